Background: an optimization exercise with open tools, aiming at small area. Do not read the settings as production practice. At most, simulation tests tie the RTL to the original design; equivalence was not proved. The runs stand in the order in which they began. Some may have run side by side, so a run need not build on the results above it, and the first need not be the original design. The series may have gaps, and a smaller design here may also do less where the tests do not look. For runs 2 to 4, only the layout was checked, not whether the RTL still works. Power and IR drop assume default switching activity.

<file path="config.mk">
export PLATFORM = sky130hd
export DESIGN_NAME = result_checker
export DESIGN_NICKNAME = result_checker
export VERILOG_FILES = /design/flow/design.v
export SDC_FILE = /design/flow/constraint.sdc
export NUM_CORES = 4
export LEC_CHECK = 0
export CAP_MARGIN = 20
export CORE_MARGIN = 2
export CORE_UTILIZATION = 40
export SLEW_MARGIN = 20
</file>
<file path="constraint.sdc">
create_clock -name core_clock -period 7.0 [get_ports {clk}]
set_input_delay 1.4000 -clock core_clock [delete_from_list [all_inputs] [get_ports {clk}]]
set_output_delay 1.4000 -clock core_clock [all_outputs]
set_load 0.01 [all_outputs]
</file>
<file path="design.v">
package rc_pkg;
  localparam logic [1:0] S_IDLE = 2'd0;
  localparam logic [1:0] S_RUN  = 2'd1;
  localparam logic [1:0] S_DONE = 2'd2;
  localparam logic [1:0] S_TOUT = 2'd3;
  typedef enum logic [1:0] {
    ST_IDLE = S_IDLE,
    ST_RUN  = S_RUN,
    ST_DONE = S_DONE,
    ST_TOUT = S_TOUT
  } rc_state_t;
  function automatic int entry_w(input int data_w);
    entry_w = 2 * data_w;
  endfunction
  function automatic int addr_w(input int depth);
    addr_w = (depth > 1) ? $clog2(depth) : 1;
  endfunction
endpackage
module result_table
#(
  parameter int DATA_W = 32,
  parameter int DEPTH  = 32,
  parameter int AW     = rc_pkg::addr_w(DEPTH)
) (
  input  logic                       clk,
  input  logic                       we,
  input  logic [AW-1:0]              waddr,
  input  logic [rc_pkg::entry_w(DATA_W)-1:0] wdata,
  input  logic [AW-1:0]              raddr,
  output logic [rc_pkg::entry_w(DATA_W)-1:0] rdata
);
  localparam int EW = rc_pkg::entry_w(DATA_W);
  logic [EW-1:0] mem [DEPTH];
  always_ff @(posedge clk) begin
    if (we) mem[waddr] <= wdata;
  end
  assign rdata = mem[raddr];
endmodule
module result_checker
#(
  parameter int DATA_W  = 32,
  parameter int DEPTH   = 32,
  parameter int IDX_W   = $clog2(DEPTH + 1),
  parameter int TIMEOUT = 64
) (
  input  logic              clk,
  input  logic              reset,
  input  logic              exp_we,
  input  logic [IDX_W-1:0]  exp_addr,
  input  logic [DATA_W-1:0] exp_data,
  input  logic [DATA_W-1:0] exp_mask,
  input  logic [IDX_W-1:0]  exp_count,
  input  logic              start,
  input  logic              res_valid,
  input  logic [DATA_W-1:0] res_data,
  output logic              busy,
  output logic              done,
  output logic              timeout,
  output logic              all_pass,
  output logic [IDX_W-1:0]  pass_count,
  output logic [IDX_W-1:0]  fail_count,
  output logic [IDX_W-1:0]  first_fail_idx,
  output logic [DATA_W-1:0] first_fail_data,
  output logic [1:0]        fsm_state
);
  localparam int AW   = rc_pkg::addr_w(DEPTH);
  localparam int EW   = rc_pkg::entry_w(DATA_W);
  localparam int WD_W = $clog2(TIMEOUT + 1);
  rc_pkg::rc_state_t         state, state_nxt;
  logic [IDX_W-1:0]  count, idx, cnt_in;
  logic [WD_W-1:0]   watchdog;
  logic              start_run, take, tick;
  logic              table_we, mismatch;
  logic [EW-1:0]     entry;
  assign table_we = exp_we && (exp_addr < IDX_W'(DEPTH));
  assign cnt_in   = (exp_count > IDX_W'(DEPTH)) ? IDX_W'(DEPTH) : exp_count;
  result_table #(.DATA_W(DATA_W), .DEPTH(DEPTH), .AW(AW)) u_table (
    .clk   (clk),
    .we    (table_we),
    .waddr (exp_addr[AW-1:0]),
    .wdata ({exp_mask, exp_data}),
    .raddr (idx[AW-1:0]),
    .rdata (entry)
  );
  assign mismatch = |((res_data ^ entry[DATA_W-1:0]) & entry[EW-1:DATA_W]);
  always_ff @(posedge clk or negedge reset) begin
    if (!reset) state <= rc_pkg::ST_IDLE;
    else        state <= state_nxt;
  end
  always_comb begin
    state_nxt = state;
    start_run = 1'b0;
    take      = 1'b0;
    tick      = 1'b0;
    case (state)
      rc_pkg::ST_IDLE, rc_pkg::ST_DONE, rc_pkg::ST_TOUT: begin
        if (start) begin
          start_run = 1'b1;
          state_nxt = (cnt_in == '0) ? rc_pkg::ST_DONE : rc_pkg::ST_RUN;
        end
      end
      rc_pkg::ST_RUN: begin
        if (res_valid) begin
          take = 1'b1;
          if (idx == count - IDX_W'(1)) state_nxt = rc_pkg::ST_DONE;
        end else begin
          tick = 1'b1;
          if (watchdog == WD_W'(TIMEOUT - 1)) state_nxt = rc_pkg::ST_TOUT;
        end
      end
      default: state_nxt = rc_pkg::ST_IDLE;
    endcase
  end
  always_ff @(posedge clk or negedge reset) begin
    if (!reset) begin
      count           <= '0;
      idx             <= '0;
      pass_count      <= '0;
      fail_count      <= '0;
      first_fail_idx  <= '0;
      first_fail_data <= '0;
      watchdog        <= '0;
    end else if (start_run) begin
      count           <= cnt_in;
      idx             <= '0;
      pass_count      <= '0;
      fail_count      <= '0;
      first_fail_idx  <= '0;
      first_fail_data <= '0;
      watchdog        <= '0;
    end else if (take) begin
      idx      <= idx + IDX_W'(1);
      watchdog <= '0;
      if (mismatch) begin
        fail_count <= fail_count + IDX_W'(1);
        if (fail_count == '0) begin
          first_fail_idx  <= idx;
          first_fail_data <= res_data;
        end
      end else begin
        pass_count <= pass_count + IDX_W'(1);
      end
    end else if (tick) begin
      watchdog <= watchdog + WD_W'(1);
    end
  end
  assign busy      = (state == rc_pkg::ST_RUN);
  assign done      = (state == rc_pkg::ST_DONE) || (state == rc_pkg::ST_TOUT);
  assign timeout   = (state == rc_pkg::ST_TOUT);
  assign all_pass  = (state == rc_pkg::ST_DONE) && (fail_count == '0);
  assign fsm_state = state;
endmodule
</file>
<file path="run.sh">
#!/bin/bash
# synth_recipe.tcl (not shown) runs the flow's synth.tcl, then flattens the netlist and writes it again
# the make line also repeats each setting of config.mk as NAME=value (left out here)
make -C /OpenROAD-flow-scripts/flow DESIGN_CONFIG=/design/flow/config.mk WORK_HOME=/design/flow/orfs CLKGATE_MAP_FILE= SYNTH_SCRIPT=/design/flow/synth_recipe.tcl finish
</file>
==> results of run 1 <==
==> cell families after synthesis <==
family          Yosys count
flops                  2119
xor+xnor                284
fa+ha+maj                 6
compound gates          334
buf+inv                 250
mux                     666
simple gates            489
==> per-layer routing <==
metal / global-route usage [%] / wire, um / vias to the layer above / share of wire, %
met5: 0 / 113 / - / 0.048
met4: 6.32 / 6570 / 18 / 2.8
met3: 5.00 / 20500 / 317 / 8.7
met2: 34.6 / 111000 / 1869 / 47
met1: 30.4 / 96100 / 22900 / 41
li1: - / - / 17400 / -
==> flip-flops by register name (all words and copies together), names as in the netlist <==
name / cells
pass_count: 6
state: 2
first_fail_data: 32
idx: 6
first_fail_idx: 6
count: 6
u_table.mem: 2048
watchdog: 7
fail_count: 6
==> cell usage after synthesis (7+ instances only) <==
cell,number
mux2i_1,263
o32ai_1,10
xnor2_1,155
o21ai_1,13
a31oi_1,22
inv_1,23
nor4_1,11
mux4_1,8
buf_6,27
a221oi_1,25
clkbuf_1,64
and3_1,7
nand2_1,191
dfrtp_1,71
mux2_2,36
nand4_1,10
mux4_2,358
nor3_1,30
o211ai_1,15
and2_1,12
o31ai_1,14
buf_8,15
a21oi_1,28
buf_2,47
edfxtp_1,2048
nand3_1,105
a22oi_1,55
buf_4,34
xor2_1,129
o21ai_0,81
nand2b_1,7
o22ai_1,16
buf_1,22
buf_12,7
nand3b_1,12
nor2_1,78
a32oi_1,9
==> per-stage QoR <==
step | instance area, sq um | power (mW)
global route | 95400 | 34.7
floorplan | 83300 | 20.2
finish | 95400 | 33.6
detailed placement | 88800 | 22.9
global placement | 88700 | 22.9
CTS | 95500 | 33.9
==> final cells by class <==
type | count | area, sq um | area share, %
inverters | 34 | 135 | 0.142
repair buffers | 307 | 2950 | 3.09
clock buffers | 272 | 5770 | 6.05
multi-input cells | 1779 | 18700 | 19.7
flip-flops and latches | 2119 | 63300 | 66.4
clock inverters | 118 | 965 | 1.01
well taps | 2788 | 3490 | 3.66
diodes | 11 | 27.5 | 0.0289
==> worst max-delay path by stage <==
stage                             from                         endpoint  slack, ns  cells past startpoint
floorplan                  exp_addr[5]     u_table.mem[14][0]$_DFFE_PP_       1.65                      4
CTS                 idx[1]$_DFFE_PN0P_    first_fail_idx[0]$_DFFE_PN0P_       1.08                     12
global route        idx[1]$_DFFE_PN0P_    first_fail_idx[0]$_DFFE_PN0P_       0.99                     14
global placement           res_data[9]  first_fail_data[30]$_DFFE_PN0P_       0.30                     13
detailed placement         res_data[9]    first_fail_idx[0]$_DFFE_PN0P_       0.71                     13
finish              idx[0]$_DFFE_PN0P_    first_fail_idx[0]$_DFFE_PN0P_       1.09                     14
==> where the power goes <==
part           internal, mW  switching (mW)  total [mW]
registers              14.1           0.396        14.5
logic                  3.48            4.61        8.08
clock network          6.18            4.83        11.0
total                  23.8            9.83        33.6
==> critical path, stage by stage (launching register included) <==
cell and delay, ns:
dfrtp_4 0.93, buf_12 0.39, mux4_2 0.57, mux2_2 0.31, o211ai_1 0.30, o31ai_1 0.20
buf_4 0.22, a2111oi_1 0.68, buf_4 0.24, nand3_1 0.24, or4_4 0.58, nand3_4 0.40
buf_12 0.28, nand3_1 0.11, o21ai_0 0.13
==> reports/qor.yml, run 1 <==
clock_tree:
  root_buffer: "clkbuf_16"
  cts_setup_buffers: 0
  numCtsBuffers: 213
  ctsResizeCount: 0
  clkTransAtPathRegs_ns: 0.06
  clkLatencyLatePin_ns: 0.85
  cts_hold_buf: 0
  cts_max_level: 4
  cts_buffer_depth: 3
  cts_tree: "built"
  clock_sinks: 2119
cells_and_area:
  fill_cells: 17400
  drive_above_1_share_pct: 20.6
  fin_util_pct: 46.1
  layout_commonest_cell: "edfxtp_1"
  nets: 4573
  mostFrequentLayoutCells: "edfxtp_1, mux4_2, mux2i_1"
  area_delta_synth_final_pct: 14.5
  layout.cells.non_filler: 7428
logic_synthesis:
  syn_nets: 4267
  synthAdderAreaFrac_pct: 0.0901
  synth-xor-area-share_pct: 2.98
  yosysTopAreaCell: "edfxtp_1"
  syn_avg_cell_area_sq_um: 20.1
  ys_warn_count: 2
  seq_area_frac_synth_pct: 75.9
  ys_ff_latch: 2119
  yosys.area_share.simple_pct: 2.73
  synth_top_area_share_pct: 73.8
  synth_cell_type_count: 77
  synth_comb_area_leader: "multiplexers"
  synthMuxAreaShare_pct: 13.6
  synth_edf_count: 2048
  ys.flop_type: "edfxtp_1"
  netlist_top_cells_area: "edfxtp_1, mux4_2, mux2i_1"
  syn_area_sq_mm: 0.0833
  synth-compound-area-share_pct: 2.74
  async_reset_ff_share_pct: 3.35
  syn_inst: 4148
place:
  dp_cells: 7024
  post-place-ws_ns: 0.712
  hpwl_um: 133000
  place_congestion: 0.774
  io_buffer_count: 168
min_path:
  hold_end: "watchdog[4]$_DFFE_PN0P_"
  hp-start: "watchdog[4]$_DFFE_PN0P_"
  hp-class: "reg -> reg"
  hold_depth: 1
die:
  core_sq_mm: 0.207
  die-area_sq_mm: 0.212
  ioPinCount: 169
  die_x_um: 460
  initial_core_util_pct: 40.2
  fp.dieH_um: 460
  rows: 167
global_route:
  grt_usage_pct: 21.9
  grt_max_degree: 70
  antenna_found_initial: 28
  grt_pass1_wl_um: 325000
  grt_pass1_vias: 42100
  overflow: 0
route:
  drt_iter0_markers: 4891
  routed_wl_um: 234000
  firstDrtPassIters: 6
  vias: 42600
  ant_nets: 0
  wl_per_cell_um: 31.5
  via_per_inst: 5.73
  drc: 0
setup_path:
  crit_type: "reg -> reg"
  timing.rr.end: "first_fail_idx[0]$_DFFE_PN0P_"
  crit_fanout: 47
  r2r_slack_ns: 1.09
  r2r_cells: 14
  critical_path_required_ns: 7.73
  reg2reg_from: "idx[0]$_DFFE_PN0P_"
  end_kind: "flop"
  arrival_ns: 6.65
  cp-start-kind: "flop"
run:
  maxCapViolations: 0
sta:
  worst_pin_slew_ns: 1.20
  setup_ws_ns: 1.09
  finalCritPeriodShare_pct: 84.5
  rsz0062_at_grt: "false"
  hold_violations: 0
  hold_ws_ns: 0.492
  max_freq_mhz: 169
  setup_viol: 0
  finalSetupTns_ns: 0
  relSlewSlack_pct: 19.6
  drv_slew: 0
  min_period_ns: 5.91
  skew_ns: 0.0395
outcome:
  outcome: "timing/DRC/antenna clean"
pwr:
  p_per_area_mw_per_mm2: 352
  p_leak_nw: 30.4
  ir_worst_vdd_mv: 0.228
==> run 2, diff against run 1 <==
==> design.v (replaced) <==
package rc_pkg;
  localparam logic [1:0] S_IDLE = 2'd0;
  localparam logic [1:0] S_RUN  = 2'd1;
  localparam logic [1:0] S_DONE = 2'd2;
  localparam logic [1:0] S_TOUT = 2'd3;
  localparam int GROUPS = 10;
  localparam int PK_W   = 5 * GROUPS + 4;
endpackage
module result_table
#(
  parameter int DATA_W = 32,
  parameter int DEPTH  = 32,
  parameter int AW     = 5
) (
  input  logic              clk,
  input  logic              we,
  input  logic [AW-1:0]     waddr,
  input  logic [DATA_W-1:0] wmask,
  input  logic [DATA_W-1:0] wdata,
  input  logic [AW-1:0]     raddr,
  input  logic [DATA_W-1:0] res,
  output logic              mismatch
);
  localparam int PW = rc_pkg::PK_W;
  localparam int G  = rc_pkg::GROUPS;
  function automatic logic [4:0] enc3(input logic [2:0] m, input logic [2:0] d);
    logic [1:0] e;
    logic [2:0] x;
    x = d;
    case (m)
      3'b111: e = 2'd0;
      3'b110: begin e = 2'd3; x[0] = 1'b0; end
      3'b101: begin e = 2'd2; x[1] = 1'b0; end
      3'b011: begin e = 2'd1; x[2] = 1'b0; end
      3'b100: begin e = 2'd2; x[0] = 1'b0; x[1] = 1'b1; end
      3'b010: begin e = 2'd3; x[0] = 1'b1; x[2] = 1'b0; end
      3'b001: begin e = 2'd1; x[1] = 1'b0; x[2] = 1'b1; end
      default: begin e = 2'd2; x = 3'b011; end
    endcase
    enc3 = {e, x};
  endfunction
  function automatic logic [2:0] ign3(input logic [4:0] c);
    logic [1:0] e;
    logic [2:0] x;
    {e, x} = c;
    case (e)
      2'd0: ign3 = 3'b000;
      2'd1: ign3 = x[2] ? 3'b110 : 3'b100;
      2'd2: ign3 = !x[1] ? 3'b010 : (x[0] ? 3'b111 : 3'b011);
      default: ign3 = !x[0] ? 3'b001 : 3'b101;
    endcase
  endfunction
  logic [PW-1:0] wpk;
  always_comb begin
    for (int g = 0; g < G; g++)
      wpk[5*g +: 5] = enc3(wmask[3*g +: 3], wdata[3*g +: 3]);
    wpk[PW-1 -: 4] = {wmask[31:30], wdata[31:30]};
  end
  logic [DEPTH-1:0] wsel, rsel;
  always_comb begin
    for (int k = 0; k < DEPTH; k++) begin
      wsel[k] = we && (waddr == AW'(k));
      rsel[k] = (raddr == AW'(k));
    end
  end
  logic [PW-1:0] rows [DEPTH];
  logic [PW-1:0] rpk;
  for (genvar k = 0; k < DEPTH; k++) begin : g_row
    logic [PW-1:0] row;
    always_ff @(posedge clk) begin
      if (wsel[k]) row <= wpk;
    end
    assign rows[k] = row;
  end
  always_comb begin
    rpk = '0;
    for (int k = 0; k < DEPTH; k++)
      rpk = rpk | (rows[k] & {PW{rsel[k]}});
  end
  logic [DATA_W-1:0] care, expv;
  always_comb begin
    for (int g = 0; g < G; g++) begin
      care[3*g +: 3] = ~ign3(rpk[5*g +: 5]);
      expv[3*g +: 3] = rpk[5*g +: 3];
    end
    care[31:30] = rpk[PW-1 -: 2];
    expv[31:30] = rpk[PW-3 -: 2];
  end
  assign mismatch = |((res ^ expv) & care);
endmodule
module result_checker
#(
  parameter int DATA_W  = 32,
  parameter int DEPTH   = 32,
  parameter int IDX_W   = $clog2(DEPTH + 1),
  parameter int TIMEOUT = 64
) (
  input  logic              clk,
  input  logic              reset,
  input  logic              exp_we,
  input  logic [IDX_W-1:0]  exp_addr,
  input  logic [DATA_W-1:0] exp_data,
  input  logic [DATA_W-1:0] exp_mask,
  input  logic [IDX_W-1:0]  exp_count,
  input  logic              start,
  input  logic              res_valid,
  input  logic [DATA_W-1:0] res_data,
  output logic              busy,
  output logic              done,
  output logic              timeout,
  output logic              all_pass,
  output logic [IDX_W-1:0]  pass_count,
  output logic [IDX_W-1:0]  fail_count,
  output logic [IDX_W-1:0]  first_fail_idx,
  output logic [DATA_W-1:0] first_fail_data,
  output logic [1:0]        fsm_state
);
  localparam int AW = 5;
  logic [1:0]       state, state_nxt;
  logic [IDX_W-1:0] idx;         
  logic [IDX_W-1:0] fails;
  logic [AW-1:0]    last_idx;    
  logic [5:0]       watchdog;    
  logic [AW-1:0]    ff_idx;
  logic [DATA_W-1:0] ff_data;
  logic             is_run, start_run, take, tick, mismatch, first_fail;
  result_table #(.DATA_W(DATA_W), .DEPTH(DEPTH), .AW(AW)) u_table (
    .clk      (clk),
    .we       (exp_we && !exp_addr[5]),
    .waddr    (exp_addr[AW-1:0]),
    .wmask    (exp_mask),
    .wdata    (exp_data),
    .raddr    (idx[AW-1:0]),
    .res      (res_data),
    .mismatch (mismatch)
  );
  assign is_run     = (state == rc_pkg::S_RUN);
  assign start_run  = start && !is_run;
  assign take       = is_run && res_valid;
  assign tick       = is_run && !res_valid;
  assign first_fail = take && mismatch && (fails == '0);
  always_comb begin
    state_nxt = state;
    if (start_run)
      state_nxt = (exp_count == '0) ? rc_pkg::S_DONE : rc_pkg::S_RUN;
    else if (take && (idx[AW-1:0] == last_idx))
      state_nxt = rc_pkg::S_DONE;
    else if (tick && (watchdog == 6'(TIMEOUT - 1)))
      state_nxt = rc_pkg::S_TOUT;
  end
  always_ff @(posedge clk or negedge reset) begin
    if (!reset) begin
      state <= rc_pkg::S_IDLE;
      idx   <= '0;
      fails <= '0;
    end else begin
      state <= state_nxt;
      if (start_run) begin
        idx   <= '0;
        fails <= '0;
      end else if (take) begin
        idx <= idx + IDX_W'(1);
        if (mismatch) fails <= fails + IDX_W'(1);
      end
    end
  end
  always_ff @(posedge clk) begin
    if (start_run) last_idx <= exp_count[5] ? AW'(DEPTH - 1) : exp_count[AW-1:0] - AW'(1);
    if (start_run || take) watchdog <= '0;
    else if (tick)         watchdog <= watchdog + 6'd1;
    if (first_fail) begin
      ff_idx  <= idx[AW-1:0];
      ff_data <= res_data;
    end
  end
  assign busy            = is_run;
  assign done            = state[1];
  assign timeout         = (state == rc_pkg::S_TOUT);
  assign all_pass        = (state == rc_pkg::S_DONE) && (fails == '0);
  assign fsm_state       = state;
  assign fail_count      = fails;
  assign pass_count      = idx - fails;
  assign first_fail_idx  = {1'b0, ff_idx & {AW{fails != '0}}};
  assign first_fail_data = ff_data & {DATA_W{fails != '0}};
endmodule
==> run 2 against run 1 <==
Compared with the run above: critical path type unchanged; die area fell by 16%; clock skew fell by 0.0077 ns; highest routed layer unchanged; largest cell class unchanged; largest power group unchanged; still clean; wire length rose by 22%; sequential power fell by 17%.
==> reports/qor.yml, run 2 <==
global_route:
  grt_pass1_wl_um: 376000  # was 325000 um
  grt_max_degree: 76  # was 70
  grt_pass1_vias: 42700  # was 42100
  grt_usage_pct: 31.0  # was 21.9%
  overflow: 0  # unchanged
  antenna_found_initial: 23  # was 28
outcome:
  outcome: "timing/DRC/antenna clean"  # unchanged
setup_path:
  r2r_slack_ns: 0.58  # was 1.09 ns
  path_common_cell: "nand4_1"
  critical_path_required_ns: 7.54  # was 7.73 ns
  cp-start-kind: "flop"  # unchanged
  crit_chain: "buf_4 > nand2_1 > a21oi_1 > a2111oi_2 > nand4_1 > or3b_1 > o2bb2ai_1 > a222oi_1 > a2111oi_1 > nand4_1 > and3_2 > buf_12"  # was buf_12 > mux4_2 > mux2_2 > o211ai_1 > o31ai_1 > buf_4 > a2111oi_1 > buf_4 > nand3_1 > or4_4 > nand3_4 > buf_12 > nand3_1 > o21ai_0
  arrival_ns: 6.96  # was 6.65 ns
  max_stage_delay_ns: 1.15  # was 0.93 ns
  critPathLaunch: "idx[2]$_DFFE_PN0P_"  # was idx[0]$_DFFE_PN0P_
  crit_type: "reg -> reg"  # unchanged
  end_kind: "flop"  # unchanged
  cpMaxStageDelayCell: "dfrtp_4"  # unchanged
  reg2reg_from: "idx[2]$_DFFE_PN0P_"  # was idx[0]$_DFFE_PN0P_
  crit_fanout: 75  # was 47
logic_synthesis:
  synth.most_common_cell: "edfxtp_1"  # unchanged
  synthMuxAreaShare_pct: 4.40  # was 13.6%
  syn_avg_cell_area_sq_um: 17.4  # was 20.1 sq um
  yosys.area_share.simple_pct: 5.97  # was 2.73%
  async_reset_ff_share_pct: 0.782  # was 3.35%
  synth_common_cells: "edfxtp_1, a22oi_1, mux2i_1"  # was edfxtp_1, mux4_2, mux2i_1
  synth_cell_type_count: 93  # was 77
  yosysTopAreaCell: "edfxtp_1"  # unchanged
  netlist_top_cells_area: "edfxtp_1, a22oi_1, mux2i_1"  # was edfxtp_1, mux4_2, mux2i_1
  synth-compound-area-share_pct: 10.2  # was 2.74%
  synth_top_area_share_pct: 75.7  # was 73.8%
  ys_warn_count: 3  # was 2
  syn_area_sq_mm: 0.0702  # was 0.0833 sq mm
  syn_nets: 4154  # was 4267
  ys.flop_type: "edfxtp_1"  # unchanged
  synth_comb_area_leader: "compound AO/OA/AOI/OAI gates"  # was multiplexers
  seq_area_frac_synth_pct: 76.4  # was 75.9%
  ys_ff_latch: 1790  # was 2119
  synth_edf_count: 1770  # was 2048
  synth-xor-area-share_pct: 0.524  # was 2.98%
  synthAdderAreaFrac_pct: 0.296  # was 0.0901%
  syn_inst: 4025  # was 4148
route:
  drc: 0  # unchanged
  wl_per_cell_um: 41.5  # was 31.5 um
  wl_met3_um: 42800  # was 20500 um
  wl_met1_um: 99200  # was 96100 um
  firstDrtPassIters: 14  # was 6
  via_per_inst: 6.75  # was 5.73
  met2_wirelength_um: 120000  # was 111000 um
  ant_nets: 0  # unchanged
  drt_iter0_markers: 10000  # was 4891
  top_layer: "met5"  # unchanged
  vias: 46300  # was 42600
  routed_wl_um: 285000  # was 234000 um
sta:
  relSlewSlack_pct: 15.4  # was 19.6%
  worst_pin_slew_ns: 1.26  # was 1.20 ns
  max_freq_mhz: 156  # was 169 MHz
  setup_viol: 0  # unchanged
  finalCritPeriodShare_pct: 91.7  # was 84.5%
  min_period_ns: 6.42  # was 5.91 ns
  rsz0062_at_grt: "false"  # unchanged
  skew_ns: 0.0318  # was 0.0395 ns
  hold_ws_ns: 0.496  # was 0.492 ns
  hold_violations: 0  # unchanged
  drv_slew: 0  # unchanged
  finalSetupTns_ns: 0  # unchanged
clock_tree:
  cts_buffer_depth: 3  # unchanged
  cts_max_level: 4  # unchanged
  cts_setup_buffers: 0  # unchanged
  clkTransAtPathRegs_ns: 0.06  # about the same
  ctsResizeCount: 0  # unchanged
  clock_sinks: 1790  # was 2119
  clkLatencyLatePin_ns: 0.84  # was 0.85 ns
  numCtsBuffers: 179  # was 213
  cts_tree: "built"  # unchanged
  root_buffer: "clkbuf_16"  # unchanged
  cts_hold_buf: 0  # unchanged
place:
  hpwl_um: 177000  # was 133000 um
  place_congestion: 0.988  # was 0.774
  io_buffer_count: 167  # was 168
  dp_cells: 6516  # was 7024
die:
  initial_core_util_pct: 40.3  # was 40.2%
  die-area_sq_mm: 0.179  # was 0.212 sq mm
  core_sq_mm: 0.174  # was 0.207 sq mm
  die_x_um: 423  # was 460 um
  rows: 153  # was 167
  ioPinCount: 169  # unchanged
  fp.dieH_um: 423  # was 460 um
cells_and_area:
  reg_top3: "u_table.g_row.row: 1728 flops, ff_data: 32 flops"  # was u_table.mem: 2048 flops, first_fail_data: 32 flops, watchdog: 7 flops
  layout_commonest_cell: "edfxtp_1"  # unchanged
  drive_above_1_share_pct: 17.0  # was 20.6%
  mostFrequentLayoutCells: "edfxtp_1, a22oi_1, buf_4"  # was edfxtp_1, mux4_2, mux2i_1
  layout.cells.non_filler: 6864  # was 7428
  fin_util_pct: 47.1  # was 46.1%
  largest_register_ffs: 1728  # was 2048
  area_delta_synth_final_pct: 17.0  # was 14.5%
  nets: 4502  # was 4573
  regMostFlops: "u_table.g_row.row"  # was u_table.mem
pwr:
  ir_worst_vdd_mv: 0.285  # was 0.228 mV
  p_leak_nw: 25.3  # was 30.4 nW
  p_per_area_mw_per_mm2: 314  # was 352 mW/mm^2
min_path:
  hp-start: "watchdog[5]$_SDFFE_PP0P_"  # was watchdog[4]$_DFFE_PN0P_
  hp-class: "reg -> reg"  # unchanged
run:
  maxCapViolations: 0  # unchanged
[run 2: worst paths after layout]
| path | end | depth (start not counted) |
|---|---|---|
| worst max-delay path | ff_data[17]$_DFFE_PP_ | 12 |
| worst min-delay path | watchdog[5]$_SDFFE_PP0P_ | 2 |
| worst max register to register | ff_data[17]$_DFFE_PP_ | 12 |
| worst min register to register | watchdog[5]$_SDFFE_PP0P_ | 2 |
| max in group asynchronous | idx[3]$_DFFE_PN0P_ | 1 |
| min in group asynchronous | fails[2]$_DFFE_PN0P_ | 1 |
[run 2: logic make-up (layout without fill, tap and decap cells)]
family | count (synthesis) | in the layout
flip-flops | 1790 | 1790
AO/OA/AOI/OAI | 937 | 937
AND/OR/NAND/NOR | 668 | 668
buffers and inverters | 286 | 785
multiplexers | 285 | 285
XOR/XNOR | 42 | 42
adder cells (fa/ha/maj) | 16 | 16
other | 1 | 16
[run 2: routing by layer]
layer	track usage [%]	vias to the layer above
met4	19.9	20
li1	-	17400
met1	40.5	23300
met3	9.77	1044
met5	0	-
met2	44.7	4542
[run 2: metrics by stage]
step / area, sq um / worst slack, ns / total power, mW
CTS: 82000 / 0.870 / 25.6
floorplan: 70200 / 1.98 / 14.1
global route: 82100 / 0.526 / 26.2
global placement: 76200 / 0.973 / 16.2
detailed placement: 76300 / 0.885 / 16.3
finish: 82100 / 0.584 / 25.8
[run 2: power breakdown]
part / total (mW) / switching (mW) / internal [mW]
clock network: 9.54 / 4.21 / 5.33
registers: 12.1 / 0.0804 / 12.0
logic: 4.18 / 2.90 / 1.28
[run 2: cell type report]
class                      instances  area (sq um)
sequential                      1790         53600
clock inverter                   111          1050
tap                             2325          2910
clock buffer                     221          4720
fill                           14700         92100
multi-input combinational       1949         15700
timing repair buffer             411          3870
inverter                          42           158
antenna                           15          37.5
[run 2: worst max-delay path: cells and delay by family (launching register included)]
kind / cells / cell delay (ns)
AND/OR/NAND/NOR: 5 / 2.24
AO/OA/AOI/OAI: 5 / 1.75
flip-flops: 1 / 1.15
buffers and inverters: 2 / 0.83
==> run 3, diff against run 2 <==
--- a/design.v
+++ b/design.v
@@ -72,10 +72,23 @@
     end
     assign rows[k] = row;
   end
-  always_comb begin
-    rpk = '0;
-    for (int k = 0; k < DEPTH; k++)
-      rpk = rpk | (rows[k] & {PW{rsel[k]}});
+  for (genvar b = 0; b < PW; b++) begin : g_rd
+    logic [11:0] y;
+    logic [2:0]  z;
+    for (genvar j = 0; j < 10; j++) begin : g_ao
+      rc_ao222n u_ao (
+        .a1(rsel[3*j]),   .b1(rows[3*j][b]),
+        .a2(rsel[3*j+1]), .b2(rows[3*j+1][b]),
+        .a3(rsel[3*j+2]), .b3(rows[3*j+2][b]),
+        .y (y[j])
+      );
+    end
+    rc_nand2 u_n30 (.a(rsel[30]), .b(rows[30][b]), .y(y[10]));
+    rc_nand2 u_n31 (.a(rsel[31]), .b(rows[31][b]), .y(y[11]));
+    rc_nand4 u_n0 (.a(y[0]), .b(y[1]), .c(y[2]),  .d(y[3]),  .y(z[0]));
+    rc_nand4 u_n1 (.a(y[4]), .b(y[5]), .c(y[6]),  .d(y[7]),  .y(z[1]));
+    rc_nand4 u_n2 (.a(y[8]), .b(y[9]), .c(y[10]), .d(y[11]), .y(z[2]));
+    assign rpk[b] = |z;
   end
   logic [DATA_W-1:0] care, expv;
   always_comb begin
@@ -87,6 +100,15 @@
     expv[31:30] = rpk[PW-3 -: 2];
   end
   assign mismatch = |((res ^ expv) & care);
+endmodule
+module rc_ao222n (input logic a1, b1, a2, b2, a3, b3, output logic y);
+  assign y = ~((a1 & b1) | (a2 & b2) | (a3 & b3));
+endmodule
+module rc_nand4 (input logic a, b, c, d, output logic y);
+  assign y = ~(a & b & c & d);
+endmodule
+module rc_nand2 (input logic a, b, output logic y);
+  assign y = ~(a & b);
 endmodule
 module result_checker
 #(
--- a/config.mk
+++ b/config.mk
@@ -8,4 +8,8 @@
 export CAP_MARGIN = 20
 export CORE_MARGIN = 2
 export CORE_UTILIZATION = 40
+export CTS_BUF_LIST = sky130_fd_sc_hd__clkbuf_16
+export CTS_CLUSTER_DIAMETER = 100
+export CTS_CLUSTER_SIZE = 30
 export SLEW_MARGIN = 20
+export SYNTH_HIERARCHICAL = 1
==> run 3 against run 2 <==
Compared with the run above: combinational power fell by 31%; setup slack improved by 0.080 ns; highest routed layer is now met4; clock skew rose by 0.0031 ns; global-route usage fell by 9.1 points; flip-flop and latch count did not move; synthesized area fell by 9.2%.
==> reports/qor.yml, run 3 <==
pwr:
  power_frac_seq_pct: 60.5  # was 46.8%
  combPwrFrac_pct: 14.5  # was 16.2%
  internal_power_mw: 14.9  # was 18.6 mW
  p_per_area_mw_per_mm2: 277  # was 314 mW/mm^2
  ir_worst_vdd_mv: 0.194  # was 0.285 mV
  p_leak_nw: 21.5  # was 25.3 nW
  clockPowerShare_pct: 25.1  # was 37.0%
  total_power_mw: 20.0  # was 25.8 mW
  swShare_pct: 25.5  # was 27.9%
  power.switching_mw: 5.10  # was 7.19 mW
clock_tree:
  clkLatencyLatePin_ns: 0.73  # was 0.84 ns
  cts_tree: "built"  # unchanged
  cts_hold_buf: 0  # unchanged
  clkTransAtPathRegs_ns: 0.11  # was 0.06 ns
  root_buffer: "clkbuf_16"  # unchanged
  cts_setup_buffers: 0  # unchanged
  ctsResizeCount: 0  # unchanged
  clock_sinks: 1790  # unchanged
  cts_buffer_depth: 3  # unchanged
  numCtsBuffers: 70  # was 179
  cts_max_level: 3  # was 4
cells_and_area:
  mostFrequentLayoutCells: "edfxtp_1, a222oi_1, nand4_1"  # was edfxtp_1, a22oi_1, buf_4
  area_delta_synth_final_pct: 13.2  # was 17.0%
  layout.cells.non_filler: 5638  # was 6864
  layout_commonest_cell: "edfxtp_1"  # unchanged
  regMostFlops: "u_table.g_row.row"  # unchanged
  largest_register_ffs: 1728  # unchanged
  drive_above_1_share_pct: 10.3  # was 17.0%
  fin_util_pct: 45.6  # was 47.1%
  reg_top3: "u_table.g_row.row: 1728 flops, ff_data: 32 flops"  # unchanged
  nets: 3665  # was 4502
route:
  via_per_inst: 6.41  # was 6.75
  firstDrtPassIters: 9  # was 14
  routed_wl_um: 183000  # was 285000 um
  ant_nets: 0  # unchanged
  wl_per_cell_um: 32.5  # was 41.5 um
  drt_iter0_markers: 7211  # was 10000
  drc: 0  # unchanged
  vias: 36200  # was 46300
place:
  dp_cells: 5536  # was 6516
  place_congestion: 0.859  # was 0.988
  io_buffer_count: 167  # unchanged
  hpwl_um: 112000  # was 177000 um
logic_synthesis:
  ys.flop_type: "edfxtp_1"  # unchanged
  netlist_top_cells_area: "edfxtp_1, a222oi_1, nand4_1"  # was edfxtp_1, a22oi_1, mux2i_1
  seq_area_frac_synth_pct: 84.1  # was 76.4%
  ys_warn_count: 10  # was 3
  yosysTopAreaCell: "edfxtp_1"  # unchanged
  synth_common_cells: "edfxtp_1, a222oi_1, nand4_1"  # was edfxtp_1, a22oi_1, mux2i_1
  syn_avg_cell_area_sq_um: 20.2  # was 17.4 sq um
  async_reset_ff_share_pct: 0.782  # unchanged
  synth_top_area_share_pct: 83.4  # was 75.7%
  syn_area_sq_mm: 0.0637  # was 0.0702 sq mm
  synth_edf_count: 1770  # unchanged
  synth.most_common_cell: "edfxtp_1"  # unchanged
  synth_cell_type_count: 66  # was 93
  ys_ff_latch: 1790  # unchanged
  syn_nets: 3280  # was 4154
  syn_inst: 3155  # was 4025
sta:
  relSlewSlack_pct: 23.7  # was 15.4%
  setup_viol: 0  # unchanged
  finalCritPeriodShare_pct: 90.5  # was 91.7%
  max_freq_mhz: 158  # was 156 MHz
  min_period_ns: 6.34  # was 6.42 ns
  finalSetupTns_ns: 0  # unchanged
  skew_ns: 0.0349  # was 0.0318 ns
  drv_slew: 0  # unchanged
  rsz0062_at_grt: "false"  # unchanged
  hold_ws_ns: 0.521  # was 0.496 ns
  worst_pin_slew_ns: 1.14  # was 1.26 ns
  hold_violations: 0  # unchanged
die:
  core_sq_mm: 0.158  # was 0.174 sq mm
  fp.dieH_um: 403  # was 423 um
  die_x_um: 403  # was 423 um
  ioPinCount: 169  # unchanged
  die-area_sq_mm: 0.163  # was 0.179 sq mm
  rows: 146  # was 153
  initial_core_util_pct: 40.2  # was 40.3%
global_route:
  grt_pass1_vias: 34100  # was 42700
  grt_pass1_wl_um: 256000  # was 376000 um
  overflow: 0  # unchanged
  grt_usage_pct: 21.9  # was 31.0%
  grt_max_degree: 55  # was 76
  antenna_found_initial: 7  # was 23
setup_path:
  crit_fanout: 20  # was 75
  critical_path_required_ns: 7.44  # was 7.54 ns
  crit_type: "reg -> reg"  # unchanged
  arrival_ns: 6.77  # was 6.96 ns
  cp-start-kind: "flop"  # unchanged
  end_kind: "flop"  # unchanged
min_path:
  hp-class: "reg -> reg"  # unchanged
outcome:
  outcome: "timing/DRC/antenna clean"  # unchanged
run:
  maxCapViolations: 0  # unchanged
run 3: cell types whose count changed in the layout (fill, tap and decap cells not counted), moves of 44 or more:
cell and change:
a222oi_1 +476, a22oi_1 -321, mux2i_1 -175, clkbuf_16 -109, nand4_1 +106, mux2_2 -87
buf_4 -82, a22o_1 -55, nand2_1 +51, a21oi_1 -50, nand3b_1 -49, o22ai_1 -47
a2bb2oi_1 -44
run 3: cell families after synthesis:
kind of cell / after synthesis / share of synthesized area, %
flip-flops: 1790 / 84.1
AO/OA/AOI/OAI: 658 / 9.60
AND/OR/NAND/NOR: 596 / 4.93
XOR/XNOR: 52 / 0.715
buffers and inverters: 40 / 0.269
adder cells (fa/ha/maj): 12 / 0.247
multiplexers: 6 / 0.102
other: 1 / 0.00588
run 3: power by group through the flow:
stage | Sequential (mW) | Clock [mW] | Combinational, mW
after floorplan | 12.3 | 0 | 1.35
after detailed placement | 12.3 | 0 | 2.86
final | 12.1 | 5.00 | 2.89
after CTS | 12.1 | 5.08 | 2.87
after global routing | 12.1 | 5.41 | 3.03
after global placement | 12.3 | 0 | 2.84
run 3: critical path: stages (launching register included):
cell and delay (ns):
dfrtp_1 0.58, nand2b_1 0.75, nor2_4 0.24, buf_4 0.35, buf_4 0.26, a222oi_1 0.45, nand4_1 0.27, or3_1 0.48
and2_1 0.16, o21ai_0 0.68, nand4_1 0.30, nor2_1 0.17, nand4_1 0.46, and3_2 0.57, buf_12 0.23
run 3: final timing paths:
path                                          startpoint                       end  slack [ns]  depth (start not counted)
worst min-delay path            watchdog[1]$_SDFFE_PP0P_  watchdog[1]$_SDFFE_PP0P_        0.52                          2
max in group asynchronous                          reset        idx[5]$_DFFE_PN0P_        5.45                          1
worst max register to register        idx[4]$_DFFE_PN0P_     ff_data[10]$_DFFE_PP_        0.66                         14
min in group asynchronous                          reset        idx[0]$_DFFE_PN0P_        1.09                          1
worst max-delay path                  idx[4]$_DFFE_PN0P_     ff_data[10]$_DFFE_PP_        0.66                         14
worst min register to register  watchdog[1]$_SDFFE_PP0P_  watchdog[1]$_SDFFE_PP0P_        0.52                          2
run 3: cell type report:
type	count	area (sq um)
antenna	4	10.0
clock buffer	72	1800
clock inverter	22	143
fill	13200	86200
inverter	25	93.8
multi-input combinational	1325	10700
sequential	1790	53600
tap	2072	2590
timing repair buffer	328	3230
run 3: per-stage QoR:
step                cell area [sq um]  setup slack, ns
finish                          72200            0.664
global route                    72100            0.632
CTS                             72000            0.894
detailed placement              70100            0.934
global placement                69900            0.885
floorplan                       63700            0.723
run 3: modules after synthesis, one instance, submodules excluded, a selection:
module	cells inside	flops+latches
rc_ao222n	1	0
rc_nand2	1	0
rc_nand4	1	0
result_checker	246	62
run 3: routing by layer:
layer / global-route usage, % / wire [um]
met3: 4.53 / 21300
met1: 31.4 / 72900
met2: 34.8 / 85600
met4: 4.76 / 3330
met5: 0 / 0
==> run 4, diff against run 3 <==
--- a/config.mk
+++ b/config.mk
@@ -8,8 +8,8 @@
 export CAP_MARGIN = 20
 export CORE_MARGIN = 2
 export CORE_UTILIZATION = 40
-export CTS_BUF_LIST = sky130_fd_sc_hd__clkbuf_16
-export CTS_CLUSTER_DIAMETER = 100
-export CTS_CLUSTER_SIZE = 30
+export CTS_BUF_LIST = sky130_fd_sc_hd__clkbuf_8
+export CTS_CLUSTER_DIAMETER = 60
+export CTS_CLUSTER_SIZE = 16
 export SLEW_MARGIN = 20
 export SYNTH_HIERARCHICAL = 1
==> run 4 against run 3 <==
Compared with the run above: clock skew rose by 0.027 ns; clock power rose by 8.6%; sequential power barely moved; wire length rose by 1.1%; critical path type unchanged.
==> reports/qor.yml, run 4 <==
sta:
  hold_violations: 0  # unchanged
  skew_ns: 0.0619  # was 0.0349 ns
  setup_viol: 0  # unchanged
  rsz0062_at_grt: "false"  # unchanged
  finalCritPeriodShare_pct: 91.5  # was 90.5%
  max_freq_mhz: 156  # was 158 MHz
  drv_slew: 0  # unchanged
  finalSetupTns_ns: 0  # unchanged
  worst_pin_slew_ns: 1.21  # was 1.14 ns
  min_period_ns: 6.40  # was 6.34 ns
  relSlewSlack_pct: 18.7  # was 23.7%
logic_synthesis:
  yosysTopAreaCell: "edfxtp_1"  # unchanged
  synth_cell_type_count: 66  # unchanged
  seq_area_frac_synth_pct: 84.1  # unchanged
  netlist_top_cells_area: "edfxtp_1, a222oi_1, nand4_1"  # unchanged
  syn_area_sq_mm: 0.0637  # unchanged
  async_reset_ff_share_pct: 0.782  # unchanged
  ys.flop_type: "edfxtp_1"  # unchanged
  syn_inst: 3155  # unchanged
  synth_top_area_share_pct: 83.4  # unchanged
  synth.most_common_cell: "edfxtp_1"  # unchanged
  syn_avg_cell_area_sq_um: 20.2  # unchanged
  syn_nets: 3280  # unchanged
  ys_ff_latch: 1790  # unchanged
  synth_common_cells: "edfxtp_1, a222oi_1, nand4_1"  # unchanged
  ys_warn_count: 10  # unchanged
  synth_edf_count: 1770  # unchanged
setup_path:
  critical_path_required_ns: 7.64  # was 7.44 ns
  r2r_cells: 14  # unchanged
  crit_fanout: 21  # was 20
  arrival_ns: 7.04  # was 6.77 ns
  cpMaxStageDelayCell: "o21ai_0"  # was nand2b_1
  critPathBufInv: 3  # unchanged
  crit_chain: "nand2b_1 > nor2_4 > buf_4 > buf_4 > a222oi_1 > nand4_1 > or3_1 > and2_1 > o21ai_0 > nand4_1 > nor2_1 > nand4_1 > and3_2 > buf_12"  # unchanged
  crit_type: "reg -> reg"  # unchanged
  cp_top_family: "simple AND/OR/NAND/NOR gates"  # unchanged
  max_stage_delay_ns: 0.92  # was 0.75 ns
  cp-start-kind: "flop"  # unchanged
  end_kind: "flop"  # unchanged
  cp.depth: 14  # unchanged
  path_common_cell: "nand4_1"  # unchanged
  reg2reg_from: "idx[4]$_DFFE_PN0P_"  # unchanged
  critPathLaunch: "idx[4]$_DFFE_PN0P_"  # unchanged
die:
  die-area_sq_mm: 0.163  # unchanged
  core_sq_mm: 0.158  # unchanged
  die_x_um: 403  # unchanged
  fp.dieH_um: 403  # unchanged
  initial_core_util_pct: 40.2  # unchanged
  ioPinCount: 169  # unchanged
  rows: 146  # unchanged
clock_tree:
  cts_hold_buf: 0  # unchanged
  cts_setup_buffers: 0  # unchanged
  clock_sinks: 1790  # unchanged
  root_buffer: "clkbuf_8"  # was clkbuf_16
  clkTransAtPathRegs_ns: 0.09  # was 0.11 ns
  clkLatencyLatePin_ns: 0.93  # was 0.73 ns
  cts_buffer_depth: 3  # unchanged
  numCtsBuffers: 139  # was 70
  cts_tree: "built"  # unchanged
  cts_max_level: 4  # was 3
  ctsResizeCount: 0  # unchanged
cells_and_area:
  area_delta_synth_final_pct: 13.9  # was 13.2%
  reg_top3: "u_table.g_row.row: 1728 flops, ff_data: 32 flops"  # unchanged
  seq_area_sq_mm: 0.0536  # unchanged
  nets: 3732  # was 3665
  drive_above_1_share_pct: 12.7  # was 10.3%
  fill_cells: 13300  # was 13200
  regMostFlops: "u_table.g_row.row"  # unchanged
  layout_commonest_cell: "edfxtp_1"  # unchanged
  mostFrequentLayoutCells: "edfxtp_1, a222oi_1, nand4_1"  # unchanged
  multi_input_area_sq_mm: 0.0107  # unchanged
  largest_register_ffs: 1728  # unchanged
route:
  vias: 36300  # was 36200
  routed_wl_um: 185000  # was 183000 um
  ant_nets: 0  # unchanged
  via_per_inst: 6.32  # was 6.41
  firstDrtPassIters: 8  # was 9
  drt_iter0_markers: 6804  # was 7211
  wl_per_cell_um: 32.2  # was 32.5 um
  drc: 0  # unchanged
global_route:
  overflow: 0  # unchanged
  antenna_found_initial: 14  # was 7
  grt_pass1_vias: 35000  # was 34100
  grt_max_degree: 55  # unchanged
  grt_pass1_wl_um: 257000  # was 256000 um
  grt_usage_pct: 22.2  # was 21.9%
outcome:
  outcome: "timing/DRC/antenna clean"  # unchanged
place:
  io_buffer_count: 167  # unchanged
  place_congestion: 0.859  # unchanged
  hpwl_um: 112000  # unchanged
pwr:
  p_leak_nw: 21.7  # was 21.5 nW
  total_power_mw: 20.4  # was 20.0 mW
  p_per_area_mw_per_mm2: 281  # was 277 mW/mm^2
  ir_worst_vdd_mv: 0.171  # was 0.194 mV
min_path:
  hp-class: "reg -> reg"  # unchanged
  hp-start: "watchdog[1]$_SDFFE_PP0P_"  # unchanged
  hold_depth: 2  # unchanged
run:
  maxCapViolations: 0  # unchanged
==> run 4: cell count changes in the layout (fill, tap and decap cells not counted), sizes merged <==
cell	previous run	this run
buf	164	162
bufinv	0	3
clkbuf	72	144
clkinv	3	16
clkinvlp	0	5
diode	4	6
inv	44	54
==> run 4: path summary, 6_finish.rpt <==
path	end	slack [ns]
setup reg to reg	ff_data[14]$_DFFE_PP_	0.60
max in group asynchronous	idx[5]$_DFFE_PN0P_	5.63
min in group asynchronous	fails[4]$_DFFE_PN0P_	0.90
hold reg to reg	watchdog[1]$_SDFFE_PP0P_	0.52
setup / recovery	ff_data[14]$_DFFE_PP_	0.60
hold / removal	watchdog[1]$_SDFFE_PP0P_	0.52
==> run 4: through the flow <==
step	area [sq um]	hold WS, ns	cells	utilization (%)	setup WS [ns]
after CTS	72500	0.520	5733	45.8	0.916
final	72600	0.521	5741	45.8	0.596
after detailed placement	70100	0.510	5536	44.2	0.934
after global placement	69900	0.489	5530	44.1	0.885
after global routing	72600	0.565	5738	45.8	0.540
after floorplan	63700	0.474	3155	-	0.723
==> run 4: where the power goes <==
group / switching (mW) / internal (mW) / leakage (nW) / total [mW]
Sequential: 0.0791 / 12.0 / 16.0 / 12.1
Combinational: 1.95 / 0.966 / 4.45 / 2.91
Clock: 3.38 / 2.05 / 1.28 / 5.43
Total: 5.40 / 15.0 / 21.7 / 20.4
==> run 4: logic make-up (layout without fill, tap and decap cells) <==
family | after synthesis | count (layout) | synth area share (%)
xor+xnor | 52 | 52 | 0.715
mux | 6 | 6 | 0.102
other cells | 1 | 7 | 0.00588
compound gates | 658 | 658 | 9.60
flops | 1790 | 1790 | 84.1
simple gates | 596 | 596 | 4.93
fa+ha+maj | 12 | 12 | 0.247
buf+inv | 40 | 548 | 0.269
==> run 4: area by class of cell <==
type	instances	share of cell area (%)
well taps	2072	3.57
flip-flops and latches	1790	73.9
clock buffers	144	2.73
diodes	6	0.0207
inverters	25	0.129
clock inverters	53	0.593
multi-input cells	1325	14.7
repair buffers	326	4.38
==> run 4: worst min-delay path, cell delays in order (launching register included) <==
cell	delay [ns]
dfxtp_1	0.34
nand3b_1	0.08
o21ai_0	0.07
==> run 4: metal layers <==
metal	up-vias	wire length [um]	global-route usage [%]
met5	-	219	0.743
met4	10	5810	7.56
met3	297	23000	7.30
met2	2264	84100	34.1
met1	18700	72000	29.8
li1	15000	-	-
==> run 4: per-module statistics from Yosys, one instance, submodules excluded, excerpt <==
module          area (sq um)  cells inside  times used  flops+latches
rc_nand4                6.26             1         162              0
result_checker          2960           246           1             62
rc_nand2                3.75             1         108              0
rc_ao222n               10.0             1         540              0
==> run 5, diff against run 4 <==
--- a/design.v
+++ b/design.v
@@ -145,7 +145,7 @@
   logic [5:0]       watchdog;    
   logic [AW-1:0]    ff_idx;
   logic [DATA_W-1:0] ff_data;
-  logic             is_run, start_run, take, tick, mismatch, first_fail;
+  logic             is_run, start_run, take, tick, mismatch, no_fail;
   result_table #(.DATA_W(DATA_W), .DEPTH(DEPTH), .AW(AW)) u_table (
     .clk      (clk),
     .we       (exp_we && !exp_addr[5]),
@@ -160,7 +160,7 @@
   assign start_run  = start && !is_run;
   assign take       = is_run && res_valid;
   assign tick       = is_run && !res_valid;
-  assign first_fail = take && mismatch && (fails == '0);
+  assign no_fail    = (fails == '0);
   always_comb begin
     state_nxt = state;
     if (start_run)
@@ -190,7 +190,7 @@
     if (start_run) last_idx <= exp_count[5] ? AW'(DEPTH - 1) : exp_count[AW-1:0] - AW'(1);
     if (start_run || take) watchdog <= '0;
     else if (tick)         watchdog <= watchdog + 6'd1;
-    if (first_fail) begin
+    if (take && no_fail) begin
       ff_idx  <= idx[AW-1:0];
       ff_data <= res_data;
     end
@@ -198,10 +198,10 @@
   assign busy            = is_run;
   assign done            = state[1];
   assign timeout         = (state == rc_pkg::S_TOUT);
-  assign all_pass        = (state == rc_pkg::S_DONE) && (fails == '0);
+  assign all_pass        = (state == rc_pkg::S_DONE) && no_fail;
   assign fsm_state       = state;
   assign fail_count      = fails;
   assign pass_count      = idx - fails;
-  assign first_fail_idx  = {1'b0, ff_idx & {AW{fails != '0}}};
-  assign first_fail_data = ff_data & {DATA_W{fails != '0}};
-endmodule
+  assign first_fail_idx  = {1'b0, ff_idx & {AW{!no_fail}}};
+  assign first_fail_data = ff_data & {DATA_W{!no_fail}};
+endmodule
--- a/config.mk
+++ b/config.mk
@@ -8,8 +8,8 @@
 export CAP_MARGIN = 20
 export CORE_MARGIN = 2
 export CORE_UTILIZATION = 40
-export CTS_BUF_LIST = sky130_fd_sc_hd__clkbuf_8
-export CTS_CLUSTER_DIAMETER = 60
-export CTS_CLUSTER_SIZE = 16
+export CTS_BUF_LIST = sky130_fd_sc_hd__clkbuf_16
+export CTS_CLUSTER_DIAMETER = 100
+export CTS_CLUSTER_SIZE = 28
 export SLEW_MARGIN = 20
 export SYNTH_HIERARCHICAL = 1
==> run 5 against run 4 <==
Compared with the run above: utilization fell by 0.22 points; total power decreased by 1.7%; first-iteration DRC count up 3.0%; maximum frequency rose by 11%; clock power is 3% lower; register-to-register slack better by 0.61 ns; cell area fell by 0.61%; count of clock-buffer cells in the layout down 65; setup slack improved by 0.61 ns; synthesized area barely moved.
==> reports/qor.yml, run 5 <==
setup_path:
  cp-start-kind: "flop"  # unchanged
  crit_fanout: 26  # was 21
  arrival_ns: 6.41  # was 7.04 ns
  critPathLaunch: "idx[0]$_DFFE_PN0P_"  # was idx[4]$_DFFE_PN0P_
  crit_type: "reg -> reg"  # unchanged
  reg2reg_from: "idx[0]$_DFFE_PN0P_"  # was idx[4]$_DFFE_PN0P_
  r2r_cells: 16  # was 14
  end_kind: "flop"  # unchanged
  critical_path_required_ns: 7.62  # was 7.64 ns
  r2r_slack_ns: 1.21  # was 0.60 ns
  timing.rr.end: "fails[5]$_DFFE_PN0P_"  # was ff_data[14]$_DFFE_PP_
sta:
  finalCritPeriodShare_pct: 82.7  # was 91.5%
  drv_slew: 0  # unchanged
  rsz0062_at_grt: "false"  # unchanged
  relSlewSlack_pct: 19.6  # was 18.7%
  min_period_ns: 5.79  # was 6.40 ns
  skew_ns: 0.0414  # was 0.0619 ns
  finalSetupTns_ns: 0  # unchanged
  max_freq_mhz: 173  # was 156 MHz
  hold_violations: 0  # unchanged
  setup_ws_ns: 1.21  # was 0.596 ns
  worst_pin_slew_ns: 1.21  # about the same
  setup_viol: 0  # unchanged
global_route:
  antenna_found_initial: 5  # was 14
  grt_usage_pct: 22.2  # about the same
  grt_max_degree: 55  # unchanged
  overflow: 0  # unchanged
  grt_pass1_wl_um: 259000  # was 257000 um
  grt_pass1_vias: 34000  # was 35000
min_path:
  hold_depth: 2  # unchanged
  hp-start: "watchdog[5]$_SDFFE_PP0P_"  # was watchdog[1]$_SDFFE_PP0P_
  hp-class: "reg -> reg"  # unchanged
  hold_end: "watchdog[5]$_SDFFE_PP0P_"  # was watchdog[1]$_SDFFE_PP0P_
logic_synthesis:
  ys_ff_latch: 1790  # unchanged
  synth.most_common_cell: "edfxtp_1"  # unchanged
  syn_inst: 3153  # was 3155
  synth_top_area_share_pct: 83.5  # was 83.4%
  synth_common_cells: "edfxtp_1, a222oi_1, nand4_1"  # unchanged
  syn_area_sq_mm: 0.0637  # about the same
  seq_area_frac_synth_pct: 84.2  # was 84.1%
  syn_avg_cell_area_sq_um: 20.2  # about the same
  syn_nets: 3278  # was 3280
  netlist_top_cells_area: "edfxtp_1, a222oi_1, nand4_1"  # unchanged
  synth_edf_count: 1770  # unchanged
  yosysTopAreaCell: "edfxtp_1"  # unchanged
  async_reset_ff_share_pct: 0.782  # unchanged
  synth_cell_type_count: 58  # was 66
  ys.flop_type: "edfxtp_1"  # unchanged
  ys_warn_count: 10  # unchanged
pwr:
  p_per_area_mw_per_mm2: 278  # was 281 mW/mm^2
  ir_worst_vdd_mv: 0.257  # was 0.171 mV
  p_leak_nw: 21.5  # was 21.7 nW
route:
  via_per_inst: 6.42  # was 6.32
  drt_iter0_markers: 7011  # was 6804
  firstDrtPassIters: 10  # was 8
  routed_wl_um: 185000  # about the same
  vias: 36200  # was 36300
  wl_per_cell_um: 32.8  # was 32.2 um
  ant_nets: 0  # unchanged
  drc: 0  # unchanged
cells_and_area:
  layout_commonest_cell: "edfxtp_1"  # unchanged
  reg_top3: "u_table.g_row.row: 1728 flops, ff_data: 32 flops"  # unchanged
  drive_above_1_share_pct: 10.4  # was 12.7%
  area_delta_synth_final_pct: 13.3  # was 13.9%
  fill_cells: 13400  # was 13300
  nets: 3667  # was 3732
  regMostFlops: "u_table.g_row.row"  # unchanged
  mostFrequentLayoutCells: "edfxtp_1, a222oi_1, nand4_1"  # unchanged
  largest_register_ffs: 1728  # unchanged
outcome:
  outcome: "timing/DRC/antenna clean"  # unchanged
die:
  ioPinCount: 169  # unchanged
  rows: 146  # unchanged
  die_x_um: 403  # about the same
  die-area_sq_mm: 0.162  # was 0.163 sq mm
  core_sq_mm: 0.158  # about the same
  fp.dieH_um: 403  # about the same
  initial_core_util_pct: 40.2  # about the same
clock_tree:
  cts_max_level: 3  # was 4
  numCtsBuffers: 76  # was 139
  cts_buffer_depth: 3  # unchanged
  cts_hold_buf: 0  # unchanged
  ctsResizeCount: 0  # unchanged
  cts_setup_buffers: 0  # unchanged
  cts_tree: "built"  # unchanged
  clock_sinks: 1790  # unchanged
  clkTransAtPathRegs_ns: 0.11  # was 0.09 ns
  clkLatencyLatePin_ns: 0.74  # was 0.93 ns
  root_buffer: "clkbuf_16"  # was clkbuf_8
place:
  hpwl_um: 113000  # was 112000 um
  io_buffer_count: 167  # unchanged
  place_congestion: 0.837  # was 0.859
  post-place-ws_ns: 1.40  # was 0.934 ns
run:
  maxCapViolations: 0  # unchanged
run 5: changes by cell type after synthesis, sizes merged, moves of 2 or more:
| cell | change |
|---|---|
| xnor2 | -2 |
| nor2 | -3 |
| a21o | +2 |
| a31oi | +3 |
| nand3 | -3 |
| o31ai | +2 |
run 5: how the worst max path moves through the flow:
stage | end | slack (ns) | cells past startpoint
final | fails[5]$_DFFE_PN0P_ | 1.21 | 16
after global routing | fails[5]$_DFFE_PN0P_ | 0.90 | 16
after CTS | fails[5]$_DFFE_PN0P_ | 1.40 | 16
after detailed placement | fails[5]$_DFFE_PN0P_ | 1.40 | 16
after global placement | fails[5]$_DFFE_PN0P_ | 1.47 | 16
after floorplan | u_table.g_row[12].row[0]$_DFFE_PP_ | 0.72 | 4
run 5: where the power goes:
| part | switching, mW | leakage [nW] | internal (mW) |
|---|---|---|---|
| sequential | 0.0769 | 16.0 | 12.0 |
| clock | 3.18 | 1.09 | 2.09 |
| combinational | 1.80 | 4.45 | 0.940 |
run 5: cell families after synthesis:
kind of cell | Yosys count | share of synthesized area, %
AND/OR/NAND/NOR | 591 | 4.84
AO/OA/AOI/OAI | 662 | 9.65
XOR/XNOR | 51 | 0.701
flip-flops | 1790 | 84.2
buffers and inverters | 41 | 0.261
multiplexers | 5 | 0.0845
other | 1 | 0.00589
adder cells (fa/ha/maj) | 12 | 0.248
run 5: critical path, stage by stage (launching register included):
cell,delay [ns]
dfrtp_1,0.57
nand2b_1,0.74
nor2_4,0.31
buf_12,0.27
buf_4,0.22
a222oi_1,0.37
nand4_1,0.30
or3_1,0.51
and2_1,0.17
o21ai_0,0.60
nand4_1,0.18
nor2_1,0.17
nand4_1,0.37
and4b_1,0.46
nand4_1,0.15
xor2_1,0.15
nor2_1,0.05
run 5: Yosys stat by module (local to each module, per instance), excerpt:
module,flip-flops and latches,area [sq um],copies in the design,cells
rc_nand2,0,3.75,108,1
rc_ao222n,0,10.0,540,1
rc_nand4,0,6.26,162,1
result_checker,62,2900,1,244
run 5: through the flow:
stage	instance area (sq um)	instances	util (%)	hold WS (ns)	power, mW
floorplan	63700	3153	-	0.454	13.6
global placement	69800	5531	44.1	0.471	15.0
detailed placement	69900	5534	44.2	0.478	15.0
CTS	72100	5634	45.5	0.493	20.1
global route	72100	5636	45.6	0.516	20.6
finish	72100	5637	45.6	0.495	20.1
run 5: cell type report:
type                       instances  area [sq um]  share of cell area, %
clock inverter                    21           188                  0.260
multi-input combinational       1322         10500                   14.6
timing repair buffer             327          3120                   4.33
clock buffer                      79          1980                   2.74
inverter                          25          93.8                  0.130
antenna                            1          2.50                0.00347
tap                             2072          2590                   3.59
sequential                      1790         53600                   74.3
run 5: layer usage:
metal	share of wire (%)	global-route usage [%]	vias up
met5	0.084	0.416	-
met4	2.4	5.78	10
met3	12	5.20	224
met2	46	34.6	2249
met1	40	31.5	18900
li1	-	-	14900
==> run 6, diff against run 5 <==
==> flow/run.sh (new file) <==
#!/bin/bash
# The standard layout (standard.sh, unchanged synthesis and steps), with two settings
# passed to ORFS through the environment:
#  - the port buffers that global placement inserts use the smallest buffer, buf_1;
#  - clock tree synthesis clusters up to 28 sinks per clkbuf_16 and adds no dummy loads.
# All of make's output goes to standard.log here; ORFS keeps each step's log under orfs/logs.
set -euo pipefail
cd "$(dirname "${BASH_SOURCE[0]}")/.."
export BUFFER_PORTS_ARGS="-buffer_cell sky130_fd_sc_hd__buf_1"
export CTS_ARGS="-sink_clustering_enable -repair_clock_nets -dont_use_dummy_load -buf_list sky130_fd_sc_hd__clkbuf_16 -sink_clustering_size 28 -sink_clustering_max_diameter 100"
bash standard.sh > standard.log 2>&1
==> standard.sh (new file) <==
#!/bin/bash
# synth_recipe.tcl (not shown) runs the flow's synth.tcl, then flattens the netlist and writes it again
# the make line also repeats each setting of config.mk as NAME=value (left out here)
make -C /OpenROAD-flow-scripts/flow DESIGN_CONFIG=/design/flow/config.mk WORK_HOME=/design/flow/orfs CLKGATE_MAP_FILE= SYNTH_SCRIPT=/design/flow/synth_recipe.tcl "${@:-finish}"
--- a/config.mk
+++ b/config.mk
@@ -8,8 +8,5 @@
 export CAP_MARGIN = 20
 export CORE_MARGIN = 2
 export CORE_UTILIZATION = 40
-export CTS_BUF_LIST = sky130_fd_sc_hd__clkbuf_16
-export CTS_CLUSTER_DIAMETER = 100
-export CTS_CLUSTER_SIZE = 28
 export SLEW_MARGIN = 20
 export SYNTH_HIERARCHICAL = 1
removed: run.sh
==> run 6 against run 5 <==
Compared with the run above: still clean on timing, DRC and antenna; cell area fell by 2.0%; setup slack got worse by 0.049 ns; hold slack improved by 0.012 ns; sequential share of layout area rose by 1.5 points; utilization fell by 0.90 points; register-to-register slack got worse by 0.05 ns; combinational power fell by 4%; critical path type unchanged; critical endpoint unchanged.
==> reports/qor.yml, run 6 <==
outcome:
  outcome: "timing/DRC/antenna clean"  # unchanged
cells_and_area:
  fill_cells: 13400  # about the same
  layout_commonest_cell: "edfxtp_1"  # unchanged
  fin_util_pct: 44.7  # was 45.6%
  regMostFlops: "u_table.g_row.row"  # unchanged
  layout.cells.non_filler: 5592  # was 5637
  final_area_sq_mm: 0.0707  # was 0.0721 sq mm
  nets: 3645  # was 3667
  area_delta_synth_final_pct: 11.1  # was 13.3%
  reg_top3: "u_table.g_row.row: 1728 flops, ff_data: 32 flops"  # unchanged
  drive_above_1_share_pct: 9.35  # was 10.4%
  mostFrequentLayoutCells: "edfxtp_1, a222oi_1, nand4_1"  # unchanged
  largest_register_ffs: 1728  # unchanged
logic_synthesis:
  seq_area_frac_synth_pct: 84.2  # unchanged
  syn_nets: 3278  # unchanged
  syn_area_sq_mm: 0.0637  # unchanged
  syn_inst: 3153  # unchanged
  ys_ff_latch: 1790  # unchanged
  synth_common_cells: "edfxtp_1, a222oi_1, nand4_1"  # unchanged
  synth_top_area_share_pct: 83.5  # unchanged
  synth.most_common_cell: "edfxtp_1"  # unchanged
  syn_avg_cell_area_sq_um: 20.2  # unchanged
  synth_edf_count: 1770  # unchanged
  async_reset_ff_share_pct: 0.782  # unchanged
  synth_cell_type_count: 58  # unchanged
  ys_warn_count: 10  # unchanged
  yosysTopAreaCell: "edfxtp_1"  # unchanged
  ys.flop_type: "edfxtp_1"  # unchanged
  netlist_top_cells_area: "edfxtp_1, a222oi_1, nand4_1"  # unchanged
clock_tree:
  cts_max_level: 3  # unchanged
  numCtsBuffers: 75  # was 76
  cts_tree: "built"  # unchanged
  cts_setup_buffers: 0  # unchanged
  clock_sinks: 1790  # unchanged
  cts_hold_buf: 0  # unchanged
  cts_buffer_depth: 3  # unchanged
  clkTransAtPathRegs_ns: 0.11  # about the same
  ctsResizeCount: 0  # unchanged
  root_buffer: "clkbuf_16"  # unchanged
  clkLatencyLatePin_ns: 0.74  # about the same
place:
  placed_area_sq_mm: 0.0687  # was 0.0699 sq mm
  dp_cells: 5510  # was 5534
  io_buffer_count: 167  # unchanged
  place_congestion: 0.842  # was 0.837
  post-place-ws_ns: 1.28  # was 1.40 ns
  hpwl_um: 108000  # was 113000 um
global_route:
  grt_pass1_wl_um: 251000  # was 259000 um
  grt_usage_pct: 21.5  # was 22.2%
  grt_max_degree: 55  # unchanged
  overflow: 0  # unchanged
  grt_pass1_vias: 33500  # was 34000
  antenna_found_initial: 6  # was 5
run:
  maxCapViolations: 0  # unchanged
sta:
  drv_slew: 0  # unchanged
  worst_pin_slew_ns: 1.17  # was 1.21 ns
  hold_ws_ns: 0.507  # was 0.495 ns
  skew_ns: 0.0690  # was 0.0414 ns
  finalCritPeriodShare_pct: 83.4  # was 82.7%
  rsz0062_at_grt: "false"  # unchanged
  relSlewSlack_pct: 22.1  # was 19.6%
  max_freq_mhz: 171  # was 173 MHz
  finalSetupTns_ns: 0  # unchanged
  setup_ws_ns: 1.16  # was 1.21 ns
  setup_viol: 0  # unchanged
  min_period_ns: 5.84  # was 5.79 ns
  hold_violations: 0  # unchanged
route:
  via_per_inst: 6.42  # about the same
  drc: 0  # unchanged
  drt_iter0_markers: 6918  # was 7011
  routed_wl_um: 179000  # was 185000 um
  firstDrtPassIters: 10  # unchanged
  vias: 35900  # was 36200
  ant_nets: 0  # unchanged
  wl_per_cell_um: 32.1  # was 32.8 um
setup_path:
  arrival_ns: 6.41  # about the same
  crit_fanout: 29  # was 26
  timing.rr.end: "fails[5]$_DFFE_PN0P_"  # unchanged
  crit_type: "reg -> reg"  # unchanged
  cp-start-kind: "flop"  # unchanged
  critPathLaunch: "idx[0]$_DFFE_PN0P_"  # unchanged
  r2r_slack_ns: 1.16  # was 1.21 ns
  r2r_cells: 15  # was 16
  reg2reg_from: "idx[0]$_DFFE_PN0P_"  # unchanged
  critical_path_required_ns: 7.57  # was 7.62 ns
  end_kind: "flop"  # unchanged
min_path:
  hp-class: "reg -> reg"  # unchanged
  hold_depth: 2  # unchanged
  hp-start: "watchdog[0]$_SDFFE_PP0P_"  # was watchdog[5]$_SDFFE_PP0P_
  hold_end: "watchdog[0]$_SDFFE_PP0P_"  # was watchdog[5]$_SDFFE_PP0P_
die:
  rows: 146  # unchanged
  initial_core_util_pct: 40.2  # unchanged
  ioPinCount: 169  # unchanged
  die_x_um: 403  # unchanged
  fp.dieH_um: 403  # unchanged
  core_sq_mm: 0.158  # unchanged
  die-area_sq_mm: 0.162  # unchanged
pwr:
  ir_worst_vdd_mv: 0.259  # was 0.257 mV
  p_leak_nw: 20.8  # was 21.5 nW
  total_power_mw: 19.6  # was 20.1 mW
  p_per_area_mw_per_mm2: 278  # about the same
==> run 6: cell counts after synthesis <==
Identical to the previous run, type by type.
==> run 6: Yosys stat by module, one instance, submodules excluded, a selection <==
module | flops+latches | cell area, sq um
rc_ao222n | 0 | 10.0
rc_nand4 | 0 | 6.26
rc_nand2 | 0 | 3.75
result_checker | 62 | 2900
==> run 6: kinds of logic after synthesis <==
kind of cell	synth area share, %
flops	84.2
fa+ha+maj	0.248
buf+inv	0.261
simple gates	4.84
compound gates	9.65
mux	0.0845
xor+xnor	0.701
other cells	0.00589
==> run 6: where the power goes <==
group          total (mW)  leakage, nW  internal (mW)  switching, mW
Combinational        2.62         3.92          0.769           1.85
Clock                4.96        0.924           1.94           3.02
Sequential           12.1         16.0           12.0         0.0815
Total                19.6         20.8           14.7           4.96
==> run 6: final cells by class <==
type	count	area, sq um	share of cell area, %
Antenna cell	2	5.00	0.00708
Clock buffer	75	1880	2.65
Inverter	25	93.8	0.133
Multi-Input combinational cell	1322	10600	15.0
Sequential cell	1790	53600	75.8
Tap cell	2072	2590	3.67
Timing Repair Buffer	306	1950	2.76
==> run 6: layer usage <==
metal / vias up / routed length, um / global-route usage, %
li1: 14800 / - / -
met1: 18900 / 74800 / 31.7
met2: 2097 / 82200 / 33.3
met3: 152 / 19400 / 4.29
met4: 0 / 2900 / 4.23
met5: - / 0 / 0
==> run 6: worst max path at each step <==
stage / endpoint / slack, ns
finish: fails[5]$_DFFE_PN0P_ / 1.16
global route: fails[5]$_DFFE_PN0P_ / 1.03
CTS: fails[5]$_DFFE_PN0P_ / 1.25
detailed placement: fails[5]$_DFFE_PN0P_ / 1.28
global placement: fails[5]$_DFFE_PN0P_ / 1.39
floorplan: u_table.g_row[12].row[0]$_DFFE_PP_ / 0.72
==> run 6: critical path: stages, from the launching register on <==
cell	delay (ns)
dfrtp_1	0.63
nand2b_1	0.56
nor2_4	1.00
buf_4	0.52
a222oi_1	0.21
nand4_1	0.18
or3_1	0.23
a21oi_1	0.09
a21oi_1	0.20
o22ai_1	0.14
a221oi_1	0.64
nand4_1	0.49
and4b_1	0.46
nand4_1	0.14
xor2_1	0.15
nor2_1	0.05
==> run 7, diff against run 6 <==
--- a/design.v
+++ b/design.v
@@ -3,8 +3,9 @@
   localparam logic [1:0] S_RUN  = 2'd1;
   localparam logic [1:0] S_DONE = 2'd2;
   localparam logic [1:0] S_TOUT = 2'd3;
-  localparam int GROUPS = 10;
-  localparam int PK_W   = 5 * GROUPS + 4;
+  localparam int G3    = 4;
+  localparam int G5    = 4;
+  localparam int PK_W  = 5 * G3 + 8 * G5;
 endpackage
 module result_table
 #(
@@ -22,7 +23,10 @@
   output logic              mismatch
 );
   localparam int PW = rc_pkg::PK_W;
-  localparam int G  = rc_pkg::GROUPS;
+  localparam int G3 = rc_pkg::G3;
+  localparam int G5 = rc_pkg::G5;
+  localparam int B5 = 3 * G3;    
+  localparam int P5 = 5 * G3;    
   function automatic logic [4:0] enc3(input logic [2:0] m, input logic [2:0] d);
     logic [1:0] e;
     logic [2:0] x;
@@ -39,22 +43,27 @@
     endcase
     enc3 = {e, x};
   endfunction
-  function automatic logic [2:0] ign3(input logic [4:0] c);
-    logic [1:0] e;
-    logic [2:0] x;
-    {e, x} = c;
-    case (e)
-      2'd0: ign3 = 3'b000;
-      2'd1: ign3 = x[2] ? 3'b110 : 3'b100;
-      2'd2: ign3 = !x[1] ? 3'b010 : (x[0] ? 3'b111 : 3'b011);
-      default: ign3 = !x[0] ? 3'b001 : 3'b101;
+  function automatic logic [7:0] enc5(input logic [4:0] m, input logic [4:0] d);
+    logic [4:0] a;
+    logic [2:0] b;
+    a = enc3(m[2:0], d[2:0]);
+    case (m[4:3])
+      2'b11: b = {1'b0, d[4:3]};
+      2'b01: b = {2'b10, d[3]};
+      2'b10: b = {2'b11, d[4]};
+      default: begin
+        b = a[2:0];
+        a = {a[4], 2'b11, !a[4] || a[3], a[4] || a[3]};
+      end
     endcase
+    enc5 = {a, b};
   endfunction
   logic [PW-1:0] wpk;
   always_comb begin
-    for (int g = 0; g < G; g++)
+    for (int g = 0; g < G3; g++)
       wpk[5*g +: 5] = enc3(wmask[3*g +: 3], wdata[3*g +: 3]);
-    wpk[PW-1 -: 4] = {wmask[31:30], wdata[31:30]};
+    for (int g = 0; g < G5; g++)
+      wpk[P5 + 8*g +: 8] = enc5(wmask[B5 + 5*g +: 5], wdata[B5 + 5*g +: 5]);
   end
   logic [DEPTH-1:0] wsel, rsel;
   always_comb begin
@@ -90,16 +99,40 @@
     rc_nand4 u_n2 (.a(y[8]), .b(y[9]), .c(y[10]), .d(y[11]), .y(z[2]));
     assign rpk[b] = |z;
   end
-  logic [DATA_W-1:0] care, expv;
-  always_comb begin
-    for (int g = 0; g < G; g++) begin
-      care[3*g +: 3] = ~ign3(rpk[5*g +: 5]);
-      expv[3*g +: 3] = rpk[5*g +: 3];
-    end
-    care[31:30] = rpk[PW-1 -: 2];
-    expv[31:30] = rpk[PW-3 -: 2];
-  end
-  assign mismatch = |((res ^ expv) & care);
+  logic [G3-1:0] mm3;
+  logic [G5-1:0] mm5;
+  for (genvar g = 0; g < G3; g++) begin : g_c3
+    rc_mm3 u_mm (.c(rpk[5*g +: 5]), .r(res[3*g +: 3]), .mm(mm3[g]));
+  end
+  for (genvar g = 0; g < G5; g++) begin : g_c5
+    logic [4:0] a;
+    logic [2:0] b, es;
+    logic [1:0] r34;
+    logic       spare, mm_a, mm_s, mm_b;
+    assign {a, b} = rpk[P5 + 8*g +: 8];
+    assign r34    = res[B5 + 5*g + 3 +: 2];
+    assign spare  = a[3] && (a[4] ? (a[2] && a[0]) : (a[2] && a[1]));
+    rc_mm3 u_mm_a (.c(a), .r(res[B5 + 5*g +: 3]), .mm(mm_a));
+    rc_mm3 u_mm_s (.c({a[4], a[4] ? a[1] : a[0], b}), .r(res[B5 + 5*g +: 3]), .mm(mm_s));
+    assign mm_b   = (!(b[2] &&  b[1]) && (b[0] ^ r34[0]))
+                  | (!(b[2] && !b[1]) && ((b[2] ? b[0] : b[1]) ^ r34[1]));
+    assign mm5[g] = spare ? mm_s : (mm_a || mm_b);
+  end
+  assign mismatch = |mm3 || |mm5;
+endmodule
+module rc_mm3 (input logic [4:0] c, input logic [2:0] r, output logic mm);
+  logic [1:0] e;
+  logic [2:0] x, ign;
+  assign {e, x} = c;
+  always_comb begin
+    case (e)
+      2'd0: ign = 3'b000;
+      2'd1: ign = x[2] ? 3'b110 : 3'b100;
+      2'd2: ign = !x[1] ? 3'b010 : (x[0] ? 3'b111 : 3'b011);
+      default: ign = !x[0] ? 3'b001 : 3'b101;
+    endcase
+  end
+  assign mm = |((x ^ r) & ~ign);
 endmodule
 module rc_ao222n (input logic a1, b1, a2, b2, a3, b3, output logic y);
   assign y = ~((a1 & b1) | (a2 & b2) | (a3 & b3));
==> run 7 against run 6 <==
Compared with the run above: largest cell class unchanged; total power is 1.9% lower; setup slack lost 0.72 ns; synthesized area decreased by 1.9%; sequential share of layout area fell by 1.5 points.
==> reports/qor.yml, run 7 <==
clock_tree:
  cts_max_level: 3  # unchanged
  cts_buffer_depth: 3  # unchanged
  numCtsBuffers: 74  # was 75
  clock_sinks: 1726  # was 1790
  cts_tree: "built"  # unchanged
  cts_hold_buf: 0  # unchanged
  cts_setup_buffers: 0  # unchanged
  clkLatencyLatePin_ns: 0.71  # was 0.74 ns
  ctsResizeCount: 0  # unchanged
  root_buffer: "clkbuf_16"  # unchanged
  clkTransAtPathRegs_ns: 0.11  # about the same
logic_synthesis:
  syn_nets: 3342  # was 3278
  yosysTopAreaCell: "edfxtp_1"  # unchanged
  seq_area_frac_synth_pct: 82.8  # was 84.2%
  syn_inst: 3201  # was 3153
  synth_top_area_share_pct: 82.0  # was 83.5%
  ys.flop_type: "edfxtp_1"  # unchanged
  syn_avg_cell_area_sq_um: 19.5  # was 20.2 sq um
  netlist_top_cells_area: "edfxtp_1, a222oi_1, nand4_1"  # unchanged
  syn_area_sq_mm: 0.0624  # was 0.0637 sq mm
  async_reset_ff_share_pct: 0.811  # was 0.782%
  ys_ff_latch: 1726  # was 1790
  synth_edf_count: 1706  # was 1770
  synth_common_cells: "edfxtp_1, a222oi_1, nand4_1"  # unchanged
  synth_cell_type_count: 54  # was 58
  synth.most_common_cell: "edfxtp_1"  # unchanged
  ys_warn_count: 11  # was 10
cells_and_area:
  largest_register_ffs: 1664  # was 1728
  layout_commonest_cell: "edfxtp_1"  # unchanged
  nets: 3717  # was 3645
  reg_top3: "u_table.g_row.row: 1664 flops, ff_data: 32 flops"  # was u_table.g_row.row: 1728 flops, ff_data: 32 flops
  regMostFlops: "u_table.g_row.row"  # unchanged
  final_area_sq_mm: 0.0695  # was 0.0707 sq mm
  mostFrequentLayoutCells: "edfxtp_1, a222oi_1, nand4_1"  # unchanged
  diodes: 0  # was 2
  layout.cells.non_filler: 5632  # was 5592
  drive_above_1_share_pct: 9.82  # was 9.35%
  area_delta_synth_final_pct: 11.3  # was 11.1%
min_path:
  hp-class: "reg -> reg"  # unchanged
place:
  placed_area_sq_mm: 0.0677  # was 0.0687 sq mm
  hpwl_um: 110000  # was 108000 um
  place_congestion: 0.813  # was 0.842
  dp_cells: 5558  # was 5510
  io_buffer_count: 167  # unchanged
setup_path:
  path_common_cell: "nand4_1"  # unchanged
  end_kind: "flop"  # unchanged
  crit_chain: "nand2b_1 > nor2_4 > buf_4 > a222oi_1 > nand4_1 > or3_1 > o21ai_1 > o221ai_1 > nand4_1 > nor4_1 > nand3_1 > or4b_1 > and4b_1 > nand2_1 > xnor2_1 > nor2_1"  # was nand2b_1 > nor2_4 > buf_4 > a222oi_1 > nand4_1 > or3_1 > a21oi_1 > a21oi_1 > o22ai_1 > a221oi_1 > nand4_1 > and4b_1 > nand4_1 > xor2_1 > nor2_1
  critical_path_required_ns: 7.55  # was 7.57 ns
  endpoint: "fails[2]$_DFFE_PN0P_"  # was fails[5]$_DFFE_PN0P_
  reg2reg_from: "idx[0]$_DFFE_PN0P_"  # unchanged
  critPathLaunch: "idx[0]$_DFFE_PN0P_"  # unchanged
  max_stage_delay_ns: 0.94  # was 1.00 ns
  arrival_ns: 7.11  # was 6.41 ns
  timing.rr.end: "fails[2]$_DFFE_PN0P_"  # was fails[5]$_DFFE_PN0P_
  crit_fanout: 23  # was 29
  cpMaxStageDelayCell: "nor2_4"  # unchanged
  cp-start-kind: "flop"  # unchanged
  crit_type: "reg -> reg"  # unchanged
  r2r_slack_ns: 0.44  # was 1.16 ns
  r2r_cells: 16  # was 15
sta:
  worst_pin_slew_ns: 1.16  # was 1.17 ns
  skew_ns: 0.105  # was 0.0690 ns
  finalCritPeriodShare_pct: 93.7  # was 83.4%
  drv_slew: 0  # unchanged
  relSlewSlack_pct: 22.5  # was 22.1%
  finalSetupTns_ns: 0  # unchanged
  min_period_ns: 6.56  # was 5.84 ns
  hold_ws_ns: 0.503  # was 0.507 ns
  setup_viol: 0  # unchanged
  max_freq_mhz: 152  # was 171 MHz
  rsz0062_at_grt: "false"  # unchanged
  hold_violations: 0  # unchanged
global_route:
  grt_usage_pct: 22.4  # was 21.5%
  overflow: 0  # unchanged
  grt_max_degree: 53  # was 55
  grt_pass1_wl_um: 254000  # was 251000 um
  antenna_found_initial: 12  # was 6
  grt_pass1_vias: 34300  # was 33500
run:
  maxCapViolations: 0  # unchanged
route:
  drt_iter0_markers: 6939  # was 6918
  vias: 36200  # was 35900
  drc: 0  # unchanged
  wl_per_cell_um: 32.5  # was 32.1 um
  via_per_inst: 6.42  # about the same
  ant_nets: 0  # unchanged
  firstDrtPassIters: 7  # was 10
  routed_wl_um: 183000  # was 179000 um
die:
  die_x_um: 399  # was 403 um
  fp.dieH_um: 399  # was 403 um
  ioPinCount: 169  # unchanged
  die-area_sq_mm: 0.159  # was 0.162 sq mm
  initial_core_util_pct: 40.1  # was 40.2%
  rows: 145  # was 146
  core_sq_mm: 0.156  # was 0.158 sq mm
pwr:
  ir_worst_vdd_mv: 0.161  # was 0.259 mV
  p_per_area_mw_per_mm2: 277  # was 278 mW/mm^2
  total_power_mw: 19.3  # was 19.6 mW
  p_leak_nw: 21.1  # was 20.8 nW
outcome:
  outcome: "timing/DRC/antenna clean"  # unchanged
## run 7: per-stage QoR
step           worst slack [ns]  utilization, %
2_1_floorplan              1.61               -
4_1_cts                   0.644            44.7
6_report                  0.443            44.7
3_3_place_gp              0.621            43.4
3_5_place_dp              0.699            43.5
5_1_grt                   0.326            44.7
## run 7: per-layer routing
| layer | track usage [%] | vias up | wire length (um) |
|---|---|---|---|
| li1 | - | 14900 | - |
| met4 | 5.30 | 8 | 4610 |
| met1 | 31.5 | 18800 | 72200 |
| met5 | 0 | - | 54 |
| met2 | 35.8 | 2229 | 85600 |
| met3 | 4.81 | 230 | 20400 |
## run 7: power by group
part | internal [mW] | total, mW | switching, mW
Combinational | 0.828 | 2.73 | 1.90
Sequential | 11.6 | 11.7 | 0.0727
Clock | 1.91 | 4.86 | 2.95
Total | 14.3 | 19.3 | 4.93
## run 7: worst min path at each step
stage	from	endpoint	slack, ns	cells after the start
CTS	watchdog[2]$_SDFFE_PP0P_	watchdog[2]$_SDFFE_PP0P_	0.50	2
floorplan	watchdog[2]$_SDFFE_PP0P_	watchdog[2]$_SDFFE_PP0P_	0.45	2
detailed placement	watchdog[2]$_SDFFE_PP0P_	watchdog[2]$_SDFFE_PP0P_	0.49	2
global route	watchdog[5]$_SDFFE_PP0P_	watchdog[5]$_SDFFE_PP0P_	0.51	2
global placement	watchdog[2]$_SDFFE_PP0P_	watchdog[2]$_SDFFE_PP0P_	0.46	2
finish	watchdog[5]$_SDFFE_PP0P_	watchdog[5]$_SDFFE_PP0P_	0.50	2
## run 7: cell type report
class,instances,area [sq um]
repair buffers,321,2030
multi-input cells,1389,11100
flip-flops and latches,1726,51700
inverters,64,240
well taps,2058,2570
clock buffers,74,1850
fillers,13300,86200
## run 7: cells by family after synthesis
logic type / Yosys count / share of synthesized area, %
AO/OA/AOI/OAI: 679 / 9.91
XOR/XNOR: 48 / 0.673
adder cells (fa/ha/maj): 28 / 0.573
buffers and inverters: 86 / 0.541
flip-flops: 1726 / 82.8
multiplexers: 8 / 0.138
other: 1 / 0.00600
AND/OR/NAND/NOR: 625 / 5.37
## run 7: modules after synthesis, one instance, submodules excluded, excerpt
module          area [sq um]  flops+latches  times used  cells inside
rc_nand4                6.26              0         156             1
rc_nand2                3.75              0         104             1
result_checker          2900             62           1           242
rc_ao222n               10.0              0         520             1
rc_mm3                  75.1              0          12            11
## run 7: worst max-delay path, delay by kind of cell (launching register included)
family,cells,cell delay [ns]
XOR/XNOR,1,0.13
flip-flops,1,0.50
AO/OA/AOI/OAI,3,0.46
buffers and inverters,1,0.58
AND/OR/NAND/NOR,11,4.72
==> run 8, diff against run 7 <==
--- a/config.mk
+++ b/config.mk
@@ -5,8 +5,8 @@
 export SDC_FILE = /design/flow/constraint.sdc
 export NUM_CORES = 4
 export LEC_CHECK = 0
-export CAP_MARGIN = 20
+export CAP_MARGIN = 0
 export CORE_MARGIN = 2
 export CORE_UTILIZATION = 40
-export SLEW_MARGIN = 20
+export SLEW_MARGIN = 0
 export SYNTH_HIERARCHICAL = 1
==> run 8 against run 7 <==
Compared with the run above: still clean; register-to-register slack better by 0.19 ns; cell count about the same; maximum frequency is 3.0% higher; via count rose by 0.43%; wire length decreased by 0.15%; utilization barely moved; global-route usage decreased by 0.096 points; count of clock-buffer cells in the layout is the same; hold slack lost 0.0079 ns; critical path depth did not move; synthesized area did not move; critical endpoint unchanged; highest routed layer unchanged.
==> reports/qor.yml, run 8 <==
setup_path:
  critPathBufInv: 1  # unchanged
  cpMaxStageDelayCell: "nor2_4"  # unchanged
  r2r_cells: 16  # unchanged
  cp_top_family: "simple AND/OR/NAND/NOR gates"  # unchanged
  crit_fanout: 23  # unchanged
  crit_chain: "nand2b_1 > nor2_4 > buf_4 > a222oi_1 > nand4_1 > or3_1 > o21ai_1 > o221ai_1 > nand4_1 > nor4_1 > nand3_1 > or4b_1 > and4b_1 > nand2_1 > xnor2_1 > nor2_1"  # unchanged
  arrival_ns: 6.96  # was 7.11 ns
  crit_type: "reg -> reg"  # unchanged
  cp-start-kind: "flop"  # unchanged
  end_kind: "flop"  # unchanged
  critical_path_required_ns: 7.59  # was 7.55 ns
  max_stage_delay_ns: 0.95  # was 0.94 ns
  r2r_slack_ns: 0.63  # was 0.44 ns
  path_common_cell: "nand4_1"  # unchanged
  reg2reg_from: "idx[0]$_DFFE_PN0P_"  # unchanged
  timing.rr.end: "fails[2]$_DFFE_PN0P_"  # unchanged
route:
  firstDrtPassIters: 7  # unchanged
  wl_per_cell_um: 32.4  # was 32.5 um
  drc: 0  # unchanged
  ant_nets: 0  # unchanged
  routed_wl_um: 183000  # about the same
  vias: 36300  # was 36200
  via_per_inst: 6.45  # was 6.42
  drt_iter0_markers: 6806  # was 6939
clock_tree:
  clkLatencyLatePin_ns: 0.72  # was 0.71 ns
  root_buffer: "clkbuf_16"  # unchanged
  clkTransAtPathRegs_ns: 0.11  # about the same
  cts_max_level: 3  # unchanged
  cts_setup_buffers: 0  # unchanged
  cts_hold_buf: 0  # unchanged
  clock_sinks: 1726  # unchanged
  cts_tree: "built"  # unchanged
  ctsResizeCount: 0  # unchanged
  numCtsBuffers: 74  # unchanged
  cts_buffer_depth: 3  # unchanged
sta:
  worst_pin_slew_ns: 1.42  # was 1.16 ns
  max_freq_mhz: 157  # was 152 MHz
  finalCritPeriodShare_pct: 90.9  # was 93.7%
  setup_ws_ns: 0.634  # was 0.443 ns
  drv_slew: 0  # unchanged
  min_period_ns: 6.37  # was 6.56 ns
  finalSetupTns_ns: 0  # unchanged
  setup_viol: 0  # unchanged
  skew_ns: 0.107  # was 0.105 ns
  relSlewSlack_pct: 5.22  # was 22.5%
  hold_violations: 0  # unchanged
  rsz0062_at_grt: "false"  # unchanged
min_path:
  hp-class: "reg -> reg"  # unchanged
  hold_end: "watchdog[5]$_SDFFE_PP0P_"  # unchanged
  hold_depth: 2  # unchanged
  hp-start: "watchdog[5]$_SDFFE_PP0P_"  # unchanged
global_route:
  grt_usage_pct: 22.3  # was 22.4%
  grt_pass1_wl_um: 254000  # about the same
  antenna_found_initial: 13  # was 12
  grt_max_degree: 53  # unchanged
  grt_pass1_vias: 34100  # was 34300
  overflow: 0  # unchanged
logic_synthesis:
  synth_edf_count: 1706  # unchanged
  synth_top_area_share_pct: 82.0  # unchanged
  ys_ff_latch: 1726  # unchanged
  ys.flop_type: "edfxtp_1"  # unchanged
  syn_nets: 3342  # unchanged
  syn_area_sq_mm: 0.0624  # unchanged
  seq_area_frac_synth_pct: 82.8  # unchanged
  async_reset_ff_share_pct: 0.811  # unchanged
  synth.most_common_cell: "edfxtp_1"  # unchanged
  syn_inst: 3201  # unchanged
  synth_cell_type_count: 54  # unchanged
  syn_avg_cell_area_sq_um: 19.5  # unchanged
  yosysTopAreaCell: "edfxtp_1"  # unchanged
  synth_common_cells: "edfxtp_1, a222oi_1, nand4_1"  # unchanged
  ys_warn_count: 11  # unchanged
  netlist_top_cells_area: "edfxtp_1, a222oi_1, nand4_1"  # unchanged
cells_and_area:
  mostFrequentLayoutCells: "edfxtp_1, a222oi_1, nand4_1"  # unchanged
  largest_register_ffs: 1664  # unchanged
  layout_commonest_cell: "edfxtp_1"  # unchanged
  nets: 3715  # was 3717
  area_delta_synth_final_pct: 11.2  # was 11.3%
  regMostFlops: "u_table.g_row.row"  # unchanged
  fill_cells: 13300  # about the same
  drive_above_1_share_pct: 9.69  # was 9.82%
  reg_top3: "u_table.g_row.row: 1664 flops, ff_data: 32 flops"  # unchanged
pwr:
  ir_worst_vdd_mv: 0.169  # was 0.161 mV
  p_leak_nw: 21.0  # was 21.1 nW
  p_per_area_mw_per_mm2: 277  # about the same
die:
  rows: 145  # unchanged
  die-area_sq_mm: 0.159  # unchanged
  initial_core_util_pct: 40.1  # unchanged
  fp.dieH_um: 399  # unchanged
  core_sq_mm: 0.156  # unchanged
  ioPinCount: 169  # unchanged
  die_x_um: 399  # unchanged
place:
  hpwl_um: 109000  # was 110000 um
  place_congestion: 0.813  # unchanged
  io_buffer_count: 167  # unchanged
  post-place-ws_ns: 0.646  # was 0.699 ns
outcome:
  outcome: "timing/DRC/antenna clean"  # unchanged
run:
  maxCapViolations: 0  # unchanged
[run 8: power by group]
part	switching, mW	total [mW]	internal (mW)	leakage [nW]
Combinational	1.90	2.72	0.825	4.39
Sequential	0.0721	11.7	11.6	15.7
Clock	2.95	4.86	1.91	0.912
Total	4.92	19.3	14.3	21.0
[run 8: per-stage QoR]
step | hold slack (ns) | instance area [sq um] | total power, mW | std cells | util [%]
global placement | 0.464 | 67600 | 14.6 | 5556 | 43.4
detailed placement | 0.482 | 67600 | 14.6 | 5556 | 43.4
floorplan | 0.453 | 62400 | 13.4 | 3201 | -
CTS | 0.493 | 69400 | 19.3 | 5630 | 44.6
finish | 0.495 | 69400 | 19.3 | 5631 | 44.6
global route | 0.517 | 69400 | 19.9 | 5630 | 44.6
[run 8: logic make-up (layout without fill, tap and decap cells)]
family / count (synthesis) / after routing / synth area share (%)
xor+xnor: 48 / 48 / 0.673
mux: 8 / 8 / 0.138
compound gates: 679 / 679 / 9.91
other cells: 1 / 2 / 0.00600
fa+ha+maj: 28 / 28 / 0.573
flops: 1726 / 1726 / 82.8
buf+inv: 86 / 457 / 0.541
simple gates: 625 / 625 / 5.37
[run 8: worst max path at each step]
stage / to / slack [ns] / from / depth (start not counted)
final: fails[2]$_DFFE_PN0P_ / 0.63 / idx[0]$_DFFE_PN0P_ / 16
after global routing: fails[4]$_DFFE_PN0P_ / 0.52 / idx[1]$_DFFE_PN0P_ / 16
after CTS: fails[2]$_DFFE_PN0P_ / 0.61 / idx[1]$_DFFE_PN0P_ / 16
after detailed placement: fails[2]$_DFFE_PN0P_ / 0.65 / idx[1]$_DFFE_PN0P_ / 16
after global placement: fails[2]$_DFFE_PN0P_ / 0.62 / idx[1]$_DFFE_PN0P_ / 16
after floorplan: fails[2]$_DFFE_PN0P_ / 1.61 / idx[2]$_DFFE_PN0P_ / 16
[run 8: per-module statistics from Yosys (local to each module, per instance), a selection]
module          cell area, sq um  cells inside
rc_ao222n                   10.0             1
rc_mm3                      75.1            11
rc_nand2                    3.75             1
rc_nand4                    6.26             1
result_checker              2900           242
[run 8: cell type report]
type | instances | area (sq um) | share of cell area (%)
antenna | 1 | 2.50 | 0.00360
clock buffer | 74 | 1850 | 2.67
inverter | 64 | 240 | 0.346
multi-input combinational | 1389 | 11100 | 16.0
sequential | 1726 | 51700 | 74.4
tap | 2058 | 2570 | 3.71
timing repair buffer | 319 | 1990 | 2.87
[run 8: worst register-to-register path, delay by kind of cell (launching register included)]
kind	cells	cell delay (ns)
DFF	1	0.49
AOI/OAI and AO/OA	3	0.45
buffers and inverters	1	0.58
xor gates and xnor gates	1	0.12
and+or+nand+nor	11	4.59
[run 8: routing by layer]
layer	routed length, um	GRT usage, %	vias to the layer above
li1	-	-	14900
met1	73400	31.7	19100
met2	86400	36.2	2212
met3	19500	4.11	175
met4	3330	4.37	8
met5	55	0	-
==> run 9, diff against run 8 <==
--- a/config.mk
+++ b/config.mk
@@ -5,8 +5,9 @@
 export SDC_FILE = /design/flow/constraint.sdc
 export NUM_CORES = 4
 export LEC_CHECK = 0
-export CAP_MARGIN = 0
+export CAP_MARGIN = 20
 export CORE_MARGIN = 2
-export CORE_UTILIZATION = 40
-export SLEW_MARGIN = 0
+export CORE_UTILIZATION = 55
+export PLACE_DENSITY = 0.75
+export SLEW_MARGIN = 20
 export SYNTH_HIERARCHICAL = 1
==> run 9 against run 8 <==
Compared with the run above: still clean on timing, DRC and antenna; clock skew shrank 0.053 ns; non-clock buffer count shrank 17; via count grew 0.95%; synthesized cell count stayed put; clock power decreased by 3%; die area down 27%; utilization up 17 points; first-iteration DRC count rose by 21%; global-route usage is 6.5 points higher; critical path type unchanged; largest power group unchanged.
==> reports/qor.yml, run 9 <==
cells_and_area:
  area_delta_synth_final_pct: 10.1  # was 11.2%
  fin_util_pct: 61.1  # was 44.6%
  largest_register_ffs: 1664  # unchanged
  drive_above_1_share_pct: 9.03  # was 9.69%
  regMostFlops: "u_table.g_row.row"  # unchanged
  layout.cells.non_filler: 5057  # was 5631
  mostFrequentLayoutCells: "edfxtp_1, a222oi_1, nand4_1"  # unchanged
  nets: 3696  # was 3715
  layout_commonest_cell: "edfxtp_1"  # unchanged
  fill_cells: 7694  # was 13300
  reg_top3: "u_table.g_row.row: 1664 flops, ff_data: 32 flops"  # unchanged
place:
  place_congestion: 0.854  # was 0.813
  hpwl_um: 99500  # was 109000 um
  io_buffer_count: 167  # unchanged
  post-place-ws_ns: 0.894  # was 0.646 ns
  dp_cells: 4979  # was 5556
pwr:
  power_frac_seq_pct: 61.2  # was 60.6%
  combPwrFrac_pct: 14.1  # about the same
  clockPowerShare_pct: 24.7  # was 25.2%
  power.switching_mw: 4.78  # was 4.92 mW
  internal_power_mw: 14.3  # about the same
  p_leak_nw: 21.0  # about the same
  swShare_pct: 25.1  # was 25.6%
  ir_worst_vdd_mv: 0.172  # was 0.169 mV
  p_per_area_mw_per_mm2: 277  # about the same
die:
  rows: 123  # was 145
  initial_core_util_pct: 55.5  # was 40.1%
  ioPinCount: 169  # unchanged
  fp.dieH_um: 341  # was 399 um
  die-area_sq_mm: 0.116  # was 0.159 sq mm
  die_x_um: 341  # was 399 um
  core_sq_mm: 0.112  # was 0.156 sq mm
route:
  wl_per_cell_um: 33.7  # was 32.4 um
  drt_iter0_markers: 8242  # was 6806
  ant_nets: 0  # unchanged
  via_per_inst: 7.25  # was 6.45
  drc: 0  # unchanged
  routed_wl_um: 171000  # was 183000 um
  vias: 36700  # was 36300
  firstDrtPassIters: 10  # was 7
global_route:
  antenna_found_initial: 13  # unchanged
  grt_max_degree: 53  # unchanged
  grt_pass1_wl_um: 242000  # was 254000 um
  overflow: 0  # unchanged
  grt_usage_pct: 28.8  # was 22.3%
  grt_pass1_vias: 35500  # was 34100
logic_synthesis:
  synth_common_cells: "edfxtp_1, a222oi_1, nand4_1"  # unchanged
  syn_inst: 3201  # unchanged
  synth_edf_count: 1706  # unchanged
  async_reset_ff_share_pct: 0.811  # unchanged
  ys.flop_type: "edfxtp_1"  # unchanged
  ys_ff_latch: 1726  # unchanged
  seq_area_frac_synth_pct: 82.8  # unchanged
  syn_area_sq_mm: 0.0624  # unchanged
  synth_top_area_share_pct: 82.0  # unchanged
  synth.most_common_cell: "edfxtp_1"  # unchanged
  netlist_top_cells_area: "edfxtp_1, a222oi_1, nand4_1"  # unchanged
  yosysTopAreaCell: "edfxtp_1"  # unchanged
  syn_nets: 3342  # unchanged
  ys_warn_count: 11  # unchanged
  synth_cell_type_count: 54  # unchanged
  syn_avg_cell_area_sq_um: 19.5  # unchanged
setup_path:
  cp-start-kind: "flop"  # unchanged
  crit_type: "reg -> reg"  # unchanged
  crit_fanout: 32  # was 23
  crit_chain: "nand2b_1 > nor2_4 > buf_12 > a222oi_1 > nand4_1 > nor3_1 > inv_1 > xnor2_1 > a211o_1 > nand4_1 > a222oi_1 > nand3_1 > or4b_1 > and4b_1 > nand2_1 > xnor2_1 > nor2_1"  # was nand2b_1 > nor2_4 > buf_4 > a222oi_1 > nand4_1 > or3_1 > o21ai_1 > o221ai_1 > nand4_1 > nor4_1 > nand3_1 > or4b_1 > and4b_1 > nand2_1 > xnor2_1 > nor2_1
  critical_path_required_ns: 7.53  # was 7.59 ns
  arrival_ns: 6.89  # was 6.96 ns
  cp_top_family: "simple AND/OR/NAND/NOR gates"  # unchanged
  end_kind: "flop"  # unchanged
  critPathBufInv: 2  # was 1
  reg2reg_from: "idx[1]$_DFFE_PN0P_"  # was idx[0]$_DFFE_PN0P_
  critPathLaunch: "idx[1]$_DFFE_PN0P_"  # was idx[0]$_DFFE_PN0P_
  max_stage_delay_ns: 0.81  # was 0.95 ns
  cpMaxStageDelayCell: "nor3_1"  # was nor2_4
clock_tree:
  clkLatencyLatePin_ns: 0.66  # was 0.72 ns
  cts_setup_buffers: 0  # unchanged
  root_buffer: "clkbuf_16"  # unchanged
  cts_max_level: 3  # unchanged
  numCtsBuffers: 72  # was 74
  cts_buffer_depth: 3  # unchanged
  ctsResizeCount: 0  # unchanged
  clock_sinks: 1726  # unchanged
  clkTransAtPathRegs_ns: 0.10  # was 0.11 ns
  cts_tree: "built"  # unchanged
  cts_hold_buf: 0  # unchanged
sta:
  min_period_ns: 6.36  # was 6.37 ns
  max_freq_mhz: 157  # about the same
  hold_violations: 0  # unchanged
  setup_viol: 0  # unchanged
  rsz0062_at_grt: "false"  # unchanged
  finalCritPeriodShare_pct: 90.9  # about the same
  setup_ws_ns: 0.636  # was 0.634 ns
  skew_ns: 0.0547  # was 0.107 ns
  hold_ws_ns: 0.490  # was 0.495 ns
  worst_pin_slew_ns: 1.07  # was 1.42 ns
  finalSetupTns_ns: 0  # unchanged
  relSlewSlack_pct: 28.7  # was 5.22%
  drv_slew: 0  # unchanged
outcome:
  outcome: "timing/DRC/antenna clean"  # unchanged
run:
  maxCapViolations: 0  # unchanged
min_path:
  hp-class: "reg -> reg"  # unchanged
  hp-start: "watchdog[2]$_SDFFE_PP0P_"  # was watchdog[5]$_SDFFE_PP0P_
-- run 9: changes by cell type in the layout (fill, tap and decap cells not counted), sizes merged --
cell	change
buf	-17
diode	+3
clkbuf	-2
-- run 9: kinds of logic after synthesis --
kind of cell    count (synthesis)  synth area share, %
other cells                     1              0.00600
flops                        1726                 82.8
simple gates                  625                 5.37
xor+xnor                       48                0.673
buf+inv                        86                0.541
compound gates                679                 9.91
mux                             8                0.138
fa+ha+maj                      28                0.573
-- run 9: worst reg2reg max path: cells and delay by family, from the launching register on --
family,cells,cell delay (ns)
compound gates,3,1.21
xor+xnor,2,0.33
buf+inv,2,0.53
flops,1,0.52
simple gates,10,3.66
-- run 9: power groups by stage --
stage	Clock, mW	Combinational (mW)	Sequential [mW]
global route	5.04	2.83	11.7
floorplan	0	1.50	11.9
CTS	4.72	2.60	11.7
detailed placement	0	2.58	11.9
global placement	0	2.50	11.9
finish	4.71	2.68	11.7
-- run 9: final timing paths --
path                       slack [ns]                  endpoint  depth (start not counted)
min reg2reg                      0.49  watchdog[2]$_SDFFE_PP0P_                          2
max                              0.64      fails[2]$_DFFE_PN0P_                         17
min                              0.49  watchdog[2]$_SDFFE_PP0P_                          2
min in group asynchronous        0.78      fails[1]$_DFFE_PN0P_                          1
max reg2reg                      0.64      fails[2]$_DFFE_PN0P_                         17
max in group asynchronous        5.73      state[1]$_DFFE_PN0P_                          1
-- run 9: metal layers --
layer	share of wire [%]	global-route usage [%]	routed length (um)	vias to the layer above
met3	15	7.93	26000	386
met4	3.1	8.76	5340	8
met1	35	38.9	59000	18500
met5	0.024	0	41	-
li1	-	-	-	14800
met2	47	46.2	80200	2969
-- run 9: area by class of cell --
type / instances / area [sq um] / area share, %
flip-flops and latches: 1726 / 51700 / 75.2
multi-input cells: 1389 / 11100 / 16.2
repair buffers: 302 / 2000 / 2.92
well taps: 1500 / 1880 / 2.73
clock buffers: 72 / 1800 / 2.62
inverters: 64 / 240 / 0.349
diodes: 4 / 10.0 / 0.0146
-- run 9: metrics by stage --
step / instance area [sq um] / total power, mW
6_report: 68800 / 19.1
3_5_place_dp: 66800 / 14.5
5_1_grt: 68700 / 19.6
4_1_cts: 68600 / 19.0
2_1_floorplan: 62400 / 13.4
3_3_place_gp: 66700 / 14.4
-- run 9: modules after synthesis, one instance, submodules excluded, a selection --
module,cells,copies in the design,flip-flops and latches,area (sq um)
rc_ao222n,1,520,0,10.0
rc_mm3,11,12,0,75.1
rc_nand2,1,104,0,3.75
rc_nand4,1,156,0,6.26
result_checker,242,1,62,2900
==> run 10, diff against run 9 <==
==> flow/run.sh (replaced) <==
#!/bin/bash
# The standard layout (standard.sh, unchanged synthesis and steps), with two settings
# passed to ORFS through the environment:
#  - the port buffers that global placement inserts use the smallest buffer, buf_1;
#  - clock tree synthesis clusters up to 10 sinks within 50 um per clkbuf_4 and adds no dummy
#    loads.
# All of make's output goes to standard.log here; ORFS keeps each step's log under orfs/logs.
set -euo pipefail
cd "$(dirname "${BASH_SOURCE[0]}")/.."
export BUFFER_PORTS_ARGS="-buffer_cell sky130_fd_sc_hd__buf_1"
export CTS_ARGS="-sink_clustering_enable -repair_clock_nets -dont_use_dummy_load -buf_list sky130_fd_sc_hd__clkbuf_4 -sink_clustering_size 10 -sink_clustering_max_diameter 50"
bash standard.sh > standard.log 2>&1
--- a/config.mk
+++ b/config.mk
@@ -7,7 +7,6 @@
 export LEC_CHECK = 0
 export CAP_MARGIN = 20
 export CORE_MARGIN = 2
-export CORE_UTILIZATION = 55
-export PLACE_DENSITY = 0.75
+export CORE_UTILIZATION = 40
 export SLEW_MARGIN = 20
 export SYNTH_HIERARCHICAL = 1
==> run 10 against run 9 <==
Compared with the run above: sequential share of layout area shrank 0.47 points; die area increased by 37%; synthesized area did not move; register-to-register slack lost 0.17 ns; maximum frequency decreased by 2.7%; hold slack got worse by 0.29 ns; via count increased by 0.95%; cell area is 0.63% higher; largest power group unchanged; wire length up 8.2%; non-clock buffer count up 19; critical endpoint unchanged; still clean.
==> reports/qor.yml, run 10 <==
cells_and_area:
  seq_area_sq_mm: 0.0517  # unchanged
  multi_input_area_sq_mm: 0.0111  # about the same
  regMostFlops: "u_table.g_row.row"  # unchanged
  nets: 3844  # was 3696
  area_delta_synth_final_pct: 10.8  # was 10.1%
  layout_commonest_cell: "edfxtp_1"  # unchanged
  drive_above_1_share_pct: 12.9  # was 9.03%
  reg_top3: "u_table.g_row.row: 1664 flops, ff_data: 32 flops"  # unchanged
  fill_cells: 13400  # was 7694
  largest_register_ffs: 1664  # unchanged
  layout.cells.non_filler: 5766  # was 5057
  mostFrequentLayoutCells: "edfxtp_1, a222oi_1, clkbuf_4"  # was edfxtp_1, a222oi_1, nand4_1
global_route:
  grt_max_degree: 53  # unchanged
  grt_usage_pct: 22.7  # was 28.8%
  grt_pass1_vias: 35400  # was 35500
  overflow: 0  # unchanged
  antenna_found_initial: 13  # unchanged
  grt_pass1_wl_um: 258000  # was 242000 um
route:
  wl_met3_um: 21300  # was 26000 um
  met2_wirelength_um: 86200  # was 80200 um
  firstDrtPassIters: 8  # was 10
  drt_iter0_markers: 6752  # was 8242
  routed_wl_um: 185000  # was 171000 um
  vias: 37000  # was 36700
  ant_nets: 0  # unchanged
  top_layer: "met5"  # unchanged
  wl_per_cell_um: 32.0  # was 33.7 um
  wl_met1_um: 72900  # was 59000 um
  drc: 0  # unchanged
  via_per_inst: 6.42  # was 7.25
clock_tree:
  root_buffer: "clkbuf_4"  # was clkbuf_16
  clkLatencyLatePin_ns: 1.27  # was 0.66 ns
  cts_buffer_depth: 3  # unchanged
  clkTransAtPathRegs_ns: 0.11  # was 0.10 ns
  cts_max_level: 4  # was 3
  cts_tree: "built"  # unchanged
  clock_sinks: 1726  # unchanged
  numCtsBuffers: 201  # was 72
  ctsResizeCount: 0  # unchanged
  cts_setup_buffers: 0  # unchanged
  cts_hold_buf: 0  # unchanged
setup_path:
  path_common_cell: "nand4_1"
  cp-start-kind: "flop"  # unchanged
  crit_fanout: 23  # was 32
  max_stage_delay_ns: 1.00  # was 0.81 ns
  critPathLaunch: "idx[0]$_DFFE_PN0P_"  # was idx[1]$_DFFE_PN0P_
  crit_chain: "nand2b_1 > nor2_4 > buf_4 > a222oi_1 > nand4_1 > or3_1 > o21ai_1 > o221ai_1 > nand4_1 > nor4_1 > nand3_1 > or4b_1 > and4b_1 > nand2_1 > xnor2_1 > nor2_1"  # was nand2b_1 > nor2_4 > buf_12 > a222oi_1 > nand4_1 > nor3_1 > inv_1 > xnor2_1 > a211o_1 > nand4_1 > a222oi_1 > nand3_1 > or4b_1 > and4b_1 > nand2_1 > xnor2_1 > nor2_1
  end_kind: "flop"  # unchanged
  critical_path_required_ns: 8.11  # was 7.53 ns
  reg2reg_from: "idx[0]$_DFFE_PN0P_"  # was idx[1]$_DFFE_PN0P_
  arrival_ns: 7.65  # was 6.89 ns
  crit_type: "reg -> reg"  # unchanged
  cpMaxStageDelayCell: "nor4_1"  # was nor3_1
logic_synthesis:
  netlist_top_cells_area: "edfxtp_1, a222oi_1, nand4_1"  # unchanged
  synth_top_area_share_pct: 82.0  # unchanged
  synth-compound-area-share_pct: 9.91  # unchanged
  synth_comb_area_leader: "compound AO/OA/AOI/OAI gates"  # unchanged
  yosys.area_share.simple_pct: 5.37  # unchanged
  syn_inst: 3201  # unchanged
  synth-xor-area-share_pct: 0.673  # unchanged
  yosysTopAreaCell: "edfxtp_1"  # unchanged
  synth_cell_type_count: 54  # unchanged
  synth.most_common_cell: "edfxtp_1"  # unchanged
  synthAdderAreaFrac_pct: 0.573  # unchanged
  ys_warn_count: 11  # unchanged
  synth_common_cells: "edfxtp_1, a222oi_1, nand4_1"  # unchanged
  synthMuxAreaShare_pct: 0.138  # unchanged
  syn_nets: 3342  # unchanged
  syn_area_sq_mm: 0.0624  # unchanged
  ys.flop_type: "edfxtp_1"  # unchanged
  ys_ff_latch: 1726  # unchanged
  seq_area_frac_synth_pct: 82.8  # unchanged
  syn_avg_cell_area_sq_um: 19.5  # unchanged
  synth_edf_count: 1706  # unchanged
  async_reset_ff_share_pct: 0.811  # unchanged
run:
  maxCapViolations: 0  # unchanged
die:
  die-area_sq_mm: 0.159  # was 0.116 sq mm
  initial_core_util_pct: 40.1  # was 55.5%
  core_sq_mm: 0.156  # was 0.112 sq mm
  fp.dieH_um: 399  # was 341 um
  rows: 145  # was 123
  ioPinCount: 169  # unchanged
  die_x_um: 399  # was 341 um
sta:
  setup_viol: 0  # unchanged
  drv_slew: 0  # unchanged
  finalCritPeriodShare_pct: 93.4  # was 90.9%
  skew_ns: 0.158  # was 0.0547 ns
  hold_violations: 0  # unchanged
  finalSetupTns_ns: 0  # unchanged
  relSlewSlack_pct: 22.9  # was 28.7%
  worst_pin_slew_ns: 1.15  # was 1.07 ns
  max_freq_mhz: 153  # was 157 MHz
  rsz0062_at_grt: "false"  # unchanged
  min_period_ns: 6.54  # was 6.36 ns
place:
  place_congestion: 0.813  # was 0.854
  dp_cells: 5558  # was 4979
  hpwl_um: 110000  # was 99500 um
  io_buffer_count: 167  # unchanged
min_path:
  hp-class: "in -> async"  # was reg -> reg
pwr:
  internal_power_mw: 13.7  # was 14.3 mW
  p_leak_nw: 21.1  # was 21.0 nW
  power.switching_mw: 5.05  # was 4.78 mW
  clockPowerShare_pct: 23.3  # was 24.7%
  combPwrFrac_pct: 14.6  # was 14.1%
  power_frac_seq_pct: 62.1  # was 61.2%
  swShare_pct: 26.9  # was 25.1%
  p_per_area_mw_per_mm2: 272  # was 277 mW/mm^2
  ir_worst_vdd_mv: 0.151  # was 0.172 mV
outcome:
  outcome: "timing/DRC/antenna clean"  # unchanged
## run 10: cell count changes in the layout (fill, tap and decap cells not counted), sizes merged
cell	previous run	this run
diode	4	7
buf	302	321
clkbuf	72	201
## run 10: logic make-up (layout without fill, tap and decap cells)
group	count (synthesis)	count (layout)
AO/OA/AOI/OAI	679	679
multiplexers	8	8
XOR/XNOR	48	48
flip-flops	1726	1726
other	1	8
buffers and inverters	86	586
AND/OR/NAND/NOR	625	625
adder cells (fa/ha/maj)	28	28
## run 10: per-layer routing
metal | track usage (%) | vias up
li1 | - | 15200
met1 | 31.9 | 19100
met2 | 36.0 | 2385
met5 | 0 | -
met4 | 6.08 | 10
met3 | 4.85 | 288
## run 10: worst max-delay path, delay by kind of cell, from the launching register on
family,cells,cell delay (ns)
AND/OR/NAND/NOR,11,4.73
buffers and inverters,1,0.57
flip-flops,1,0.48
AO/OA/AOI/OAI,3,0.47
XOR/XNOR,1,0.13
## run 10: path summary, 6_finish.rpt
path / slack, ns / cells past startpoint / end
min reg2reg: 0.50 / 2 / watchdog[2]$_SDFFE_PP0P_
max reg2reg: 0.46 / 16 / fails[2]$_DFFE_PN0P_
max: 0.46 / 16 / fails[2]$_DFFE_PN0P_
max in group asynchronous: 6.22 / 1 / state[1]$_DFFE_PN0P_
min in group core_clock: 0.49 / 1 / ff_data[25]$_DFFE_PP_
min: 0.19 / 1 / state[0]$_DFFE_PN0P_
## run 10: cell type report
| type | instances | share of cell area, % |
|---|---|---|
| flip-flops and latches | 1726 | 74.7 |
| multi-input cells | 1389 | 16.1 |
| diodes | 7 | 0.0253 |
| clock buffers | 201 | 2.18 |
| inverters | 64 | 0.347 |
| well taps | 2058 | 3.72 |
| repair buffers | 321 | 2.94 |
## run 10: metrics by stage
stage | hold slack, ns | utilization, % | setup WS (ns) | total power [mW] | instance area [sq um]
after global routing | 0.174 | 44.4 | 0.459 | 19.5 | 69200
after CTS | 0.101 | 44.4 | 0.668 | 18.9 | 69200
final | 0.195 | 44.4 | 0.462 | 18.8 | 69200
after detailed placement | 0.487 | 43.5 | 0.699 | 14.6 | 67700
after global placement | 0.464 | 43.4 | 0.621 | 14.6 | 67600
after floorplan | 0.453 | - | 1.61 | 13.4 | 62400
## run 10: power groups by stage
stage / clock, mW / combinational [mW] / sequential [mW]
global placement: 0 / 2.66 / 11.9
CTS: 4.49 / 2.71 / 11.7
floorplan: 0 / 1.50 / 11.9
detailed placement: 0 / 2.70 / 11.9
global route: 4.85 / 2.93 / 11.7
finish: 4.38 / 2.74 / 11.7
## run 10: Yosys stat by module, one instance, submodules excluded, a selection
module / times used / cell area, sq um / cells inside
result_checker: 1 / 2900 / 242
rc_ao222n: 520 / 10.0 / 1
rc_mm3: 12 / 75.1 / 11
rc_nand4: 156 / 6.26 / 1
rc_nand2: 104 / 3.75 / 1
==> run 11, diff against run 10 <==
--- a/design.v
+++ b/design.v
@@ -47,15 +47,13 @@
     logic [4:0] a;
     logic [2:0] b;
     a = enc3(m[2:0], d[2:0]);
-    case (m[4:3])
-      2'b11: b = {1'b0, d[4:3]};
-      2'b01: b = {2'b10, d[3]};
-      2'b10: b = {2'b11, d[4]};
-      default: begin
-        b = a[2:0];
-        a = {a[4], 2'b11, !a[4] || a[3], a[4] || a[3]};
-      end
-    endcase
+    b[2] = !(m[4] && m[3]);
+    b[1] = m[4] ? !m[3] || d[4] : 1'b0;
+    b[0] = m[3] ? d[3] : d[4];
+    if (!m[4] && !m[3]) begin
+      b = a[2:0];
+      a = {a[4], 2'b11, !a[4] || a[3], a[4] || a[3]};
+    end
     enc5 = {a, b};
   endfunction
   logic [PW-1:0] wpk;
@@ -174,7 +172,8 @@
   logic [1:0]       state, state_nxt;
   logic [IDX_W-1:0] idx;         
   logic [IDX_W-1:0] fails;
-  logic [AW-1:0]    last_idx;    
+  logic [AW-1:0]    len_lo;      
+  logic [IDX_W-1:0] idx_inc;
   logic [5:0]       watchdog;    
   logic [AW-1:0]    ff_idx;
   logic [DATA_W-1:0] ff_data;
@@ -194,11 +193,12 @@
   assign take       = is_run && res_valid;
   assign tick       = is_run && !res_valid;
   assign no_fail    = (fails == '0);
+  assign idx_inc    = idx + IDX_W'(1);    
   always_comb begin
     state_nxt = state;
     if (start_run)
       state_nxt = (exp_count == '0) ? rc_pkg::S_DONE : rc_pkg::S_RUN;
-    else if (take && (idx[AW-1:0] == last_idx))
+    else if (take && (idx_inc[AW-1:0] == len_lo))
       state_nxt = rc_pkg::S_DONE;
     else if (tick && (watchdog == 6'(TIMEOUT - 1)))
       state_nxt = rc_pkg::S_TOUT;
@@ -214,13 +214,13 @@
         idx   <= '0;
         fails <= '0;
       end else if (take) begin
-        idx <= idx + IDX_W'(1);
+        idx <= idx_inc;
         if (mismatch) fails <= fails + IDX_W'(1);
       end
     end
   end
   always_ff @(posedge clk) begin
-    if (start_run) last_idx <= exp_count[5] ? AW'(DEPTH - 1) : exp_count[AW-1:0] - AW'(1);
+    if (start_run) len_lo <= exp_count[5] ? '0 : exp_count[AW-1:0];
     if (start_run || take) watchdog <= '0;
     else if (tick)         watchdog <= watchdog + 6'd1;
     if (take && no_fail) begin
==> run 11 against run 10 <==
Compared with the run above: die area down 0.36%; largest power group unchanged; utilization rose by 0.18 points; largest cell class unchanged; sequential share of layout area is 0.40 points higher; synthesized area is 0.36% lower.
==> reports/qor.yml, run 11 <==
outcome:
  outcome: "timing/DRC/antenna clean"  # unchanged
setup_path:
  cpMaxStageDelayCell: "nor2_4"  # was nor4_1
  critical_path_required_ns: 8.08  # was 8.11 ns
  cp-start-kind: "flop"  # unchanged
  crit_fanout: 34  # was 23
  end_kind: "flop"  # unchanged
  crit_type: "reg -> reg"  # unchanged
  arrival_ns: 7.11  # was 7.65 ns
  cp.depth: 17  # was 16
  cp_top_family: "simple AND/OR/NAND/NOR gates"  # unchanged
  max_stage_delay_ns: 0.81  # was 1.00 ns
  crit_chain: "nand2b_1 > nor2_4 > buf_4 > a222oi_1 > nand4_1 > or3_1 > mux2_2 > o21ai_1 > o221ai_1 > nand4_1 > a222oi_1 > nand3_1 > or4b_1 > nand4b_2 > nor4_2 > xnor2_1 > nor2_1"  # was nand2b_1 > nor2_4 > buf_4 > a222oi_1 > nand4_1 > or3_1 > o21ai_1 > o221ai_1 > nand4_1 > nor4_1 > nand3_1 > or4b_1 > and4b_1 > nand2_1 > xnor2_1 > nor2_1
  r2r_cells: 17  # was 16
  critPathBufInv: 1  # unchanged
route:
  ant_nets: 0  # unchanged
  via_per_inst: 6.37  # was 6.42
  vias: 36400  # was 37000
  drt_iter0_markers: 6327  # was 6752
  drc: 0  # unchanged
  wl_per_cell_um: 31.3  # was 32.0 um
  firstDrtPassIters: 9  # was 8
  routed_wl_um: 179000  # was 185000 um
pwr:
  p_leak_nw: 21.0  # was 21.1 nW
  ir_worst_vdd_mv: 0.259  # was 0.151 mV
  p_per_area_mw_per_mm2: 309  # was 272 mW/mm^2
  total_power_mw: 21.2  # was 18.8 mW
logic_synthesis:
  yosys.area_share.simple_pct: 5.46  # was 5.37%
  ys.flop_type: "edfxtp_1"  # unchanged
  synth_common_cells: "edfxtp_1, a222oi_1, nand4_1"  # unchanged
  yosysTopAreaCell: "edfxtp_1"  # unchanged
  synth-xor-area-share_pct: 0.684  # was 0.673%
  async_reset_ff_share_pct: 0.811  # unchanged
  synth_top_area_share_pct: 82.3  # was 82.0%
  syn_avg_cell_area_sq_um: 19.6  # was 19.5 sq um
  ys_warn_count: 11  # unchanged
  syn_inst: 3179  # was 3201
  syn_nets: 3302  # was 3342
  synthMuxAreaShare_pct: 0.221  # was 0.138%
  syn_area_sq_mm: 0.0622  # was 0.0624 sq mm
  synth.most_common_cell: "edfxtp_1"  # unchanged
  ys_ff_latch: 1726  # unchanged
  synth-compound-area-share_pct: 9.83  # was 9.91%
  synthAdderAreaFrac_pct: 0.213  # was 0.573%
  seq_area_frac_synth_pct: 83.1  # was 82.8%
  netlist_top_cells_area: "edfxtp_1, a222oi_1, nand4_1"  # unchanged
  synth_edf_count: 1706  # unchanged
  synth_comb_area_leader: "compound AO/OA/AOI/OAI gates"  # unchanged
  synth_cell_type_count: 55  # was 54
sta:
  drv_slew: 0  # unchanged
  max_freq_mhz: 166  # was 153 MHz
  hold_violations: 0  # unchanged
  finalSetupTns_ns: 0  # unchanged
  hold_ws_ns: 0.250  # was 0.195 ns
  finalCritPeriodShare_pct: 86.2  # was 93.4%
  setup_ws_ns: 0.969  # was 0.462 ns
  worst_pin_slew_ns: 1.14  # was 1.15 ns
  min_period_ns: 6.03  # was 6.54 ns
  rsz0062_at_grt: "false"  # unchanged
  setup_viol: 0  # unchanged
  skew_ns: 0.100  # was 0.158 ns
  relSlewSlack_pct: 23.9  # was 22.9%
cells_and_area:
  area_delta_synth_final_pct: 10.6  # was 10.8%
  final_area_sq_mm: 0.0688  # was 0.0692 sq mm
  mostFrequentLayoutCells: "edfxtp_1, a222oi_1, clkbuf_4"  # unchanged
  largest_register_ffs: 1664  # unchanged
  fill_cells: 13300  # was 13400
  layout_commonest_cell: "edfxtp_1"  # unchanged
  reg_top3: "u_table.g_row.row: 1664 flops, ff_data: 32 flops"  # unchanged
  nets: 3793  # was 3844
  drive_above_1_share_pct: 12.6  # was 12.9%
  regMostFlops: "u_table.g_row.row"  # unchanged
  fin_util_pct: 44.6  # was 44.4%
  layout.cells.non_filler: 5720  # was 5766
clock_tree:
  numCtsBuffers: 200  # was 201
  ctsResizeCount: 0  # unchanged
  clock_sinks: 1726  # unchanged
  clkTransAtPathRegs_ns: 0.10  # was 0.11 ns
  cts_hold_buf: 0  # unchanged
  root_buffer: "clkbuf_4"  # unchanged
  cts_buffer_depth: 3  # unchanged
  cts_max_level: 4  # unchanged
  cts_tree: "built"  # unchanged
  cts_setup_buffers: 0  # unchanged
  clkLatencyLatePin_ns: 1.21  # was 1.27 ns
global_route:
  grt_usage_pct: 22.2  # was 22.7%
  grt_pass1_wl_um: 252000  # was 258000 um
  grt_max_degree: 53  # unchanged
  grt_pass1_vias: 34900  # was 35400
  overflow: 0  # unchanged
  antenna_found_initial: 8  # was 13
place:
  place_congestion: 0.842  # was 0.813
  post-place-ws_ns: 1.08  # was 0.699 ns
  placed_area_sq_mm: 0.0673  # was 0.0677 sq mm
  hpwl_um: 107000  # was 110000 um
  io_buffer_count: 167  # unchanged
  dp_cells: 5511  # was 5558
min_path:
  hp-class: "in -> async"  # unchanged
die:
  fp.dieH_um: 398  # was 399 um
  die_x_um: 398  # was 399 um
  ioPinCount: 169  # unchanged
  rows: 144  # was 145
  core_sq_mm: 0.154  # was 0.156 sq mm
  die-area_sq_mm: 0.159  # about the same
  initial_core_util_pct: 40.3  # was 40.1%
run:
  maxCapViolations: 0  # unchanged
==> run 11: final cells by class <==
type                            instances  area (sq um)  share of cell area (%)
Sequential cell                      1726         51700                    75.1
Multi-Input combinational cell       1374         10900                    15.9
Clock buffer                          200          1500                    2.18
Inverter                               60           225                   0.327
Tap cell                             2044          2560                    3.72
Antenna cell                            8          20.0                  0.0291
Timing Repair Buffer                  308          1900                    2.76
==> run 11: report_power, final <==
group / switching [mW] / internal [mW]
registers: 0.111 / 11.6
clock network: 3.03 / 1.31
logic: 3.48 / 1.72
==> run 11: layer usage <==
layer  track usage (%)  routed length, um
met5                 0                 10
met4              5.30               3550
met1              31.8              72300
met2              34.5              82000
met3              5.23              21100
==> run 11: cell families (layout without fill, tap and decap cells) <==
family | after synthesis | after routing
buf+inv | 79 | 568
mux | 13 | 13
flops | 1726 | 1726
simple gates | 632 | 632
other cells | 1 | 9
compound gates | 671 | 671
fa+ha+maj | 10 | 10
xor+xnor | 47 | 47
==> run 11: worst paths after layout <==
path / end / start / slack (ns)
setup / recovery: fails[5]$_DFFE_PN0P_ / idx[0]$_DFFE_PN0P_ / 0.97
hold / removal: fails[2]$_DFFE_PN0P_ / reset / 0.25
setup reg to reg: fails[5]$_DFFE_PN0P_ / idx[0]$_DFFE_PN0P_ / 0.97
hold reg to reg: watchdog[5]$_SDFFE_PP0P_ / watchdog[5]$_SDFFE_PP0P_ / 0.49
max in group asynchronous: state[1]$_DFFE_PN0P_ / reset / 6.20
min in group core_clock: ff_data[4]$_DFFE_PP_ / res_data[4] / 0.47
==> run 11: per-module statistics from Yosys, one instance, submodules excluded, excerpt <==
module,cells inside,flip-flops and latches,times used,cell area [sq um]
rc_mm3,11,0,12,75.1
rc_ao222n,1,0,520,10.0
result_checker,238,62,1,2890
rc_nand2,1,0,104,3.75
rc_nand4,1,0,156,6.26

-- port drivers added, routing unchanged --
The results above use ideal ports. As a check the final layouts listed here were re-extracted and re-timed, cells and wires unchanged. Step 1 sets driving cells, clkbuf_16 on the clock port and buf_2 on the other inputs (assumed; they add their load-dependent delay and slew). Step 2 also shifts input and output timing later by t, the mid clock arrival at the registers, as if the neighbouring blocks saw the same clock. Slacks: ideal ports / drivers / drivers and shift; pairs: ideal ports / drivers.
| run | shift t [ns] | setup WS [ns] | pins driven straight from the clock port |
|---|---|---|---|
| run 1 | 0.910 | 1.085 / 1.085 / 0.707 | 1 |
| run 2 | 0.910 | 0.584 / 0.584 / 0.584 | 1 |
| run 3 | 0.799 | 0.664 / 0.664 / 0.664 | 1 |
| run 4 | 0.974 | 0.596 / 0.596 / 0.596 | 1 |
| run 5 | 0.812 | 1.209 / 1.209 / 1.209 | 1 |
| run 6 | 0.782 | 1.160 / 1.160 / 1.160 | 1 |
| run 7 | 0.756 | 0.443 / 0.443 / 0.443 | 1 |
| run 8 | 0.751 | 0.634 / 0.634 / 0.634 | 1 |
| run 9 | 0.721 | 0.636 / 0.636 / 0.636 | 1 |
| run 10 | 1.283 | 0.462 / 0.462 / 0.462 | 1 |
| run 11 | 1.270 | 0.969 / 0.969 / 0.969 | 1 |
After both steps setup and hold are still met in every run listed. For run 1, which loses most, drivers alone change the setup slack by 0.000 ns; drivers and shift together by -0.378 ns.
